This is an optimization exercise on Yosys and OpenROAD, whose aim is small area, not a production implementation. At most, simulation tests tie the RTL to the original design; equivalence was not proved. Order is by start time. A run may have started before the one above it ended, and the first run may already hold edits. Some runs may be left out. An edit can pass the tests and still lose a function that they never use. Only the layout flow was run in run 4; the RTL was not checked for function there. Power is estimated from default activity; no workload was simulated. No driver is modelled on the clock port, so clocking that relies on it looks cheaper here than on a real chip.

## constraint.sdc

```tcl
create_clock -name core_clock -period 8.0 [get_ports {clock}]
set_input_delay 1.6000 -clock core_clock [delete_from_list [all_inputs] [get_ports {clock}]]
set_output_delay 1.6000 -clock core_clock [all_outputs]
set_load 0.01 [all_outputs]
```

## config.mk

```make
export PLATFORM = sky130hd
export DESIGN_NAME = well_renderer
export DESIGN_NICKNAME = well_renderer
export VERILOG_FILES = /design/flow/design.v
export SDC_FILE = /design/flow/constraint.sdc
export NUM_CORES = 4
export LEC_CHECK = 0
export CAP_MARGIN = 20
export CORE_MARGIN = 2
export CORE_UTILIZATION = 40
export SLEW_MARGIN = 20
```

## design.v

```verilog
package tetris_pkg;
    typedef logic [2:0]  color_code_t;
    typedef logic [23:0] rgb_t;
    function automatic rgb_t PALETTE(input color_code_t code);
        case (code)
            3'd0:    PALETTE = 24'h000000;    
            3'd1:    PALETTE = 24'h00FFFF;    
            3'd2:    PALETTE = 24'hFFFF00;    
            3'd3:    PALETTE = 24'h800080;    
            3'd4:    PALETTE = 24'h00FF00;    
            3'd5:    PALETTE = 24'hFF0000;    
            3'd6:    PALETTE = 24'h0000FF;    
            default: PALETTE = 24'hFFA500;    
        endcase
    endfunction
    localparam rgb_t WALL_COLOR  = 24'hCCCCCC;
    localparam rgb_t FLASH_COLOR = 24'hFFFFFF;
    localparam rgb_t GRID_COLOR  = 24'h404040;
    typedef enum logic {IDLE, FLASH} flash_state_t;
    typedef enum logic [1:0] {
        REGION_OUTSIDE,
        REGION_WALL,
        REGION_INTERIOR
    } region_t;
endpackage
module well_flash_ctrl #(
    parameter int WELL_H       = 20,
    parameter int FLASH_FRAMES = 4
) (
    input  logic                      clock,
    input  logic                      reset,
    input  logic                      frame_tick,
    input  logic                      clear_req,
    input  logic [$clog2(WELL_H)-1:0] clear_row,
    output logic                      clear_busy,
    output logic                      clear_done,
    output logic [$clog2(WELL_H)-1:0] flash_row,
    output logic                      flash_white
);
    localparam int PW = $clog2(FLASH_FRAMES + 1);
    tetris_pkg::flash_state_t state;
    logic [PW-1:0] phase;
    always_ff @(posedge clock or posedge reset) begin
        if (reset) begin
            state      <= tetris_pkg::IDLE;
            phase      <= '0;
            flash_row  <= '0;
            clear_done <= 1'b0;
        end else begin
            clear_done <= 1'b0;
            case (state)
                tetris_pkg::IDLE: begin
                    if (clear_req && (int'(clear_row) < WELL_H)) begin
                        state     <= tetris_pkg::FLASH;
                        phase     <= '0;
                        flash_row <= clear_row;
                    end
                end
                tetris_pkg::FLASH: begin
                    if (frame_tick) begin
                        if (phase == PW'(FLASH_FRAMES - 1)) begin
                            state      <= tetris_pkg::IDLE;
                            phase      <= '0;
                            clear_done <= 1'b1;
                        end else begin
                            phase <= phase + 1'b1;
                        end
                    end
                end
                default: state <= tetris_pkg::IDLE;
            endcase
        end
    end
    assign clear_busy  = (state == tetris_pkg::FLASH);
    assign flash_white = (state == tetris_pkg::FLASH) && !phase[0];
endmodule
module well_renderer #(
    parameter int BLOCK_SIZE   = 20,
    parameter int WELL_W       = 10,
    parameter int WELL_H       = 20,
    parameter int OFF_COL      = 100,
    parameter int OFF_ROW      = 10,
    parameter int FLASH_FRAMES = 4
) (
    input  logic                      clock,
    input  logic                      reset,
    input  logic [10:0]               col,
    input  logic [10:0]               row,
    input  logic                      frame_tick,
    input  logic                      wr_en,
    input  logic [$clog2(WELL_W)-1:0] wr_x,
    input  logic [$clog2(WELL_H)-1:0] wr_y,
    input  logic [2:0]                wr_code,
    input  logic                      board_clr,
    input  logic                      clear_req,
    input  logic [$clog2(WELL_H)-1:0] clear_row,
    output logic                      clear_busy,
    output logic                      clear_done,
    output logic [23:0]               color
);
    localparam int XW = $clog2(WELL_W);
    localparam int YW = $clog2(WELL_H);
    localparam int B  = BLOCK_SIZE;
    localparam logic [10:0] WALL_LEFT  = 11'(OFF_COL);
    localparam logic [10:0] INT_LEFT   = 11'(OFF_COL + B);
    localparam logic [10:0] INT_RIGHT  = 11'(OFF_COL + B * (WELL_W + 1) - 1);
    localparam logic [10:0] WALL_RIGHT = 11'(OFF_COL + B * (WELL_W + 2) - 1);
    localparam logic [10:0] WELL_TOP   = 11'(OFF_ROW);
    localparam logic [10:0] WELL_BOT   = 11'(OFF_ROW + B * WELL_H - 1);
    localparam logic [10:0] FLOOR_BOT  = 11'(OFF_ROW + B * (WELL_H + 1) - 1);
    localparam logic [10:0] BLK        = 11'(B);
    tetris_pkg::region_t     region_d, region_q;
    logic [10:0] dx, dy;
    logic [XW-1:0] blk_x_q;
    logic [YW-1:0] blk_y_q;
    logic        in_frame_cols, in_int_cols, in_well_rows, in_floor_rows;
    assign dx = col - INT_LEFT;
    assign dy = row - WELL_TOP;
    assign in_frame_cols = (col >= WALL_LEFT) && (col <= WALL_RIGHT);
    assign in_int_cols   = (col >= INT_LEFT)  && (col <= INT_RIGHT);
    assign in_well_rows  = (row >= WELL_TOP)  && (row <= WELL_BOT);
    assign in_floor_rows = (row >  WELL_BOT)  && (row <= FLOOR_BOT);
    always_comb begin
        region_d = tetris_pkg::REGION_OUTSIDE;
        if (in_well_rows && in_int_cols)
            region_d = tetris_pkg::REGION_INTERIOR;
        else if ((in_well_rows || in_floor_rows) && in_frame_cols)
            region_d = tetris_pkg::REGION_WALL;
    end
    always_ff @(posedge clock or posedge reset) begin
        if (reset) begin
            region_q <= tetris_pkg::REGION_OUTSIDE;
            blk_x_q  <= '0;
            blk_y_q  <= '0;
        end else begin
            region_q <= region_d;
            blk_x_q  <= XW'(dx / BLK);
            blk_y_q  <= YW'(dy / BLK);
        end
    end
    tetris_pkg::color_code_t board [WELL_H][WELL_W];
    always_ff @(posedge clock or posedge reset) begin
        if (reset) begin
            for (int y = 0; y < WELL_H; y++)
                for (int x = 0; x < WELL_W; x++)
                    board[y][x] <= '0;
        end else if (board_clr) begin
            for (int y = 0; y < WELL_H; y++)
                for (int x = 0; x < WELL_W; x++)
                    board[y][x] <= '0;
        end else if (wr_en && (int'(wr_x) < WELL_W) && (int'(wr_y) < WELL_H)) begin
            board[wr_y][wr_x] <= wr_code;
        end
    end
    logic [YW-1:0] flash_row;
    logic          flash_white;
    well_flash_ctrl #(
        .WELL_H       (WELL_H),
        .FLASH_FRAMES (FLASH_FRAMES)
    ) u_flash (
        .clock       (clock),
        .reset       (reset),
        .frame_tick  (frame_tick),
        .clear_req   (clear_req),
        .clear_row   (clear_row),
        .clear_busy  (clear_busy),
        .clear_done  (clear_done),
        .flash_row   (flash_row),
        .flash_white (flash_white)
    );
    tetris_pkg::color_code_t cell_code;
    tetris_pkg::rgb_t        color_d;
    always_comb begin
        cell_code = '0;
        if (region_q == tetris_pkg::REGION_INTERIOR)
            cell_code = board[blk_y_q][blk_x_q];
    end
    always_comb begin
        color_d = '0;
        case (region_q)
            tetris_pkg::REGION_WALL: color_d = tetris_pkg::WALL_COLOR;
            tetris_pkg::REGION_INTERIOR: begin
                if (flash_white && (blk_y_q == flash_row))
                    color_d = tetris_pkg::FLASH_COLOR;
                else
                    color_d = tetris_pkg::PALETTE(cell_code);
            end
            default: color_d = '0;
        endcase
    end
    always_ff @(posedge clock or posedge reset) begin
        if (reset) color <= '0;
        else       color <= color_d;
    end
endmodule
```

## run.sh

```bash
#!/bin/bash
# synth_recipe.tcl (not shown) runs the flow's synth.tcl, then flattens the netlist and writes it again
# the make line also repeats each setting of config.mk as NAME=value (left out here)
make -C /OpenROAD-flow-scripts/flow DESIGN_CONFIG=/design/flow/config.mk WORK_HOME=/design/flow/orfs CLKGATE_MAP_FILE= SYNTH_SCRIPT=/design/flow/synth_recipe.tcl finish
```

==> results of run 1 <==
## flip-flops by register name (all words and copies together) (netlist names), 2 cells and up
register,count
u_flash.flash_row,5
board,600
color,10
u_flash.phase,3
region_q,2
blk_y_q,5
blk_x_q,4
## critical path, delay by kind of cell
family	cells	cell delay [ps]
AOI/OAI and AO/OA	10	2290
and+or+nand+nor	6	1680
buffers and inverters	2	810
xor gates and xnor gates	1	680
adders and majority gates	1	310
## how the worst max path moves through the flow
| stage | start | endpoint | slack [ps] | cells past startpoint |
|---|---|---|---|---|
| after CTS | row[1] | blk_y_q[0] | 1170 | 20 |
| after global routing | row[1] | blk_y_q[0] | 530 | 20 |
| after global placement | row[1] | blk_y_q[0] | 560 | 20 |
| after detailed placement | row[1] | blk_y_q[0] | 560 | 20 |
| after floorplan | reset | blk_x_q[0] | -2220 | 1 |
| final | row[1] | blk_y_q[0] | 1090 | 20 |
## stage by stage
stage / total power, mW / TNS, ps / util (%) / instances / hold WS, ps
floorplan: 5.65 / -1398830 / - / 4056 / 467
global route: 11.7 / 0 / 45.5 / 5111 / 533
global placement: 7.97 / 0 / 42.7 / 4988 / 485
CTS: 11.3 / 0 / 45.5 / 5111 / 507
finish: 11.5 / 0 / 45.5 / 5111 / 498
detailed placement: 7.97 / 0 / 42.7 / 4988 / 487
## report_power, final
| part | switching, mW | total [mW] | leakage (nW) | internal, mW |
|---|---|---|---|---|
| registers | 0.0545 | 3.29 | 8.78 | 3.23 |
| clock network | 1.38 | 3.34 | 1.14 | 1.96 |
| logic | 3.80 | 4.89 | 4.44 | 1.09 |
| total | 5.23 | 11.5 | 14.4 | 6.28 |
## final cells by class
cell class,instances,area (sq um)
Tap cell,1134,1420
Timing Repair Buffer,188,1700
Sequential cell,631,15800
Multi-Input combinational cell,3014,16800
Clock inverter,15,180
Inverter,21,82.6
Fill cell,8165,45600
Clock buffer,108,2160
## cell usage after synthesis (18+ instances only)
library cell | instances | share of area (%)
a21oi_1 | 596 | 8.8
a221oi_1 | 28 | 0.73
a222oi_1 | 39 | 1.2
a22o_1 | 48 | 1.2
a22oi_1 | 106 | 2.4
a31oi_1 | 36 | 0.67
buf_1 | 26 | 0.29
clkbuf_1 | 345 | 3.8
dfrtp_1 | 631 | 47
ha_1 | 32 | 1.2
inv_1 | 20 | 0.22
mux2i_1 | 94 | 2.8
nand2_1 | 815 | 9.0
nand3_1 | 602 | 8.9
nand4_1 | 18 | 0.33
nor2_1 | 172 | 1.9
nor3_1 | 52 | 0.77
nor4_1 | 25 | 0.46
o21ai_0 | 60 | 0.89
xnor2_1 | 41 | 1.1
## metal layers
layer	vias up	part of all wire [%]	track usage [%]
met3	359	10	6.52
met1	15500	41	40.1
met2	1702	44	43.8
li1	14200	-	-
met5	-	0.0093	0
met4	4	5.6	15.0
## logic make-up (layout without fill, tap and decap cells)
kind of cell	Yosys count	in the layout	share of synthesized area (%)
DFF	631	631	46.7
xor gates and xnor gates	58	58	1.56
adders and majority gates	39	39	1.51
buffers and inverters	411	332	4.77
and+or+nand+nor	1766	1766	23.1
AOI/OAI and AO/OA	1049	1049	19.3
muxes	102	102	3.08
==> summary.txt, run 1 <==
Avg Cell Area, Syn=between 8 and 9 sq um; crit path time final=6910 ps; CP max stage delay=680 ps; Hold Crit Class=reg -> reg; Pleak=~14 nW; Setup CP Type=in -> reg; R2R depth=20; Max Cap Viol=0; setup bufs post-CTS=0; # rows=approximately 110; CTS clk-pin slew, worst paths=60 ps; Setup Slack @ Placement=around 560 ps; PostCTS Resize Cnt=0; Clock Latency Late Sink=roughly 620 ps; layout cell share with drive strength beyond 1=under 10%; Critical Path End Type=flop; Die Wd=slightly below 300 um; worst hold endpoint=u_flash.phase[2]; reg-to-reg endpoint=color[6]; DIE AREA=roughly 0.087 sq mm; hold_sp=u_flash.phase[2]; H-tree levels=3; Area growth syn-to-layout=12.6%; critical path cell sequence=clkdlybuf4s50_1, inv_1, ha_1, nor2b_1, nor2_2, xor2_1, nor4_1, or4_4, o21ai_2, a21oi_2, a22oi_1, o21ai_0, o2bb2ai_2, a31o_2, a21oi_2, and3b_1, o31a_2, o21ai_0, a41oi_1, nand4b_1; worst hold path depth=1; largest net degree at the start of global routing=213; syn nets=just over 4000; outcome=timing/DRC/antenna clean; total global-route track usage=just under 30%; Fin. Hold Viols=0; 1st-pass router iterations=6; drc violations=0; commonest non-fill, non-tap cell in the layout=nand2_1; sequential area share after synthesis=46.7%; Post-Syn Area=approximately 0.034 sq mm; P per Cell Area=approximately 300 mW/mm^2; cts hold-fix bufs=0; Setup Skew=around 25 ps; CTS tree=done; routed len/inst=25.3 um; root buffer cell=clkbuf_16; vias in the first global route=29700; library cells used by synthesis=92; asr flop ratio synth=100%; CTS Buf Count=70; Primary FF master, synth=dfrtp_1; Initial DRC Count=approximately 4300; Initial Util=40.4%; Data arrival, critical path=around 7400 ps; final clock period utilization by the worst path=between 80% and 90%; R2R Setup Slk=1530 ps; post-DP HPWL=~83 mm; Cells after Synth=a little over 4000; Final Max Tran Viols=0; Final #Nets=4007; via count=approximately 32000; PortBufs=70; Worst EP required=around 8500 ps; placed cell areas=0.0357 sq mm; Routed Antenna Nets=0; Ys Warns=3; CORE AREA=roughly 0.084 sq mm; initial antenna violation count=2; fin worst setup slack=1090 ps; vias per inst=6.22; clock sinks=631; commonest cells after routing, fill and taps aside=nand2_1, dfrtp_1, nand3_1, a21oi_1, nor2_1; register bit count reported by yosys=between 600 and 700; n_diodes=0; Setup crit start kind=input pin; DIE HEIGHT=295 um; crit-path max FO=12; I/O pin count=71; Reg-to-Reg Start=blk_y_q[0]; final instance area=~0.038 sq mm; unrepaired setup endpoints after global routing=false; Max Clk Rate=145 MHz; final RePlAce weighted congestion=around 0.99; final setup vio count=0; VDD IR max=0.240 mV; DRT Wirelength=129 mm; Post-synth EDFFs=0; relative slew slack=between 20% and 30%; gr ovfl total=0; first-pass GRT wire length=195 mm; Crit-path slowest cell=xor2_1; CTS max path bufs=3; Worst-Margin Slew=between 1000 and 1500 ps
==> run 2, diff against run 1 <==
==> design.v (replaced) <==
package tetris_pkg;
    typedef logic [2:0]  color_code_t;
    typedef logic [23:0] rgb_t;
    function automatic rgb_t PALETTE(input color_code_t code);
        case (code)
            3'd0:    PALETTE = 24'h000000;    
            3'd1:    PALETTE = 24'h00FFFF;    
            3'd2:    PALETTE = 24'hFFFF00;    
            3'd3:    PALETTE = 24'h800080;    
            3'd4:    PALETTE = 24'h00FF00;    
            3'd5:    PALETTE = 24'hFF0000;    
            3'd6:    PALETTE = 24'h0000FF;    
            default: PALETTE = 24'hFFA500;    
        endcase
    endfunction
    localparam rgb_t WALL_COLOR  = 24'hCCCCCC;
    localparam rgb_t FLASH_COLOR = 24'hFFFFFF;
    localparam rgb_t GRID_COLOR  = 24'h404040;
    typedef enum logic {IDLE, FLASH} flash_state_t;
    typedef enum logic [1:0] {
        REGION_OUTSIDE,
        REGION_WALL,
        REGION_INTERIOR
    } region_t;
endpackage
module well_flash_ctrl #(
    parameter int WELL_H       = 20,
    parameter int FLASH_FRAMES = 4
) (
    input  logic                      clock,
    input  logic                      reset,
    input  logic                      frame_tick,
    input  logic                      clear_req,
    input  logic [$clog2(WELL_H)-1:0] clear_row,
    output logic                      clear_busy,
    output logic                      clear_done,
    output logic [$clog2(WELL_H)-1:0] flash_row,
    output logic                      flash_white
);
    logic [1:0] phase;
    logic       start, last;
    assign start = !clear_busy && clear_req && (int'(clear_row) < WELL_H);
    assign last  = clear_busy && frame_tick && (phase == 2'd3);
    always_ff @(posedge clock or posedge reset) begin
        if (reset) begin
            clear_busy <= 1'b0;
            phase      <= 2'd0;
            clear_done <= 1'b0;
        end else begin
            clear_done <= last;
            if (start)
                clear_busy <= 1'b1;
            else if (last)
                clear_busy <= 1'b0;
            if (clear_busy && frame_tick)
                phase <= phase + 2'd1;
        end
    end
    always_ff @(posedge clock) begin
        if (!clear_busy)
            flash_row <= clear_row;
    end
    assign flash_white = clear_busy && !phase[0];
endmodule
module well_renderer #(
    parameter int BLOCK_SIZE   = 20,
    parameter int WELL_W       = 10,
    parameter int WELL_H       = 20,
    parameter int OFF_COL      = 100,
    parameter int OFF_ROW      = 10,
    parameter int FLASH_FRAMES = 4
) (
    input  logic                      clock,
    input  logic                      reset,
    input  logic [10:0]               col,
    input  logic [10:0]               row,
    input  logic                      frame_tick,
    input  logic                      wr_en,
    input  logic [$clog2(WELL_W)-1:0] wr_x,
    input  logic [$clog2(WELL_H)-1:0] wr_y,
    input  logic [2:0]                wr_code,
    input  logic                      board_clr,
    input  logic                      clear_req,
    input  logic [$clog2(WELL_H)-1:0] clear_row,
    output logic                      clear_busy,
    output logic                      clear_done,
    output logic [23:0]               color
);
    localparam int XW = $clog2(WELL_W);
    localparam int YW = $clog2(WELL_H);
    localparam int B  = BLOCK_SIZE;
    localparam int WALL_LEFT  = OFF_COL;
    localparam int INT_LEFT   = OFF_COL + B;
    localparam int INT_RIGHT  = OFF_COL + B * (WELL_W + 1) - 1;
    localparam int WALL_RIGHT = OFF_COL + B * (WELL_W + 2) - 1;
    localparam int WELL_TOP   = OFF_ROW;
    localparam int WELL_BOT   = OFF_ROW + B * WELL_H - 1;
    localparam int FLOOR_BOT  = OFF_ROW + B * (WELL_H + 1) - 1;
    logic          in_frame_cols, in_int_cols, in_well_rows, in_frame_rows;
    logic          int_d, wall_d;
    logic [XW-1:0] bx_d;
    logic [YW-1:0] by_d;
    assign in_frame_cols = (int'(col) >= WALL_LEFT) && (int'(col) <= WALL_RIGHT);
    assign in_int_cols   = (int'(col) >= INT_LEFT)  && (int'(col) <= INT_RIGHT);
    assign in_well_rows  = (int'(row) >= WELL_TOP)  && (int'(row) <= WELL_BOT);
    assign in_frame_rows = (int'(row) >= WELL_TOP)  && (int'(row) <= FLOOR_BOT);
    assign int_d  = in_well_rows && in_int_cols;
    assign wall_d = in_frame_rows && in_frame_cols && !int_d;
    always_comb begin
        bx_d = '0;
        for (int i = 1; i < WELL_W; i++)
            if (int'(col[8:0]) >= INT_LEFT + B * i) bx_d = XW'(i);
        by_d = '0;
        for (int i = 1; i < WELL_H; i++)
            if (int'(row[8:0]) >= WELL_TOP + B * i) by_d = YW'(i);
    end
    logic          int_q, wall_q;
    logic [XW-1:0] bx_q;
    logic [YW-1:0] by_q;
    always_ff @(posedge clock or posedge reset) begin
        if (reset) begin
            int_q  <= 1'b0;
            wall_q <= 1'b0;
        end else begin
            int_q  <= int_d;
            wall_q <= wall_d;
        end
    end
    always_ff @(posedge clock) begin
        bx_q <= bx_d;
        by_q <= by_d;
    end
    logic [2:0]        brd [WELL_H][WELL_W];
    logic [WELL_H-1:0] row_valid;
    logic              wen;
    logic [WELL_H-1:0] row_wr;
    logic [WELL_W-1:0] col_sel;
    assign wen = wr_en && !board_clr && (int'(wr_x) < WELL_W) && (int'(wr_y) < WELL_H);
    always_comb begin
        for (int y = 0; y < WELL_H; y++) row_wr[y]  = wen && (int'(wr_y) == y);
        for (int x = 0; x < WELL_W; x++) col_sel[x] = (int'(wr_x) == x);
    end
    always_ff @(posedge clock or posedge reset) begin
        if (reset)
            row_valid <= '0;
        else if (board_clr)
            row_valid <= '0;
        else
            row_valid <= row_valid | row_wr;
    end
    logic              wr_row_inval;
    logic [WELL_W-1:0] col_en;
    logic [2:0]        col_data [WELL_W];
    assign wr_row_inval = !row_valid[wr_y];
    always_comb begin
        for (int x = 0; x < WELL_W; x++) begin
            col_en[x]   = col_sel[x] || wr_row_inval;
            col_data[x] = col_sel[x] ? wr_code : 3'd0;
        end
    end
    always_ff @(posedge clock) begin
        for (int y = 0; y < WELL_H; y++)
            for (int x = 0; x < WELL_W; x++)
                if (row_wr[y] && col_en[x])
                    brd[y][x] <= col_data[x];
    end
    logic [YW-1:0] flash_row;
    logic          flash_white;
    well_flash_ctrl #(
        .WELL_H       (WELL_H),
        .FLASH_FRAMES (FLASH_FRAMES)
    ) u_flash (
        .clock       (clock),
        .reset       (reset),
        .frame_tick  (frame_tick),
        .clear_req   (clear_req),
        .clear_row   (clear_row),
        .clear_busy  (clear_busy),
        .clear_done  (clear_done),
        .flash_row   (flash_row),
        .flash_white (flash_white)
    );
    logic [2:0] cell_code;
    logic       hit;
    logic [3:0] code_d, code_q;
    logic [WELL_W-1:0] col_hot;
    logic [WELL_H-1:0] row_hot;
    logic [2:0]        row_rd [WELL_H];
    always_comb begin
        for (int x = 0; x < WELL_W; x++) col_hot[x] = (int'(bx_q) == x);
        for (int y = 0; y < WELL_H; y++) row_hot[y] = (int'(by_q) == y) && row_valid[y];
        for (int y = 0; y < WELL_H; y++) begin
            row_rd[y] = '0;
            for (int x = 0; x < WELL_W; x++)
                row_rd[y] = row_rd[y] | (brd[y][x] & {3{col_hot[x]}});
        end
        cell_code = '0;
        for (int y = 0; y < WELL_H; y++)
            cell_code = cell_code | (row_rd[y] & {3{row_hot[y]}});
    end
    assign hit = flash_white && (by_q == flash_row);
    always_comb begin
        code_d = '0;
        if (int_q) code_d = hit ? 4'b1111 : {1'b0, cell_code};
        else if (wall_q) code_d = 4'b1000;
    end
    always_ff @(posedge clock) code_q <= code_d;
    always_comb begin
        if (code_q[3])
            color = code_q[0] ? tetris_pkg::FLASH_COLOR : tetris_pkg::WALL_COLOR;
        else
            color = tetris_pkg::PALETTE(code_q[2:0]);
    end
endmodule
==> run 2 against run 1 <==
Still clean. Design area decreased by 19%. Sequential cell count up 13. Non-clock buffer count decreased by 65. Total power down 37%. Routed wire length down 17%. Largest power group is now sequential cells.
==> summary.txt, run 2 <==
outcome=timing/DRC/antenna clean; # rows=95; Met3 Routed Length=17.4 mm; wl on met1=~38 mm; CTS clk-pin slew, worst paths=about 60 ps; VDD IR max=~0.21 mV; worst hold path depth=1; Data arrival, critical path=between 5000 and 6000 ps; DRT Wirelength=about 110 mm; Setup CP Type=in -> reg; setup TNS=0 ps; Hold Crit Class=reg -> reg; Post-synth EDFFs=605; sequential area share after synthesis=a little over two thirds; placed insts=between 2000 and 3000; Area growth syn-to-layout=13.5%; max reg flops=600; Setup Skew=about 24 ps; DIE AREA=around 0.070 sq mm; Die Wd=~260 um; total global-route track usage=between 30% and 40%; CTS max path bufs=3; crit-path max FO=20; Top delay family on crit path=multiplexers; routed wl met2=between 40 and 50 mm; Routed Antenna Nets=0; Synth top area share=66.7%; most used cell, CP=mux4_2; Initial DRC Count=3684; CTS Buf Count=slightly below 70; Critical Path End Type=flop; CTS tree=done; post-DP HPWL=roughly 64 mm; Setup crit start kind=input pin; R2R depth=8; drc violations=0; via count=around 20000; commonest cells after routing, fill and taps aside=edfxtp_1, nor2_1, a22oi_1, a21oi_1, mux2i_1; Pleak=~11 nW; largest net degree at the start of global routing=70; top-count cell post-synth=edfxtp_1; commonest non-fill, non-tap cell in the layout=edfxtp_1; Avg Cell Area, Syn=between 10 and 15 sq um; Synth area leader=edfxtp_1; crit path time final=5060 ps; unrepaired setup endpoints after global routing=false; vias per inst=6.76; final setup vio count=0; Most flops, register=brd; CP max stage delay=~860 ps; final clock period utilization by the worst path=between 60% and 70%; Primary FF master, synth=edfxtp_1; Post-Syn Area=approximately 0.027 sq mm; Crit-path slowest cell=clkdlybuf4s50_1; Initial Util=about two fifths; Worst EP required=between 8000 and 9000 ps; Max Cap Viol=0; H-tree levels=3; final RePlAce weighted congestion=approximately 0.96; 1st-pass router iterations=8; Ys Warns=5; critical path cell sequence=clkdlybuf4s50_1, mux4_2, or2_1, mux4_2, a32oi_2, nor2_4, nor2_1; relative slew slack=24.2%; Largest regs=brd x600, row_valid x20; gr ovfl total=0; PortBufs=67; DR top layer=met5; PostCTS Resize Cnt=0; syn nets=2043; vias in the first global route=around 19000; Final Max Tran Viols=0; cts hold-fix bufs=0; root buffer cell=clkbuf_16; top cells by count, synth=edfxtp_1, nor2_1, a22oi_1; routed len/inst=about 36 um; library cells used by synthesis=77; Max Clk Rate=approximately 200 MHz; worst path bufs/invs=1; first-pass GRT wire length=between 100 and 150 mm; Clock Latency Late Sink=620 ps; initial antenna violation count=5; critical path depth=7; Worst-Margin Slew=around 1100 ps; Fin. Hold Viols=0; Cells after Synth=1997; fin cells=approximately 3000; Final #Nets=about 2100; layout cell share with drive strength beyond 1=between 10% and 20%; I/O pin count=just over 70; CORE AREA=0.0673 sq mm; register bit count reported by yosys=around 640; DIE HEIGHT=about 260 um; clock sinks=644; P per Cell Area=about 240 mW/mm^2; setup bufs post-CTS=0; asr flop ratio synth=between 4 and 5%; Synth area leaders=edfxtp_1, nor2_1, mux2i_1, a22oi_1, dfrtp_1
## run 2: cell types whose count changed after synthesis, sizes merged, moves of 34 or more
cell,change
nand3,-569
nor2,+111
nand2,-750
dfrtp,-605
xnor2,-34
a21oi,-516
clkbuf,-254
edfxtp,+605
a222oi,-36
o22ai,+48
## run 2: stage by stage
step	power (mW)	worst slack (ps)	hold WS (ps)	util, %	cell area, sq um
after floorplan	4.02	4100	449	-	27200
after detailed placement	4.27	2350	492	42.8	28800
final	7.30	2940	492	45.9	30900
after CTS	7.28	2960	510	45.9	30900
after global routing	7.44	2800	538	45.9	30900
after global placement	4.27	2350	489	42.8	28800
## run 2: report_power, final
part,leakage (nW),total (mW),switching (mW),internal [mW]
Combinational,3.04,0.521,0.377,0.144
Sequential,7.01,3.71,0.0350,3.67
Clock,1.03,3.07,1.31,1.76
Total,11.1,7.30,1.72,5.58
## run 2: worst paths after layout
| check | from | endpoint | slack (ps) |
|---|---|---|---|
| min in group asynchronous | reset | int_q | 1390 |
| worst max register to register | bx_q[1] | code_q[0] | 3580 |
| max in group asynchronous | reset | row_valid[13] | 6190 |
| worst min-delay path | wall_q | code_q[3] | 490 |
| worst min register to register | wall_q | code_q[3] | 490 |
| worst max-delay path | wr_y[0] | brd[29][0] | 2940 |
## run 2: metal layers
metal  up-vias  global-route usage (%)
li1       7802                       -
met1      9897                    40.3
met2      1870                    42.6
met3       385                    11.6
met4         4                    15.8
met5         -                       0
## run 2: cell families after synthesis
kind of cell | Yosys count | synth area share [%]
muxes | 106 | 4.41
DFF | 644 | 70.1
buffers and inverters | 197 | 3.19
and+or+nand+nor | 558 | 9.55
AOI/OAI and AO/OA | 482 | 12.4
xor gates and xnor gates | 8 | 0.257
adders and majority gates | 2 | 0.0827
## run 2: final cells by class
class | count | area (sq um)
fillers | 5972 | 36400
flip-flops and latches | 644 | 19100
multi-input cells | 1156 | 7370
clock buffers | 77 | 1760
repair buffers | 123 | 1100
well taps | 873 | 1090
clock inverters | 36 | 327
inverters | 35 | 131
diodes | 7 | 17.5
## run 2: worst reg2reg max path, delay by kind of cell (launching register included)
family,cells,cell delay (ps)
flip-flops,1,620
AND/OR/NAND/NOR,2,690
AO/OA/AOI/OAI,4,2030
buffers and inverters,2,940
==> run 3, diff against run 2 <==
--- a/design.v
+++ b/design.v
@@ -187,3 +187,3 @@
     logic [WELL_H-1:0] row_hot;
-    logic [2:0]        row_rd [WELL_H];
+    logic [WELL_W-1:0] col_rd_n [3];
     always_comb begin
@@ -191,11 +191,18 @@
         for (int y = 0; y < WELL_H; y++) row_hot[y] = (int'(by_q) == y) && row_valid[y];
-        for (int y = 0; y < WELL_H; y++) begin
-            row_rd[y] = '0;
-            for (int x = 0; x < WELL_W; x++)
-                row_rd[y] = row_rd[y] | (brd[y][x] & {3{col_hot[x]}});
-        end
-        cell_code = '0;
-        for (int y = 0; y < WELL_H; y++)
-            cell_code = cell_code | (row_rd[y] & {3{row_hot[y]}});
-    end
+    end
+    for (genvar gx = 0; gx < WELL_W; gx++) begin : g_col
+        for (genvar gb = 0; gb < 3; gb++) begin : g_bit
+            logic [WELL_H-1:0] d;
+            always_comb
+                for (int y = 0; y < WELL_H; y++) d[y] = brd[y][gx][gb];
+            well_rd_col u_rd (
+                .d     (d),
+                .sel   (row_hot),
+                .en    (col_hot[gx]),
+                .q_n   (col_rd_n[gb][gx])
+            );
+        end
+    end
+    always_comb
+        for (int b = 0; b < 3; b++) cell_code[b] = !(&col_rd_n[b]);
     assign hit = flash_white && (by_q == flash_row);
@@ -214 +221,37 @@
 endmodule
+module well_rd_col (
+    input  logic [19:0] d,
+    input  logic [19:0] sel,
+    input  logic        en,
+    output logic        q_n
+);
+    logic [6:0] g_n;      
+    logic       p0, p1;   
+    for (genvar i = 0; i < 6; i++) begin : g_aoi
+        well_aoi222 u_aoi (
+            .a (d[3*i]),   .b (sel[3*i]),
+            .c (d[3*i+1]), .e (sel[3*i+1]),
+            .f (d[3*i+2]), .g (sel[3*i+2]),
+            .y (g_n[i])
+        );
+    end
+    well_aoi22 u_aoi_last (.a(d[18]), .b(sel[18]), .c(d[19]), .e(sel[19]), .y(g_n[6]));
+    well_nand4 u_n0 (.a(g_n[0]), .b(g_n[1]), .c(g_n[2]), .e(g_n[3]), .y(p0));
+    well_nand3 u_n1 (.a(g_n[4]), .b(g_n[5]), .c(g_n[6]), .y(p1));
+    well_oai21 u_o  (.a(p0), .b(p1), .c(en), .y(q_n));
+endmodule
+module well_aoi222 (input logic a, b, c, e, f, g, output logic y);
+    assign y = !((a && b) || (c && e) || (f && g));
+endmodule
+module well_aoi22 (input logic a, b, c, e, output logic y);
+    assign y = !((a && b) || (c && e));
+endmodule
+module well_nand4 (input logic a, b, c, e, output logic y);
+    assign y = !(a && b && c && e);
+endmodule
+module well_nand3 (input logic a, b, c, output logic y);
+    assign y = !(a && b && c);
+endmodule
+module well_oai21 (input logic a, b, c, output logic y);
+    assign y = !((a || b) && c);
+endmodule
--- a/config.mk
+++ b/config.mk
@@ -11 +11,2 @@
 export SLEW_MARGIN = 20
+export SYNTH_HIERARCHICAL = 1
==> run 3 against run 2 <==
Global-route usage down 8.3 points. Maximum frequency up 2.1%. Cell count down 13%. Sequential power about the same. Area after synthesis down 8.3%. Critical endpoint is now brd[36][1].
==> summary.txt, run 3 <==
vias per inst=between 6 and 7; crit-path max FO=20; Most flops, register=brd; unrepaired setup endpoints after global routing=false; crit path time final=~5000 ps; Max Clk Rate=202 MHz; CORE AREA=around 0.06 sq mm; setup TNS=0 ps; Clock Latency Late Sink=between 600 and 700 ps; total global-route track usage=21.8%; H-tree levels=2; Final #Nets=1712; Initial Util=between 40% and 50%; gr ovfl total=0; largest family of logic cells by synthesized area=compound AO/OA/AOI/OAI gates; Synth area leader=edfxtp_1; xor/xnor share of the synthesized area=0.246%; largest net degree at the start of global routing=31; relative slew slack=between 10% and 20%; Die Wd=about 250 um; Max Cap Viol=0; PostCTS Resize Cnt=0; Synth area leaders=edfxtp_1, a222oi_1, nor2_1, dfrtp_1, a22oi_2; clock sinks=644; multiplexer share of the synthesized area=less than 1%; Crit-path slowest cell=clkdlybuf4s50_1; Pleak=approximately 9.3 nW; top-count cell post-synth=edfxtp_1; final RePlAce weighted congestion=roughly 0.8; PortBufs=67; Cells after Synth=1575; Hold Crit Class=reg -> reg; sequential area share after synthesis=76.4%; worst path bufs/invs=1; CTS tree=done; outcome=timing/DRC/antenna clean; post-DP HPWL=42.4 mm; I/O pin count=between 70 and 80; register bit count reported by yosys=644; Setup Skew=16.1 ps; Routed Antenna Nets=0; Worst EP required=between 8000 and 9000 ps; Initial DRC Count=between 2000 and 3000; max reg flops=600; Top delay family on crit path=simple AND/OR/NAND/NOR gates; vias in the first global route=approximately 15000; Critical Path End Type=flop; drc violations=0; top cells by count, synth=edfxtp_1, nor2_1, a222oi_1; critical path cell sequence=clkdlybuf4s50_1, mux4_2, and3_1, a21oi_2, nor2_1, nor2_1; layout cell share with drive strength beyond 1=a little over a tenth; CTS clk-pin slew, worst paths=around 60 ps; Post-synth EDFFs=roughly 600; Ys Warns=13; Fillers=between 5000 and 6000; Synth top area share=between 70% and 80%; routed len/inst=around 28 um; setup bufs post-CTS=0; commonest cells after routing, fill and taps aside=edfxtp_1, nor2_1, a222oi_1, clkdlybuf4s50_1, clkbuf_16; Avg Cell Area, Syn=15.9 sq um; WHS=516 ps; Final Max Tran Viols=0; Setup crit start kind=input pin; CTS max path bufs=3; Data arrival, critical path=around 5300 ps; Area growth syn-to-layout=14.3%; asr flop ratio synth=just over 4%; Worst-Margin Slew=approximately 1300 ps; CTS Buf Count=61; final clock period utilization by the worst path=61.9%; 1st-pass router iterations=10; library cells used by synthesis=71; Fin. Hold Viols=0; final setup vio count=0; CP max stage delay=between 1000 and 1500 ps; area share of and/or/nand/nor cells after synthesis=around 9.3%; Adder-Cell Fraction of Synth Area=less than 1%; Primary FF master, synth=edfxtp_1; VDD IR max=0.166 mV; first-pass GRT wire length=between 100 and 150 mm; P per Cell Area=approximately 230 mW/mm^2; most used cell, CP=nor2_1; Post-Syn Area=0.0250 sq mm; post-synthesis compound-gate area fraction=about an eighth; commonest non-fill, non-tap cell in the layout=edfxtp_1; root buffer cell=clkbuf_16; Largest regs=brd x600, row_valid x20; # rows=91; initial antenna violation count=1; DIE HEIGHT=between 200 and 300 um; via count=~16000; DRT Wirelength=a little over 70 mm; Setup CP Type=in -> reg; DIE AREA=0.0644 sq mm; syn nets=between 1500 and 2000; cts hold-fix bufs=0
[run 3: metrics by stage]
step           setup slack (ps)  cells  utilization [%]  cell area, sq um  power, mW
2_1_floorplan              2890   1575                -             25000       3.88
3_3_place_gp               2590   2440             43.2             26600       3.97
3_5_place_dp               2500   2440             43.2             26600       3.97
4_1_cts                    3180   2555             46.2             28500       6.68
5_1_grt                    3030   2555             46.2             28500       6.82
6_report                   3050   2556             46.2             28500       6.64
[run 3: final timing paths]
check / from / slack, ps / cells after the start / endpoint
setup / recovery: wr_y[1] / 3050 / 6 / brd[36][1]
hold / removal: u_flash.phase[0] / 520 / 1 / u_flash.phase[0]
setup reg to reg: by_q[1] / 4640 / 9 / code_q[1]
hold reg to reg: u_flash.phase[0] / 520 / 1 / u_flash.phase[0]
max in group asynchronous: reset / 5990 / 2 / int_q
min in group asynchronous: reset / 1200 / 2 / u_flash.clear_busy
[run 3: final cells by class]
type                            instances  area, sq um  area share, %
Antenna cell                            1         2.50        0.00877
Clock buffer                           85         1670           5.84
Clock inverter                         30          220          0.772
Inverter                               26         97.6          0.342
Multi-Input combinational cell        843         5580           19.6
Sequential cell                       644        19100           66.8
Tap cell                              837         1050           3.67
Timing Repair Buffer                   90          843           2.95
[run 3: kinds of logic after synthesis]
kind of cell    after synthesis
flops                       644
simple gates                489
compound gates              336
buf+inv                      88
mux                           9
xor+xnor                      7
fa+ha+maj                     2
[run 3: routing by layer]
| metal | wire (um) | global-route usage [%] | share of wire, % | up-vias |
|---|---|---|---|---|
| met1 | 27600 | 29.8 | 39 | 7848 |
| met3 | 8100 | 4.53 | 11 | 151 |
| met5 | 0 | 0 | 0 | - |
| met2 | 32400 | 34.3 | 46 | 919 |
| li1 | - | - | - | 6705 |
| met4 | 2620 | 8.64 | 3.7 | 0 |
[run 3: Yosys stat by module (local to each module, per instance), a selection]
module / copies in the design / flops+latches / cells inside
well_aoi22: 30 / 0 / 1
well_aoi222: 180 / 0 / 1
well_nand3: 30 / 0 / 1
well_nand4: 30 / 0 / 1
well_oai21: 30 / 0 / 1
well_renderer: 1 / 635 / 1255
[run 3: power by group]
part           internal [mW]  switching [mW]
Sequential              3.68          0.0257
Combinational         0.0740           0.124
Clock                   1.52            1.22
Total                   5.27            1.37
==> run 4, diff against run 3 <==
--- a/design.v
+++ b/design.v
@@ -133,10 +133,10 @@
     logic [2:0]        brd [WELL_H][WELL_W];
-    logic [WELL_H-1:0] row_valid;
+    logic [WELL_W-1:0] col_valid;
     logic              wen;
-    logic [WELL_H-1:0] row_wr;
-    logic [WELL_W-1:0] col_sel;
+    logic [WELL_W-1:0] col_wr;
+    logic [WELL_H-1:0] row_sel;
     assign wen = wr_en && !board_clr && (int'(wr_x) < WELL_W) && (int'(wr_y) < WELL_H);
     always_comb begin
-        for (int y = 0; y < WELL_H; y++) row_wr[y]  = wen && (int'(wr_y) == y);
-        for (int x = 0; x < WELL_W; x++) col_sel[x] = (int'(wr_x) == x);
+        for (int x = 0; x < WELL_W; x++) col_wr[x]  = wen && (int'(wr_x) == x);
+        for (int y = 0; y < WELL_H; y++) row_sel[y] = (int'(wr_y) == y);
     end
@@ -144,16 +144,31 @@
         if (reset)
-            row_valid <= '0;
+            col_valid <= '0;
         else if (board_clr)
-            row_valid <= '0;
+            col_valid <= '0;
         else
-            row_valid <= row_valid | row_wr;
-    end
-    logic              wr_row_inval;
-    logic [WELL_W-1:0] col_en;
-    logic [2:0]        col_data [WELL_W];
-    assign wr_row_inval = !row_valid[wr_y];
-    always_comb begin
-        for (int x = 0; x < WELL_W; x++) begin
-            col_en[x]   = col_sel[x] || wr_row_inval;
-            col_data[x] = col_sel[x] ? wr_code : 3'd0;
+            col_valid <= col_valid | col_wr;
+    end
+    logic              wr_col_inval;
+    logic [WELL_H-1:0] row_en;
+    logic [2:0]        row_data [WELL_H];
+    assign wr_col_inval = !col_valid[wr_x];
+    always_comb
+        for (int y = 0; y < WELL_H; y++) row_en[y] = row_sel[y] || wr_col_inval;
+    logic [WELL_H-1:0] row_sel_n;
+    logic [2:0]        wr_code_n;
+    assign row_sel_n = ~row_sel;
+    assign wr_code_n = ~wr_code;
+    for (genvar gy = 0; gy < WELL_H; gy++) begin : g_data
+        for (genvar gb = 0; gb < 3; gb++) begin : g_bit
+            well_nor2 u_d (.a(row_sel_n[gy]), .b(wr_code_n[gb]), .y(row_data[gy][gb]));
+        end
+    end
+    logic [WELL_W-1:0] col_wr_n;
+    logic [WELL_H-1:0] row_en_n;
+    logic              cell_en [WELL_H][WELL_W];
+    assign col_wr_n = ~col_wr;
+    assign row_en_n = ~row_en;
+    for (genvar gy = 0; gy < WELL_H; gy++) begin : g_en_y
+        for (genvar gx = 0; gx < WELL_W; gx++) begin : g_en_x
+            well_nor2 u_en (.a(col_wr_n[gx]), .b(row_en_n[gy]), .y(cell_en[gy][gx]));
         end
@@ -163,4 +178,4 @@
             for (int x = 0; x < WELL_W; x++)
-                if (row_wr[y] && col_en[x])
-                    brd[y][x] <= col_data[x];
+                if (cell_en[y][x])
+                    brd[y][x] <= row_data[y];
     end
@@ -189,4 +204,4 @@
     always_comb begin
-        for (int x = 0; x < WELL_W; x++) col_hot[x] = (int'(bx_q) == x);
-        for (int y = 0; y < WELL_H; y++) row_hot[y] = (int'(by_q) == y) && row_valid[y];
+        for (int x = 0; x < WELL_W; x++) col_hot[x] = (int'(bx_q) == x) && col_valid[x];
+        for (int y = 0; y < WELL_H; y++) row_hot[y] = (int'(by_q) == y);
     end
@@ -251,2 +266,5 @@
 endmodule
+module well_nor2 (input logic a, b, output logic y);
+    assign y = !(a || b);
+endmodule
 module well_nand3 (input logic a, b, c, output logic y);
--- a/config.mk
+++ b/config.mk
@@ -10,2 +10,4 @@
 export CORE_UTILIZATION = 40
+export CTS_CLUSTER_DIAMETER = 120
+export CTS_CLUSTER_SIZE = 30
 export SLEW_MARGIN = 20
==> run 4 against run 3 <==
First-iteration DRC count fell by 9.5%. Critical path depth rose by 1. Still clean on timing, DRC and antenna. Cell count fell by 4.9%. Sequential share of layout area rose by 2.9 points. Worst hold slack got worse by 3.1 ps. Core utilization fell by 1.6 points. Sequential power fell by 1%. Clock skew rose by 11 ps. Via count fell by 1.2%. Maximum frequency rose by 3.6%.
==> summary.txt, run 4 <==
post-DP HPWL=between 40 and 50 mm; Most flops, register=brd; Routed Antenna Nets=0; CP max stage delay=~700 ps; Final #Nets=around 1700; CTS clk-pin slew, worst paths=approximately 120 ps; initial antenna violation count=1; routed len/inst=between 20 and 30 um; Final Util=approximately 45%; first-pass GRT wire length=just under 100 mm; R2R Setup Slk=between 3000 and 4000 ps; placed cell areas=0.0262 sq mm; crit-path max FO=12; Largest regs=brd x600, col_valid x10; Reg-to-Reg Start=by_q[1]; worst hold path depth=1; Max Clk Rate=roughly 210 MHz; total global-route track usage=a little over a fifth; syn nets=between 1500 and 2000; fin worst setup slack=3220 ps; placed insts=between 2000 and 2500; # rows=90; largest net degree at the start of global routing=32; via count=about 15000; crit path time final=between 4000 and 5000 ps; Worst-Margin Slew=1200 ps; cts hold-fix bufs=0; Top delay family on crit path=simple AND/OR/NAND/NOR gates; worst hold endpoint=u_flash.phase[0]; register bit count reported by yosys=634; Setup CP Type=in -> reg; library cells used by synthesis=slightly below 70; Setup Skew=27.1 ps; Synth top area share=74.1%; final RePlAce weighted congestion=0.931; PortBufs=68; final instance area=0.0270 sq mm; WHS=512 ps; PostCTS Resize Cnt=0; Initial Util=between 40 and 50%; DIE HEIGHT=roughly 250 um; total design power=around 5.7 mW; layout cell share with drive strength beyond 1=7.35%; Synth area leaders=edfxtp_1, a222oi_1, nor2_1, dfrtp_1, a22oi_2; CORE AREA=0.0605 sq mm; Fin. Hold Viols=0; worst path bufs/invs=2; Crit-path slowest cell=nor3_1; vias per inst=between 6 and 7; Data arrival, critical path=just over 5000 ps; DIE AREA=0.0633 sq mm; Setup crit start kind=input pin; fin cells=between 2000 and 2500; DRT Wirelength=roughly 70 mm; Fillers=roughly 5300; setup bufs post-CTS=0; root buffer cell=clkbuf_16; reg-to-reg endpoint=code_q[1]; VDD IR max=approximately 0.15 mV; critical path cell sequence=clkdlybuf4s50_1, o21ai_0, nand3b_1, nor3_1, nand3_1, buf_4, nor2_1; Area growth syn-to-layout=10.1%; Cells after Synth=around 1600; Post-Syn Area=approximately 0.025 sq mm; commonest non-fill, non-tap cell in the layout=edfxtp_1; top cells by count, synth=edfxtp_1, nor2_1, a222oi_1; Initial DRC Count=roughly 2600; Die Wd=roughly 250 um; P per Cell Area=~210 mW/mm^2; Pleak=between 8 and 9 nW; setup TNS=0 ps; H-tree levels=1; Post-synth EDFFs=roughly 600; Worst EP required=between 8000 and 9000 ps; Avg Cell Area, Syn=15.8 sq um; Hold Crit Class=reg -> reg; final clock period utilization by the worst path=~60%; Primary FF master, synth=edfxtp_1; Clock Latency Late Sink=just under 600 ps; I/O pin count=71; unrepaired setup endpoints after global routing=false; hold_sp=u_flash.phase[0]; clock sinks=approximately 630; sequential area share after synthesis=between 70% and 80%; asr flop ratio synth=about 2.5%; outcome=timing/DRC/antenna clean; Ys Warns=13; vias in the first global route=about 15000; max reg flops=600; drc violations=0; Max Cap Viol=0; commonest cells after routing, fill and taps aside=edfxtp_1, nor2_1, a222oi_1, clkdlybuf4s50_1, nand2_1; R2R depth=9; Final Max Tran Viols=0; CTS Buf Count=25; CTS tree=done; CP startpoint=wr_y[3]; 1st-pass router iterations=10; relative slew slack=20.3%; final setup vio count=0; gr ovfl total=0; top-count cell post-synth=edfxtp_1; Synth area leader=edfxtp_1; Setup Slack @ Placement=2780 ps; Critical Path End Type=flop; CTS max path bufs=3
==> run 4: modules after synthesis (local to each module, per instance), a selection <==
module         times used  cell area (sq um)  cells inside  flops+latches
well_aoi22             30               12.5             1              0
well_nand4             30               6.26             1              0
well_renderer           1              20500           976            625
well_nand3             30               5.00             1              0
well_nor2             260               3.75             1              0
well_oai21             30               5.00             1              0
well_aoi222           180               10.0             1              0
==> run 4: power breakdown <==
part           total (mW)  switching, mW  internal, mW
sequential           3.66         0.0312          3.63
combinational       0.478          0.323         0.155
clock                1.55          0.946         0.609
==> run 4: kinds of logic (layout without fill, tap and decap cells) <==
logic type / count (synthesis) / after routing / synth area share (%)
XOR/XNOR: 7 / 7 / 0.250
buffers and inverters: 61 / 152 / 1.25
multiplexers: 5 / 5 / 0.327
AO/OA/AOI/OAI: 347 / 347 / 12.3
flip-flops: 634 / 634 / 76.8
AND/OR/NAND/NOR: 500 / 500 / 8.99
adder cells (fa/ha/maj): 2 / 2 / 0.0918
other: 0 / 1 / 0
==> run 4: worst reg2reg max path, stage by stage (launching register included) <==
cell and delay, ps:
dfxtp_1 770, nand2b_1 540, nor2_1 110, buf_4 260
a222oi_1 670, nand4_1 340, o21ai_1 220, nand4_1 140
o31ai_1 880, nand2_1 130
==> run 4: final cells by class <==
type                    count  area [sq um]  area share [%]
multi-input cells         861          5540            20.5
repair buffers             89           853            3.16
flip-flops and latches    634         18800            69.7
diodes                      1          2.50         0.00927
inverters                  18          67.6           0.250
well taps                 782           978            3.62
clock buffers              43           693            2.57
clock inverters             2          36.3           0.134
==> run 4: routing by layer <==
metal	up-vias	track usage (%)	wire length [um]
met5	-	0	0
met4	0	6.62	2210
met3	84	3.03	7190
met2	926	34.0	32100
met1	7846	30.8	28300
li1	6584	-	-
==> run 4: worst max-delay path by stage <==
stage / endpoint / slack [ps] / cells after the start
2_1_floorplan: brd[73][0] / 4550 / 7
6_report: brd[43][1] / 3220 / 7
3_3_place_gp: brd[0][1] / 2790 / 6
5_1_grt: brd[43][1] / 3170 / 7
3_5_place_dp: brd[4][1] / 2780 / 6
4_1_cts: brd[171][1] / 3410 / 6
==> run 5, diff against run 4 <==
--- a/design.v
+++ b/design.v
@@ -165,10 +165,14 @@
     end
-    logic [WELL_W-1:0] col_wr_n;
-    logic [WELL_H-1:0] row_en_n;
-    logic              cell_en [WELL_H][WELL_W];
-    assign col_wr_n = ~col_wr;
-    assign row_en_n = ~row_en;
-    for (genvar gy = 0; gy < WELL_H; gy++) begin : g_en_y
-        for (genvar gx = 0; gx < WELL_W; gx++) begin : g_en_x
-            well_nor2 u_en (.a(col_wr_n[gx]), .b(row_en_n[gy]), .y(cell_en[gy][gx]));
+    logic              cell_keep [WELL_H][WELL_W];
+    logic [2:0]        brd_d     [WELL_H][WELL_W];
+    for (genvar gy = 0; gy < WELL_H; gy++) begin : g_cell_y
+        for (genvar gx = 0; gx < WELL_W; gx++) begin : g_cell_x
+            well_nand2 u_keep (.a(col_wr[gx]), .b(row_en[gy]), .y(cell_keep[gy][gx]));
+            for (genvar gb = 0; gb < 3; gb++) begin : g_bit
+                well_ao22 u_next (
+                    .a (brd[gy][gx][gb]), .b (cell_keep[gy][gx]),
+                    .c (col_wr[gx]),      .e (row_data[gy][gb]),
+                    .y (brd_d[gy][gx][gb])
+                );
+            end
         end
@@ -178,4 +182,3 @@
             for (int x = 0; x < WELL_W; x++)
-                if (cell_en[y][x])
-                    brd[y][x] <= row_data[y];
+                brd[y][x] <= brd_d[y][x];
     end
@@ -269,2 +272,8 @@
 endmodule
+module well_nand2 (input logic a, b, output logic y);
+    assign y = !(a && b);
+endmodule
+module well_ao22 (input logic a, b, c, e, output logic y);
+    assign y = (a && b) || (c && e);
+endmodule
 module well_nand3 (input logic a, b, c, output logic y);
==> flow/run.sh (new file) <==
#!/bin/bash
# Layout flow: the standard ORFS flow (standard.sh, unchanged synthesis)
# with these changes to the layout steps:
#  - ports are buffered with the smallest buffer (buf_1) instead of the
#    default choice;
#  - clock tree: larger sink clusters and no dummy loads.
# Each make step writes its own logs under orfs/logs; the make output itself
# goes to standard.log here.
set -euo pipefail
export BUFFER_PORTS_ARGS="-buffer_cell sky130_fd_sc_hd__buf_1"
export CTS_ARGS="-sink_clustering_enable -repair_clock_nets -sink_clustering_size 30 -sink_clustering_max_diameter 120 -dont_use_dummy_load"
bash standard.sh > standard.log 2>&1
==> standard.sh (new file) <==
#!/bin/bash
# synth_recipe.tcl (not shown) runs the flow's synth.tcl, then flattens the netlist and writes it again
# the make line also repeats each setting of config.mk as NAME=value (left out here)
make -C /OpenROAD-flow-scripts/flow DESIGN_CONFIG=/design/flow/config.mk WORK_HOME=/design/flow/orfs CLKGATE_MAP_FILE= SYNTH_SCRIPT=/design/flow/synth_recipe.tcl "${@:-finish}"
removed: run.sh
==> run 5 against run 4 <==
Via count is 28% higher. Area after synthesis down 3.4%. Cell count increased by 24%. Non-clock buffer count is 14 higher. Clock-buffer cell count fell by 18. Clock power barely moved. Sequential share of layout area fell by 20 points. Design area is 4.3% lower. Clock skew is 35 ps higher. Register-to-register slack better by 490 ps. Highest routed layer is now met5. Sequential power down 11%. Routed wire length increased by 15%.
==> summary.txt, run 5 <==
Worst EP required=~8500 ps; top cells by count, synth=dfxtp_1, a22o_1, nand2_1; vias per inst=6.59; met2 GRT Util=approximately two fifths; H-tree levels=1; commonest non-fill, non-tap cell in the layout=dfxtp_1; Ys Warns=14; Max Cap Viol=0; commonest cells after routing, fill and taps aside=dfxtp_1, a22o_1, nand2_1, a222oi_1, nor2_1; DIE AREA=0.0612 sq mm; GR Util met3=4.03%; Cells after Synth=~2100; final RePlAce weighted congestion=approximately 0.93; CTS Buf Count=25; placed insts=2978; Synth area leaders=dfxtp_1, a22o_1, a222oi_1, nand2_1, nor2_1; worst path bufs/invs=2; multiplexer share of the synthesized area=less than 1%; Area growth syn-to-layout=9.06%; Post-Syn Area=roughly 0.024 sq mm; cts hold-fix bufs=0; sequential area share after synthesis=a little over half; fin cells=3010; unrepaired setup endpoints after global routing=false; WHS=approximately 490 ps; Hold Crit Class=reg -> reg; post-DP HPWL=roughly 55 mm; Initial Util=around two fifths; total global-route track usage=~25%; Primary FF master, synth=dfxtp_1; PortBufs=67; Top delay family on crit path=simple AND/OR/NAND/NOR gates; CTS tree=done; Most flops, register=brd; largest family of logic cells by synthesized area=compound AO/OA/AOI/OAI gates; first-pass GRT wire length=roughly 120 mm; library cells used by synthesis=61; Pleak=between 9 and 10 nW; Final Max Tran Viols=0; DIE HEIGHT=about 250 um; CTS max path bufs=3; Fin. Hold Viols=0; syn nets=roughly 2200; CP max stage delay=just under 800 ps; setup bufs post-CTS=0; clock sinks=between 600 and 700; Crit-path slowest cell=nor2_4; Top Usage Layer GRT=met2; Worst-Margin Slew=roughly 1300 ps; Die Wd=roughly 250 um; I/O pin count=71; Avg Cell Area, Syn=about 11 sq um; crit-path max FO=45; # rows=89; Largest regs=brd x600, col_valid x10; PostCTS Resize Cnt=0; post-synthesis compound-gate area fraction=34.5%; via count=between 15000 and 20000; layout cell share with drive strength beyond 1=6.22%; Final #Nets=approximately 2300; DRT Wirelength=80.3 mm; vias in the first global route=18300; final setup vio count=0; xor/xnor share of the synthesized area=0.333%; gr ovfl total=0; Setup crit start kind=input pin; area share of and/or/nand/nor cells after synthesis=approximately a tenth; setup TNS=0 ps; crit path time final=between 4000 and 5000 ps; asr flop ratio synth=2.52%; P per Cell Area=between 150 and 200 mW/mm^2; grt met1 use=around 37%; Synth top area share=between 50 and 60%; top-count cell post-synth=dfxtp_1; Routed Antenna Nets=0; VDD IR max=around 0.14 mV; Data arrival, critical path=about 4800 ps; Post-synth EDFFs=5; register bit count reported by yosys=approximately 630; routed len/inst=approximately 27 um; Clock Latency Late Sink=roughly 590 ps; relative slew slack=approximately 16%; initial antenna violation count=1; outcome=timing/DRC/antenna clean; Setup CP Type=in -> reg; Adder-Cell Fraction of Synth Area=less than 1%; Initial DRC Count=3010; critical path cell sequence=buf_1, o21ai_0, and3b_1, nand3_1, nor2_4, buf_4, nand2_1, a22o_1; Synth area leader=dfxtp_1; largest net degree at the start of global routing=50; Critical Path End Type=flop; 1st-pass router iterations=9; Max Clk Rate=roughly 230 MHz; max reg flops=600; CORE AREA=0.0588 sq mm; drc violations=0; Setup Skew=between 60 and 70 ps; root buffer cell=clkbuf_16; final clock period utilization by the worst path=a little over half; CTS clk-pin slew, worst paths=around 110 ps
## run 5: cell types whose count changed after synthesis, sizes merged, moves of 18 or more
cell	before	now
edfxtp	605	5
a22o	0	600
nor2	308	110
nand2	47	257
dfxtp	13	613
a21oi	39	21
## run 5: path summary, 6_finish.rpt
| path | slack [ps] | endpoint | cells past startpoint | startpoint |
|---|---|---|---|---|
| setup / recovery | 3710 | brd[189][2] | 8 | wr_y[3] |
| hold / removal | 490 | brd[128][2] | 1 | brd[128][2] |
| setup reg to reg | 4290 | code_q[2] | 9 | by_q[0] |
| hold reg to reg | 490 | brd[128][2] | 1 | brd[128][2] |
| min in group asynchronous | 870 | u_flash.clear_done | 2 | reset |
| max in group asynchronous | 6620 | col_valid[9] | 2 | reset |
## run 5: layout make-up
class | count | area, sq um
Timing Repair Buffer | 103 | 572
Multi-Input combinational cell | 1457 | 10800
Fill cell | 5597 | 33000
Tap cell | 773 | 967
Clock buffer | 25 | 626
Inverter | 17 | 63.8
Antenna cell | 1 | 2.50
Sequential cell | 634 | 12800
## run 5: Yosys stat by module (local to each module, per instance), a selection
module / cell area [sq um] / flip-flops and latches
well_aoi22: 12.5 / 0
well_oai21: 5.00 / 0
well_aoi222: 10.0 / 0
well_nand4: 6.26 / 0
well_ao22: 8.76 / 0
well_nand3: 5.00 / 0
well_renderer: 14500 / 625
well_nor2: 3.75 / 0
well_nand2: 3.75 / 0
## run 5: stage by stage
step | cell area (sq um) | power (mW) | util [%] | worst slack, ps
2_1_floorplan | 23700 | 3.47 | - | 916
3_3_place_gp | 25100 | 3.56 | 42.7 | 3150
5_1_grt | 25800 | 5.18 | 43.9 | 3640
6_report | 25800 | 5.02 | 44.0 | 3710
4_1_cts | 25700 | 5.03 | 43.8 | 3720
3_5_place_dp | 25100 | 3.56 | 42.7 | 3090
## run 5: worst reg2reg max path, cell delays in order (launching register included)
cell      delay (ps)
dfxtp_1          640
nand2b_1         480
nor2_2            50
buf_4            250
a222oi_1         770
nand4_1          520
o21ai_1          250
nand4_1          140
o31ai_1          230
nand2_1          200
## run 5: logic make-up after synthesis
| logic type | Yosys count |
|---|---|
| AOI/OAI and AO/OA | 927 |
| xor gates and xnor gates | 9 |
| adders and majority gates | 2 |
| buffers and inverters | 54 |
| DFF | 634 |
| muxes | 5 |
| and+or+nand+nor | 514 |
## run 5: metal layers
| layer | up-vias | share of wire, % |
|---|---|---|
| li1 | 9006 | - |
| met1 | 9790 | 44 |
| met2 | 922 | 43 |
| met3 | 111 | 9.3 |
| met4 | 2 | 3.6 |
| met5 | - | 0.017 |
## run 5: where the power goes
| part | internal, mW | leakage [nW] | switching (mW) |
|---|---|---|---|
| sequential | 3.21 | 5.20 | 0.0367 |
| combinational | 0.0815 | 3.63 | 0.170 |
| clock | 0.565 | 0.308 | 0.958 |
==> run 6, diff against run 5 <==
--- a/config.mk
+++ b/config.mk
@@ -9,5 +9,3 @@
 export CORE_MARGIN = 2
-export CORE_UTILIZATION = 40
-export CTS_CLUSTER_DIAMETER = 120
-export CTS_CLUSTER_SIZE = 30
+export CORE_UTILIZATION = 60
 export SLEW_MARGIN = 20
==> run 6 against run 5 <==
Sequential share of layout area grew 0.80 points. Area after synthesis stayed put. Largest power group unchanged. Global-route usage up 11 points. Clock power hardly changed. Highest routed layer unchanged. Critical path type unchanged. Clock-buffer cell count stayed put. Synthesized cell count is the same. Design area fell by 1.6%.
==> summary.txt, run 6 <==
unrepaired setup endpoints after global routing=false; sequential area share after synthesis=a little over half; placed cell areas=0.0248 sq mm; top cells by count, synth=dfxtp_1, a22o_1, nand2_1; root buffer cell=clkbuf_16; vias in the first global route=18200; setup bufs post-CTS=0; final clock period utilization by the worst path=52.3%; Top delay family on crit path=simple AND/OR/NAND/NOR gates; final instance area=approximately 0.025 sq mm; library cells used by synthesis=61; Synth area leader=dfxtp_1; Pleak=~9.1 nW; commonest cells after routing, fill and taps aside=dfxtp_1, a22o_1, nand2_1, a222oi_1, nor2_1; top-count cell post-synth=dfxtp_1; total global-route track usage=36.7%; worst path bufs/invs=2; Die Wd=between 200 and 250 um; Critical Path End Type=flop; commonest non-fill, non-tap cell in the layout=dfxtp_1; Area growth syn-to-layout=7.34%; CP max stage delay=approximately 760 ps; max reg flops=600; Post-Syn Area=roughly 0.024 sq mm; H-tree levels=1; Hold Crit Class=reg -> reg; syn nets=roughly 2200; Initial Util=about three fifths; Ys Warns=14; Fin. Hold Viols=0; total design power=4.99 mW; Setup Skew=a little under 70 ps; Crit-path slowest cell=nor2_4; setup TNS=0 ps; # rows=72; post-DP HPWL=around 52 mm; Setup Slack @ Placement=3260 ps; vias per inst=7.42; 1st-pass router iterations=14; drc violations=0; Worst EP required=between 8000 and 9000 ps; fin worst setup slack=roughly 3800 ps; clock sinks=634; PostCTS Resize Cnt=0; CTS max path bufs=3; Max Cap Viol=0; first-pass GRT wire length=approximately 120 mm; initial antenna violation count=1; P per Cell Area=196 mW/mm^2; Initial DRC Count=around 3300; critical path cell sequence=buf_1, o21ai_0, and3b_1, nand3_1, nor2_4, buf_4, nand2_1, a22o_1; gr ovfl total=0; Final #Nets=around 2300; Routed Antenna Nets=0; register bit count reported by yosys=634; n_diodes=0; VDD IR max=approximately 0.17 mV; DRT Wirelength=between 70 and 80 mm; DIE HEIGHT=203 um; asr flop ratio synth=under 10%; CTS clk-pin slew, worst paths=around 110 ps; I/O pin count=a little over 70; Setup CP Type=in -> reg; Setup crit start kind=input pin; Most flops, register=brd; layout cell share with drive strength beyond 1=5.88%; CORE AREA=between 0.03 and 0.04 sq mm; via count=around 20000; Synth area leaders=dfxtp_1, a22o_1, a222oi_1, nand2_1, nor2_1; Primary FF master, synth=dfxtp_1; Largest regs=brd x600, col_valid x10; cts hold-fix bufs=0; routed len/inst=~28 um; Max Clk Rate=around 240 MHz; crit path time final=roughly 4200 ps; Synth top area share=between 50% and 60%; Cells after Synth=between 2000 and 2500; Worst-Margin Slew=1240 ps; largest net degree at the start of global routing=just over 80; DIE AREA=0.0411 sq mm; final setup vio count=0; Data arrival, critical path=~4700 ps; final RePlAce weighted congestion=~0.98; Clock Latency Late Sink=about 590 ps; Post-synth EDFFs=5; PortBufs=67; outcome=timing/DRC/antenna clean; CTS Buf Count=25; Final Max Tran Viols=0; Avg Cell Area, Syn=11.0 sq um; WHS=approximately 490 ps; Fillers=approximately 3100; CTS tree=done; relative slew slack=17.0%; crit-path max FO=47
## run 6: cell counts after synthesis
No cell type changed its count.
## run 6: final cells by class
class,count,area (sq um),area share [%]
inverters,17,63.8,0.251
clock buffers,25,626,2.46
well taps,518,648,2.55
repair buffers,96,485,1.91
flip-flops and latches,634,12800,50.4
multi-input cells,1457,10800,42.4
## run 6: layer usage
layer  GRT usage [%]  up-vias  wire [um]
met4            13.1        2       3410
met3            5.47      138       9640
met1            56.3     9984      32600
met2            52.2     1281      32100
li1                -     8983          -
met5            1.55        -         90
## run 6: worst paths after layout
kind	startpoint	end	slack (ps)	cells past startpoint
max in group asynchronous	reset	col_valid[5]	6640	2
setup reg to reg	by_q[0]	code_q[2]	4300	9
min in group asynchronous	reset	u_flash.clear_done	870	2
hold / removal	brd[146][1]	brd[146][1]	490	1
hold reg to reg	brd[146][1]	brd[146][1]	490	1
setup / recovery	wr_y[3]	brd[15][2]	3820	8
## run 6: Yosys stat by module, one instance, submodules excluded, a selection
module | flip-flops and latches | times used
well_aoi22 | 0 | 30
well_nand2 | 0 | 200
well_nand3 | 0 | 30
well_nand4 | 0 | 30
well_oai21 | 0 | 30
well_renderer | 625 | 1
## run 6: cells by family after synthesis
logic type | Yosys count | synth area share, %
xor gates and xnor gates | 9 | 0.333
adders and majority gates | 2 | 0.0950
and+or+nand+nor | 514 | 9.54
AOI/OAI and AO/OA | 927 | 34.5
muxes | 5 | 0.338
DFF | 634 | 54.1
buffers and inverters | 54 | 1.12
## run 6: where the power goes
| part | switching [mW] | internal, mW |
|---|---|---|
| sequential | 0.0364 | 3.21 |
| combinational | 0.172 | 0.0801 |
| clock | 0.931 | 0.564 |
## run 6: per-stage QoR
step,utilization [%],std cells
2_1_floorplan,-,2145
3_3_place_gp,63.7,2719
3_5_place_dp,63.8,2720
4_1_cts,65.4,2745
5_1_grt,65.5,2747
6_report,65.5,2747
==> run 7, diff against run 6 <==
--- a/flow/run.sh
+++ b/flow/run.sh
@@ -5,3 +5,6 @@
 #    default choice;
-#  - clock tree: larger sink clusters and no dummy loads.
+#  - clock tree: larger sink clusters and no dummy loads;
+#  - after synthesis, combinational cells get their smallest drive strength
+#    (flow/downsize.tcl, run at the end of the synth_odb step; its report is
+#    in orfs/logs/.../1_synth.log).
 # Each make step writes its own logs under orfs/logs; the make output itself
@@ -11,2 +14,3 @@
 export CTS_ARGS="-sink_clustering_enable -repair_clock_nets -sink_clustering_size 30 -sink_clustering_max_diameter 120 -dont_use_dummy_load"
+export POST_SYNTH_TCL="$PWD/flow/downsize.tcl"
 bash standard.sh > standard.log 2>&1
==> flow/downsize.tcl (new file) <==
# Sourced at the end of ORFS's synth_odb step (POST_SYNTH_TCL): give every
# combinational cell the smallest-area drive strength of its family. ABC sizes
# cells up for its own assumed loads; the later repair steps (repair_design,
# repair_timing) size up again wherever the layout needs it.
set db [ord::get_db]
set block [ord::get_db_block]
set best [dict create]
foreach lib [$db getLibs] {
  foreach m [$lib getMasters] {
    set n [$m getName]
    if {![regexp {^(sky130_fd_sc_hd__[a-z0-9]+)_([0-9]+)$} $n -> base drive]} { continue }
    set a [expr {[$m getWidth] * [$m getHeight]}]
    if {![dict exists $best $base] || $a < [lindex [dict get $best $base] 0]} {
      dict set best $base [list $a $m]
    }
  }
}
set dont_use [split $::env(DONT_USE_CELLS)]
set n_swapped 0
foreach inst [$block getInsts] {
  set m [$inst getMaster]
  set n [$m getName]
  if {![regexp {^(sky130_fd_sc_hd__[a-z0-9]+)_([0-9]+)$} $n -> base drive]} { continue }
  if {[regexp {__(df|edf|sdf|sedf|dl|clk|conb|tap|fill|decap|diode|lpflow|probe)} $base]} { continue }
  if {![dict exists $best $base]} { continue }
  set nm [lindex [dict get $best $base] 1]
  if {$nm eq $m} { continue }
  if {[$nm getWidth] * [$nm getHeight] >= [$m getWidth] * [$m getHeight]} { continue }
  if {[lsearch -exact $dont_use [$nm getName]] >= 0} { continue }
  puts "downsize: [$inst getName] $n -> [$nm getName]"
  $inst swapMaster $nm
  incr n_swapped
}
puts "downsize: $n_swapped cells swapped"
--- a/config.mk
+++ b/config.mk
@@ -9,3 +9,5 @@
 export CORE_MARGIN = 2
-export CORE_UTILIZATION = 60
+export CORE_UTILIZATION = 40
+export CTS_CLUSTER_DIAMETER = 120
+export CTS_CLUSTER_SIZE = 30
 export SLEW_MARGIN = 20
==> run 7 against run 6 <==
Register-to-register slack gained 120 ps. Clock-buffer cell count stayed put. Combinational power down 4%. Clock power increased by 3%. Worst hold slack improved by 11 ps. Worst setup slack lost 510 ps. Maximum frequency decreased by 11%. Global-route usage shrank 10 points. Sequential cell count unchanged.
==> summary.txt, run 7 <==
outcome=timing/DRC/antenna clean; Yosys Chip Area=0.0237 sq mm; footprint of the multi-input gates=roughly 0.011 sq mm; Setup Slack @ Placement=between 3000 and 4000 ps; CTS tree=done; total global-route track usage=between 20% and 30%; commonest non-fill, non-tap cell in the layout=dfxtp_1; drc violations=0; root buffer cell=clkbuf_16; Synth area leader=dfxtp_1; VDD IR max=between 0.1 and 0.15 mV; R2R Setup Slk=roughly 4400 ps; Primary FF master, synth=dfxtp_1; asr flop ratio synth=under 10%; Routed Antenna Nets=0; Synth top area share=approximately half; Seq. cell area=around 0.013 sq mm; library cells used by synthesis=61; Max Clk Rate=roughly 210 MHz; I/O pin count=between 70 and 80; top cells by count, synth=dfxtp_1, a22o_1, nand2_1; final RePlAce weighted congestion=between 0.9 and 1; Setup crit start kind=flop; DIE HEIGHT=~250 um; vias per inst=6.76; critical path cell sequence=nand2b_1, o21ai_0, a21boi_0, buf_1; top-count cell post-synth=dfxtp_1; DRT Wirelength=83.8 mm; initial antenna violation count=1; Fillers=between 5000 and 6000; CP startpoint=code_q[0]; gr ovfl total=0; largest net degree at the start of global routing=~80; Die Wd=between 200 and 250 um; DIE AREA=about 0.061 sq mm; Crit-path slowest cell=a21boi_0; Clock Latency Late Sink=between 600 and 700 ps; CTS Buf Count=25; setup bufs post-CTS=0; final instance area=around 0.026 sq mm; crit-path max FO=6; WHS=about 500 ps; setup TNS=0 ps; final setup vio count=0; vias in the first global route=between 15000 and 20000; PortBufs=between 60 and 70; Cells after Synth=2145; sequential area share after synthesis=between 50 and 60%; final clock period utilization by the worst path=between 50% and 60%; relative slew slack=16.5%; CTS clk-pin slew, worst paths=between 100 and 150 ps; Hold Crit Class=reg -> reg; # rows=around 90; post-DP HPWL=between 50 and 60 mm; CORE AREA=0.0578 sq mm; Setup CP Type=reg -> out; Critical Path End Type=output pin; Area growth syn-to-layout=8.96%; Worst EP required=6400 ps; R2R depth=9; clock sinks=~630; Fin. Hold Viols=0; Final #Nets=between 2000 and 2500; Worst-Margin Slew=between 1000 and 1500 ps; Most flops, register=brd; register bit count reported by yosys=634; Initial Util=between 40% and 50%; CTS max path bufs=3; Setup Skew=between 80 and 90 ps; PostCTS Resize Cnt=0; max reg flops=600; P per Cell Area=~200 mW/mm^2; Largest regs=brd x600, col_valid x10; first-pass GRT wire length=123 mm; layout cell share with drive strength beyond 1=between 4 and 5%; Avg Cell Area, Syn=about 11 sq um; n_diodes=0; placed cell areas=approximately 0.025 sq mm; 1st-pass router iterations=10; Data arrival, critical path=roughly 3000 ps; fin worst setup slack=3310 ps; Post-synth EDFFs=5; syn nets=2191; Reg-to-Reg Start=by_q[1]; H-tree levels=1; CP max stage delay=between 800 and 900 ps; Final Max Tran Viols=0; reg-to-reg endpoint=code_q[1]; crit path time final=about 4700 ps; routed len/inst=28.0 um; commonest cells after routing, fill and taps aside=dfxtp_1, a22o_1, nand2_1, a222oi_1, nor2_1; via count=20200; Pleak=~9.1 nW; cts hold-fix bufs=0; Ys Warns=14; worst setup path endpoint=color[4]; unrepaired setup endpoints after global routing=false; Initial DRC Count=approximately 3100; Synth area leaders=dfxtp_1, a22o_1, a222oi_1, nand2_1, nor2_1; Max Cap Viol=0; Post-Syn Area=0.0235 sq mm
run 7: cell types whose count changed in the layout (fill, tap and decap cells not counted), moves of 2 or more:
| cell | before | now |
|---|---|---|
| nor2_2 | 10 | 12 |
| a22oi_1 | 0 | 30 |
| a22oi_2 | 30 | 0 |
| nor2_4 | 13 | 11 |
| buf_4 | 27 | 32 |
run 7: stage by stage:
| stage | power [mW] | std cells | utilization (%) |
|---|---|---|---|
| after floorplan | 3.46 | 2145 | - |
| after global placement | 3.55 | 2968 | 43.1 |
| after detailed placement | 3.56 | 2969 | 43.1 |
| after CTS | 5.04 | 2994 | 44.2 |
| after global routing | 5.17 | 2997 | 44.2 |
| final | 5.03 | 2997 | 44.2 |
run 7: critical path: cells and delay by family (launching register included):
kind | cells | cell delay (ps)
compound gates | 2 | 1710
flops | 1 | 440
buf+inv | 1 | 220
simple gates | 1 | 110
run 7: report_power, final:
part           internal, mW  total, mW  switching, mW
Clock                 0.565       1.54          0.971
Sequential             3.21       3.25         0.0400
Combinational        0.0749      0.243          0.168
run 7: cell type report:
class	count	area share [%]
flip-flops and latches	634	50.1
multi-input cells	1457	41.5
well taps	765	3.74
clock buffers	25	2.45
repair buffers	99	1.92
inverters	17	0.250
run 7: how the worst min path moves through the flow:
stage	start	to	slack [ps]	cells past startpoint
after floorplan	brd[0][0]	brd[0][0]	460	1
after global placement	brd[56][0]	brd[56][0]	470	1
after detailed placement	brd[125][1]	brd[125][1]	470	1
after CTS	brd[177][2]	brd[177][2]	490	1
after global routing	brd[42][1]	brd[42][1]	510	1
final	brd[125][1]	brd[125][1]	500	1
run 7: per-module statistics from Yosys (local to each module, per instance), a selection:
module | flops+latches | cell area (sq um) | cells
well_nand2 | 0 | 3.75 | 1
well_oai21 | 0 | 5.00 | 1
well_ao22 | 0 | 8.76 | 1
well_aoi222 | 0 | 10.0 | 1
well_aoi22 | 0 | 12.5 | 1
well_nor2 | 0 | 3.75 | 1
run 7: cells by family (layout without fill, tap and decap cells):
| logic type | count (synthesis) | in the layout | synth area share (%) |
|---|---|---|---|
| simple gates | 514 | 514 | 9.54 |
| buf+inv | 54 | 141 | 1.12 |
| flops | 634 | 634 | 54.1 |
| compound gates | 927 | 927 | 34.5 |
| mux | 5 | 5 | 0.338 |
| xor+xnor | 9 | 9 | 0.333 |
| fa+ha+maj | 2 | 2 | 0.0950 |
run 7: metal layers:
metal	GRT usage [%]	vias to the layer above	wire length, um
li1	-	9021	-
met1	38.7	10100	36600
met2	40.4	1027	35900
met3	4.18	145	8240
met4	9.11	2	3070
met5	0	-	16
==> run 8, diff against run 7 <==
--- a/config.mk
+++ b/config.mk
@@ -9,5 +9,3 @@
 export CORE_MARGIN = 2
-export CORE_UTILIZATION = 40
-export CTS_CLUSTER_DIAMETER = 120
-export CTS_CLUSTER_SIZE = 30
+export CORE_UTILIZATION = 60
 export SLEW_MARGIN = 20
==> run 8 against run 7 <==
Largest cell class unchanged. Still clean. Maximum frequency up 18%. First-iteration DRC count grew 11%. Global-route usage is 8.9 points higher. Routed wire length down 10%. Design area down 1.3%. Critical path type is now in -> reg. Sequential power hardly changed.
==> summary.txt, run 8 <==
outcome=timing/DRC/antenna clean; Most flops, register=brd; clock sinks=around 630; Setup crit start kind=input pin; CTS Buf Count=25; worst hold path depth=1; Die Wd=202 um; crit path time final=approximately 4000 ps; final clock period utilization by the worst path=49.8%; Pleak=roughly 9.1 nW; final setup vio count=0; combinational share of power=under 10%; Reg power frac=between 60% and 70%; Reg-to-Reg Start=by_q[1]; first-pass GRT wire length=111 mm; Final Max Tran Viols=0; I/O pin count=71; Post-synth EDFFs=5; Data arrival, critical path=about 4500 ps; root buffer cell=clkbuf_16; H-tree levels=1; hold_sp=brd[146][1]; CORE AREA=between 0.03 and 0.04 sq mm; Worst-Margin Slew=1250 ps; Post-Syn Area=0.0235 sq mm; # rows=72; asr flop ratio synth=approximately 2.5%; Largest regs=brd x600, col_valid x10; Avg Cell Area, Syn=10.9 sq um; DIE HEIGHT=a little over 200 um; max reg flops=600; largest net degree at the start of global routing=82; post-DP HPWL=just over 50 mm; relative slew slack=16.7%; crit-path max FO=49; Area growth syn-to-layout=7.53%; CTS max path bufs=3; DRT Wirelength=around 75 mm; gr ovfl total=0; final RePlAce weighted congestion=roughly 0.99; Initial DRC Count=about 3500; setup TNS=0 ps; commonest cells after routing, fill and taps aside=dfxtp_1, a22o_1, nand2_1, a222oi_1, nor2_1; unrepaired setup endpoints after global routing=false; Synth area leader=dfxtp_1; NetSw=between 1 and 1.5 mW; via count=20100; Worst EP required=8490 ps; register bit count reported by yosys=634; commonest non-fill, non-tap cell in the layout=dfxtp_1; sequential area share after synthesis=54.1%; routed len/inst=27.4 um; Primary FF master, synth=dfxtp_1; Final Util=65.3%; vias in the first global route=18000; total global-route track usage=between 30% and 40%; CTS tree=done; 1st-pass router iterations=13; Initial Util=approximately 61%; Max Clk Rate=between 200 and 300 MHz; VDD IR max=around 0.18 mV; Clock power frac=30.2%; drc violations=0; top cells by count, synth=dfxtp_1, a22o_1, nand2_1; layout cell share with drive strength beyond 1=under 10%; Setup CP Type=in -> reg; Fin. Hold Viols=0; Clock Latency Late Sink=just under 600 ps; Synth top area share=51.8%; top-count cell post-synth=dfxtp_1; library cells used by synthesis=around 60; P per Cell Area=198 mW/mm^2; Max Cap Viol=0; PostCTS Resize Cnt=0; cts hold-fix bufs=0; Final #Nets=around 2300; Synth area leaders=dfxtp_1, a22o_1, a222oi_1, nand2_1, nor2_1; PortBufs=67; vias per inst=7.31; Fillers=about 3100; Setup Skew=~64 ps; Ys Warns=14; Critical Path End Type=flop; Hold Crit Class=reg -> reg; R2R depth=9; CP startpoint=wr_y[3]; Internal=around 3.8 mW; setup bufs post-CTS=0; DIE AREA=0.0407 sq mm; CTS clk-pin slew, worst paths=~110 ps; initial antenna violation count=3; Routed Antenna Nets=0; Sw Ratio=a little under a quarter; Cells after Synth=around 2100; Yosys Chip Area=about 0.024 sq mm; syn nets=2191
run 8: cell count changes in the layout (fill, tap and decap cells not counted), sizes merged:
| cell | before | now |
|---|---|---|
| buf | 99 | 94 |
| diode | 0 | 1 |
run 8: critical path: stages:
cell	delay (ps)
buf_1	230
o21ai_0	230
and3b_1	290
nand3_1	270
nor2_4	760
buf_4	600
nand2_1	200
a22o_1	260
run 8: modules after synthesis (local to each module, per instance), a selection:
module | cells | copies in the design | flops+latches | area (sq um)
well_nand2 | 1 | 200 | 0 | 3.75
well_oai21 | 1 | 30 | 0 | 5.00
well_nand3 | 1 | 30 | 0 | 5.00
well_aoi22 | 1 | 30 | 0 | 12.5
well_renderer | 965 | 1 | 625 | 14500
well_aoi222 | 1 | 180 | 0 | 10.0
run 8: cells by family after synthesis:
family	share of synthesized area (%)
mux	0.338
simple gates	9.54
xor+xnor	0.333
buf+inv	1.12
compound gates	34.5
fa+ha+maj	0.0950
flops	54.1
run 8: through the flow:
step | setup WS [ps] | total power, mW | instances | hold WS, ps | area [sq um]
after floorplan | 904 | 3.46 | 2145 | 455 | 23500
after global placement | 3570 | 3.54 | 2718 | 466 | 24600
after detailed placement | 3440 | 3.55 | 2720 | 470 | 24600
after CTS | 4070 | 4.99 | 2745 | 487 | 25200
after global routing | 3770 | 5.13 | 2745 | 510 | 25200
final | 4010 | 4.99 | 2746 | 489 | 25200
run 8: per-layer routing:
metal  wire (um)  global-route usage, %  up-vias
met1       31600                   53.7     9749
met3        9850                   7.95      134
met4        2780                   12.0        4
met5          26                      0        -
met2       31100                   50.3     1183
li1            -                      -     9007
run 8: path summary, 6_finish.rpt:
kind | endpoint | slack [ps]
max | brd[59][1] | 4010
min | brd[146][1] | 490
max reg2reg | code_q[1] | 4290
min reg2reg | brd[146][1] | 490
max in group asynchronous | col_valid[8] | 6660
min in group asynchronous | u_flash.phase[1] | 870
run 8: cell type report:
class | instances | area (sq um) | area share, %
sequential | 634 | 12800 | 50.8
multi-input combinational | 1457 | 10600 | 42.1
tap | 518 | 648 | 2.57
clock buffer | 25 | 626 | 2.48
timing repair buffer | 94 | 462 | 1.83
inverter | 17 | 63.8 | 0.253
antenna | 1 | 2.50 | 0.00991
run 8: power groups by stage:
stage / Combinational, mW / Clock (mW) / Sequential, mW
2_1_floorplan: 0.153 / 0 / 3.30
5_1_grt: 0.258 / 1.62 / 3.25
3_3_place_gp: 0.226 / 0 / 3.32
6_report: 0.241 / 1.51 / 3.25
3_5_place_dp: 0.235 / 0 / 3.32
4_1_cts: 0.235 / 1.51 / 3.25
==> run 9, diff against run 8 <==
--- a/config.mk
+++ b/config.mk
@@ -7,6 +7,6 @@
 export LEC_CHECK = 0
-export CAP_MARGIN = 20
+export CAP_MARGIN = 0
 export CORE_MARGIN = 2
 export CORE_UTILIZATION = 60
-export SLEW_MARGIN = 20
+export SLEW_MARGIN = 0
 export SYNTH_HIERARCHICAL = 1
==> run 9 against run 8 <==
Still clean. Die area is the same. Non-clock buffer count shrank 2. Register-to-register slack gained 30 ps. Worst setup slack gained 16 ps. Cell count shrank 0.11%. Sequential power is essentially flat. Maximum frequency grew 0.41%. Combinational power is essentially flat. Total power is essentially flat. First-iteration DRC count grew 0.49%. Critical path type unchanged. Largest power group unchanged.
==> summary.txt, run 9 <==
clock sinks=634; commonest cells after routing, fill and taps aside=dfxtp_1, a22o_1, nand2_1, a222oi_1, nor2_1; PostCTS Resize Cnt=0; P per Cell Area=about 200 mW/mm^2; setup bufs post-CTS=0; relative slew slack=12.7%; total global-route track usage=a little over a third; Post-Syn Area=about 0.023 sq mm; VDD IR max=0.183 mV; CORE AREA=slightly below 0.04 sq mm; Max Clk Rate=252 MHz; final clock period utilization by the worst path=49.6%; Ys Warns=14; final setup vio count=0; combinational share of power=4.8%; cts hold-fix bufs=0; DIE AREA=roughly 0.041 sq mm; 1st-pass router iterations=11; max reg flops=600; Sw Ratio=between 20% and 30%; placed insts=about 2700; Fin. Hold Viols=0; top cells by count, synth=dfxtp_1, a22o_1, nand2_1; WHS=roughly 500 ps; root buffer cell=clkbuf_16; Largest regs=brd x600, col_valid x10; library cells used by synthesis=61; vias per inst=7.33; Reg power frac=about two thirds; CTS Buf Count=25; outcome=timing/DRC/antenna clean; asr flop ratio synth=under 10%; # rows=approximately 70; Internal=between 3 and 4 mW; via count=20100; Clock power frac=30.3%; Synth area leaders=dfxtp_1, a22o_1, a222oi_1, nand2_1, nor2_1; H-tree levels=1; CTS clk-pin slew, worst paths=around 110 ps; top-count cell post-synth=dfxtp_1; largest net degree at the start of global routing=82; Setup crit start kind=input pin; vias in the first global route=17900; Synth top area share=51.8%; fin cells=2743; first-pass GRT wire length=~110 mm; Most flops, register=brd; commonest non-fill, non-tap cell in the layout=dfxtp_1; syn nets=2191; total design power=approximately 5 mW; routed len/inst=27.5 um; Post-synth EDFFs=5; DIE HEIGHT=between 200 and 250 um; Cells after Synth=approximately 2100; CTS max path bufs=3; Area growth syn-to-layout=7.30%; register bit count reported by yosys=roughly 630; setup TNS=0 ps; I/O pin count=between 70 and 80; n_diodes=0; Initial DRC Count=between 3000 and 4000; layout cell share with drive strength beyond 1=a little over 4%; Max Cap Viol=0; Hold Crit Class=reg -> reg; Die Wd=202 um; Setup Skew=roughly 73 ps; crit path time final=roughly 4000 ps; initial antenna violation count=0; Worst-Margin Slew=around 1300 ps; Avg Cell Area, Syn=between 10 and 15 sq um; crit-path max FO=a little under 50; NetSw=1.15 mW; DRT Wirelength=approximately 76 mm; post-DP HPWL=~50 mm; Synth area leader=dfxtp_1; Final Max Tran Viols=0; PortBufs=67; Yosys Chip Area=0.0237 sq mm; unrepaired setup endpoints after global routing=false; Setup CP Type=in -> reg; Final #Nets=roughly 2300; Initial Util=a little over 60%; Critical Path End Type=flop; final RePlAce weighted congestion=between 0.9 and 1; CTS tree=done; Primary FF master, synth=dfxtp_1; Pleak=slightly above 9 nW; Data arrival, critical path=4460 ps; Worst EP required=between 8000 and 9000 ps; Clock Latency Late Sink=roughly 600 ps; Routed Antenna Nets=0; drc violations=0; sequential area share after synthesis=a little over half; gr ovfl total=0
-- run 9: cell counts after synthesis --
No cell type changed its count.
-- run 9: per-module statistics from Yosys, one instance, submodules excluded, excerpt --
module | times used | cells | cell area (sq um)
well_oai21 | 30 | 1 | 5.00
well_aoi22 | 30 | 1 | 12.5
well_nand3 | 30 | 1 | 5.00
well_nand2 | 200 | 1 | 3.75
well_nor2 | 60 | 1 | 3.75
well_ao22 | 600 | 1 | 8.76
-- run 9: cell type report --
class	instances	area (sq um)
Timing Repair Buffer	92	439
Fill cell	3145	13500
Inverter	17	63.8
Tap cell	518	648
Clock buffer	25	626
Multi-Input combinational cell	1457	10600
Sequential cell	634	12800
-- run 9: cells by family (layout without fill, tap and decap cells) --
kind of cell,after synthesis,after routing,synth area share [%]
DFF,634,634,54.1
AOI/OAI and AO/OA,927,927,34.5
and+or+nand+nor,514,514,9.54
adders and majority gates,2,2,0.0950
buffers and inverters,54,134,1.12
muxes,5,5,0.338
xor gates and xnor gates,9,9,0.333
-- run 9: path summary, 6_finish.rpt --
check / from / endpoint / cells after the start / slack [ps]
max in group asynchronous: reset / col_valid[4] / 2 / 6680
min in group asynchronous: reset / u_flash.clear_busy / 2 / 870
max: wr_y[3] / brd[59][1] / 8 / 4030
min reg2reg: brd[143][0] / brd[143][0] / 1 / 490
max reg2reg: by_q[1] / code_q[1] / 9 / 4320
min: brd[143][0] / brd[143][0] / 1 / 490
-- run 9: critical path, cell delays in order --
cell	delay, ps
buf_1	240
o21ai_0	210
and3b_1	290
nand3_1	270
nor2_4	760
buf_4	580
nand2_1	200
a22o_1	260
-- run 9: stage by stage --
stage,util [%],area (sq um),setup slack [ps]
floorplan,-,23500,904
global placement,63.6,24600,3570
detailed placement,63.6,24600,3510
CTS,65.2,25200,4110
global route,65.2,25200,3840
finish,65.2,25200,4030
-- run 9: layer usage --
layer	share of wire [%]	global-route usage (%)	up-vias
li1	-	-	8979
met5	0	0	-
met1	42	53.1	9775
met2	42	52.1	1244
met3	13	8.06	111
met4	2.9	9.11	0
-- run 9: power by group through the flow --
stage,Combinational [mW],Clock [mW],Sequential [mW]
floorplan,0.153,0,3.30
global placement,0.226,0,3.32
detailed placement,0.233,0,3.32
CTS,0.233,1.52,3.25
global route,0.255,1.63,3.25
finish,0.239,1.51,3.25
==> run 10, diff against run 9 <==
--- a/flow/run.sh
+++ b/flow/run.sh
@@ -13,3 +13,3 @@
 export BUFFER_PORTS_ARGS="-buffer_cell sky130_fd_sc_hd__buf_1"
-export CTS_ARGS="-sink_clustering_enable -repair_clock_nets -sink_clustering_size 30 -sink_clustering_max_diameter 120 -dont_use_dummy_load"
+export CTS_ARGS="-sink_clustering_enable -repair_clock_nets -sink_clustering_size 32 -sink_clustering_max_diameter 80 -dont_use_dummy_load"
 export POST_SYNTH_TCL="$PWD/flow/downsize.tcl"
--- a/config.mk
+++ b/config.mk
@@ -9,3 +9,3 @@
 export CORE_MARGIN = 2
-export CORE_UTILIZATION = 60
+export CORE_UTILIZATION = 70
 export SLEW_MARGIN = 0
==> run 10 against run 9 <==
Via count is 3.0% higher. Critical path depth stayed put. Cell count is 2.4% lower. Area after synthesis stayed put. Critical path type unchanged. Highest routed layer unchanged.
==> summary.txt, run 10 <==
outcome=timing/DRC/antenna clean; via count=about 21000; VDD IR max=between 0.2 and 0.25 mV; Hold Crit Class=reg -> reg; post-DP HPWL=roughly 50 mm; CTS max path bufs=3; CORE AREA=0.0333 sq mm; DIE HEIGHT=187 um; top-count cell post-synth=dfxtp_1; Max Cap Viol=0; setup TNS=0 ps; vias in the first global route=~19000; Cells after Synth=roughly 2100; Post-Syn Area=between 0.02 and 0.025 sq mm; asr flop ratio synth=2.52%; Die Wd=approximately 190 um; Critical Path End Type=flop; Avg Cell Area, Syn=around 11 sq um; Yosys Chip Area=~0.024 sq mm; commonest non-fill, non-tap cell in the layout=dfxtp_1; # rows=67; Largest regs=brd x600, col_valid x10; P per Cell Area=201 mW/mm^2; top cells by count, synth=dfxtp_1, a22o_1, nand2_1; Final Max Tran Viols=0; Worst EP required=approximately 8500 ps; setup bufs post-CTS=0; root buffer cell=clkbuf_16; placed cell areas=about 0.024 sq mm; vias per inst=between 7 and 8; Setup CP Type=in -> reg; Max Clk Rate=261 MHz; PostCTS Resize Cnt=0; crit-path max FO=between 40 and 50; CTS clk-pin slew, worst paths=~90 ps; library cells used by synthesis=61; Initial DRC Count=approximately 4200; Fin. Hold Viols=0; cts hold-fix bufs=0; Final Util=between 70% and 80%; Final #Nets=2274; drc violations=0; register bit count reported by yosys=between 600 and 700; DRT Wirelength=~76 mm; total design power=5.06 mW; Synth area leader=dfxtp_1; largest net degree at the start of global routing=between 80 and 90; Worst-Margin Slew=1370 ps; Setup crit start kind=input pin; final clock period utilization by the worst path=48.0%; 1st-pass router iterations=13; Data arrival, critical path=roughly 4300 ps; H-tree levels=1; gr ovfl total=0; Primary FF master, synth=dfxtp_1; Area growth syn-to-layout=7.22%; Ys Warns=14; Synth top area share=between 50% and 60%; Clock Latency Late Sink=around 610 ps; first-pass GRT wire length=115 mm; CTS Buf Count=28; Most flops, register=brd; Post-synth EDFFs=5; sequential area share after synthesis=between 50 and 60%; final RePlAce weighted congestion=~0.95; final setup vio count=0; Initial Util=between 70% and 80%; I/O pin count=71; layout cell share with drive strength beyond 1=under 10%; commonest cells after routing, fill and taps aside=dfxtp_1, a22o_1, nand2_1, a222oi_1, nor2_1; PortBufs=between 60 and 70; Setup Skew=41.4 ps; max reg flops=600; routed len/inst=roughly 28 um; DIE AREA=around 0.035 sq mm; Routed Antenna Nets=0; total global-route track usage=a little over two fifths; CTS tree=done; relative slew slack=under 10%; unrepaired setup endpoints after global routing=false; clock sinks=~630; syn nets=2191; Synth area leaders=dfxtp_1, a22o_1, a222oi_1, nand2_1, nor2_1; crit path time final=3840 ps; Pleak=between 9 and 10 nW; initial antenna violation count=2; final instance area=0.0252 sq mm
[run 10: power by group]
part / switching [mW] / internal [mW] / leakage [nW] / total (mW)
sequential: 0.0356 / 3.21 / 5.20 / 3.24
combinational: 0.166 / 0.0736 / 3.54 / 0.240
clock: 0.955 / 0.626 / 0.345 / 1.58
[run 10: cell type report]
cell class | instances | area, sq um
inverters | 17 | 63.8
diodes | 3 | 7.51
well taps | 448 | 561
repair buffers | 90 | 424
multi-input cells | 1457 | 10600
clock buffers | 28 | 701
flip-flops and latches | 634 | 12800
fillers | 2375 | 8110
[run 10: kinds of logic after synthesis]
family	synth area share (%)
XOR/XNOR	0.333
flip-flops	54.1
AO/OA/AOI/OAI	34.5
AND/OR/NAND/NOR	9.54
adder cells (fa/ha/maj)	0.0950
buffers and inverters	1.12
multiplexers	0.338
[run 10: routing by layer]
| metal | GRT usage, % | share of wire, % | vias up |
|---|---|---|---|
| met3 | 8.80 | 15 | 194 |
| met2 | 61.6 | 42 | 1510 |
| li1 | - | - | 8984 |
| met4 | 15.4 | 4.8 | 0 |
| met1 | 61.7 | 38 | 10000 |
| met5 | 0 | 0 | - |
[run 10: stage by stage]
| stage | hold WS, ps | setup slack, ps | instances |
|---|---|---|---|
| after floorplan | 455 | 904 | 2145 |
| after global placement | 465 | 3770 | 2646 |
| after detailed placement | 470 | 3660 | 2646 |
| after CTS | 489 | 4270 | 2674 |
| after global routing | 504 | 3970 | 2674 |
| final | 489 | 4160 | 2677 |
[run 10: worst max-delay path, stage by stage]
cell	delay (ps)
buf_1	180
o21ai_0	180
and3b_1	290
nand3_1	270
nor2_4	720
buf_4	610
nand2_1	190
a22o_1	250
[run 10: worst paths after layout]
kind,cells past startpoint,end,slack [ps],startpoint
min in group asynchronous,2,u_flash.phase[1],850,reset
max in group asynchronous,2,col_valid[1],6650,reset
max reg2reg,8,code_q[0],4320,by_q[0]
max,8,brd[35][1],4160,wr_y[3]
min reg2reg,1,brd[197][1],490,brd[197][1]
min,1,brd[197][1],490,brd[197][1]
[run 10: per-module statistics from Yosys, one instance, submodules excluded, a selection]
| module | cells | area, sq um | times used | flip-flops and latches |
|---|---|---|---|---|
| well_nand3 | 1 | 5.00 | 30 | 0 |
| well_nand2 | 1 | 3.75 | 200 | 0 |
| well_aoi222 | 1 | 10.0 | 180 | 0 |
| well_nor2 | 1 | 3.75 | 60 | 0 |
| well_renderer | 965 | 14500 | 1 | 625 |
| well_aoi22 | 1 | 12.5 | 30 | 0 |
| well_ao22 | 1 | 8.76 | 600 | 0 |
| well_nand4 | 1 | 6.26 | 30 | 0 |
| well_oai21 | 1 | 5.00 | 30 | 0 |
==> run 11, diff against run 10 <==
--- a/design.v
+++ b/design.v
@@ -152,3 +152,2 @@
     logic [WELL_H-1:0] row_en;
-    logic [2:0]        row_data [WELL_H];
     assign wr_col_inval = !col_valid[wr_x];
@@ -156,9 +155,10 @@
         for (int y = 0; y < WELL_H; y++) row_en[y] = row_sel[y] || wr_col_inval;
-    logic [WELL_H-1:0] row_sel_n;
+    logic [WELL_W-1:0] col_wr_n;
     logic [2:0]        wr_code_n;
-    assign row_sel_n = ~row_sel;
+    logic [2:0]        col_code [WELL_W];
+    assign col_wr_n  = ~col_wr;
     assign wr_code_n = ~wr_code;
-    for (genvar gy = 0; gy < WELL_H; gy++) begin : g_data
+    for (genvar gx = 0; gx < WELL_W; gx++) begin : g_data
         for (genvar gb = 0; gb < 3; gb++) begin : g_bit
-            well_nor2 u_d (.a(row_sel_n[gy]), .b(wr_code_n[gb]), .y(row_data[gy][gb]));
+            well_nor2 u_d (.a(col_wr_n[gx]), .b(wr_code_n[gb]), .y(col_code[gx][gb]));
         end
@@ -172,4 +172,4 @@
                 well_ao22 u_next (
-                    .a (brd[gy][gx][gb]), .b (cell_keep[gy][gx]),
-                    .c (col_wr[gx]),      .e (row_data[gy][gb]),
+                    .a (brd[gy][gx][gb]),  .b (cell_keep[gy][gx]),
+                    .c (col_code[gx][gb]), .e (row_sel[gy]),
                     .y (brd_d[gy][gx][gb])
--- a/flow/run.sh
+++ b/flow/run.sh
@@ -13,3 +13,3 @@
 export BUFFER_PORTS_ARGS="-buffer_cell sky130_fd_sc_hd__buf_1"
-export CTS_ARGS="-sink_clustering_enable -repair_clock_nets -sink_clustering_size 32 -sink_clustering_max_diameter 80 -dont_use_dummy_load"
+export CTS_ARGS="-sink_clustering_enable -repair_clock_nets -sink_clustering_size 30 -sink_clustering_max_diameter 120 -dont_use_dummy_load"
 export POST_SYNTH_TCL="$PWD/flow/downsize.tcl"
--- a/config.mk
+++ b/config.mk
@@ -9,3 +9,3 @@
 export CORE_MARGIN = 2
-export CORE_UTILIZATION = 70
+export CORE_UTILIZATION = 60
 export SLEW_MARGIN = 0
==> run 11 against run 10 <==
Highest routed layer unchanged. Critical path type unchanged. Clock-buffer cell count shrank 3. Critical endpoint is now brd[75][1]. Maximum frequency shrank 6.9%. Register-to-register slack gained 230 ps. Still clean. First-iteration DRC count shrank 32%. Cell count grew 3.2%. Die area grew 16%.
==> summary.txt, run 11 <==
Max Clk Rate=243 MHz; unrepaired setup endpoints after global routing=false; Synth area leader=dfxtp_1; worst hold endpoint=brd[134][2]; hold_sp=brd[134][2]; placed insts=about 2700; R2R depth=9; root buffer cell=clkbuf_16; Worst EP required=around 8500 ps; Routed Antenna Nets=0; Post-Syn Area=about 0.023 sq mm; total design power=~5.0 mW; Final Util=approximately 66%; drc violations=0; Seq. cell area=approximately 0.013 sq mm; commonest cells after routing, fill and taps aside=dfxtp_1, a22o_1, nand2_1, a222oi_1, buf_1; Avg Cell Area, Syn=about 11 sq um; footprint of the multi-input gates=between 0.01 and 0.015 sq mm; Primary FF master, synth=dfxtp_1; CTS max path bufs=3; H-tree levels=1; Critical Path End Type=flop; syn nets=~2200; 1st-pass router iterations=9; Final Max Tran Viols=0; Area growth syn-to-layout=8.92%; final RePlAce weighted congestion=about 0.97; routed len/inst=between 20 and 30 um; post-DP HPWL=roughly 50 mm; I/O pin count=71; setup TNS=0 ps; Post-synth EDFFs=5; Cells after Synth=roughly 2100; via count=~21000; Synth top area share=around half; R2R Setup Slk=4550 ps; n_diodes=0; DRT Wirelength=roughly 80 mm; fin cells=2763; crit-path max FO=20; Yosys Chip Area=~0.024 sq mm; register bit count reported by yosys=634; VDD IR max=around 0.17 mV; largest net degree at the start of global routing=32; Data arrival, critical path=between 4000 and 5000 ps; asr flop ratio synth=~2.5%; Setup CP Type=in -> reg; CTS tree=done; worst hold path depth=1; final setup vio count=0; CORE AREA=0.0386 sq mm; library cells used by synthesis=69; Setup Skew=about 100 ps; top cells by count, synth=dfxtp_1, a22o_1, nand2_1; vias per inst=approximately 7.4; Pleak=9.28 nW; relative slew slack=20.6%; DIE AREA=between 0.04 and 0.05 sq mm; Worst-Margin Slew=1190 ps; Final #Nets=between 2000 and 2500; Largest regs=brd x600, col_valid x10; crit path time final=about 4100 ps; Setup crit start kind=input pin; sequential area share after synthesis=approximately 54%; CTS clk-pin slew, worst paths=110 ps; Fin. Hold Viols=0; Initial DRC Count=approximately 2800; # rows=~70; final clock period utilization by the worst path=between 50% and 60%; vias in the first global route=a little under 20000; Fillers=3144; gr ovfl total=0; commonest non-fill, non-tap cell in the layout=dfxtp_1; P per Cell Area=just under 200 mW/mm^2; top-count cell post-synth=dfxtp_1; CTS Buf Count=25; Ys Warns=14; DIE HEIGHT=roughly 200 um; Clock Latency Late Sink=around 600 ps; Initial Util=60.7%; clock sinks=around 630; Die Wd=between 200 and 250 um; total global-route track usage=37.5%; Most flops, register=brd; PortBufs=67; outcome=timing/DRC/antenna clean; Reg-to-Reg Start=by_q[1]; max reg flops=600; first-pass GRT wire length=roughly 120 mm; PostCTS Resize Cnt=0; initial antenna violation count=0; reg-to-reg endpoint=code_q[2]; cts hold-fix bufs=0; layout cell share with drive strength beyond 1=7.35%; Hold Crit Class=reg -> reg; setup bufs post-CTS=0; Max Cap Viol=0; Synth area leaders=dfxtp_1, a22o_1, a222oi_1, nand2_1, dfrtp_1
## run 11: cell families after synthesis
kind of cell               after synthesis  share of synthesized area, %
muxes                                    5                         0.344
buffers and inverters                   69                          1.37
AOI/OAI and AO/OA                      947                          34.9
xor gates and xnor gates                 7                         0.260
and+or+nand+nor                        460                          8.67
DFF                                    634                          54.3
adders and majority gates                3                         0.143
## run 11: metrics by stage
step / hold WS, ps / area [sq um] / setup slack (ps)
floorplan: 455 / 23400 / 3630
global placement: 465 / 24900 / 3490
detailed placement: 470 / 24900 / 3430
CTS: 488 / 25500 / 4030
global route: 510 / 25500 / 3790
finish: 495 / 25500 / 3880
## run 11: worst max path at each step
stage	from	to	slack (ps)
6_report	wr_y[3]	brd[75][1]	3880
3_3_place_gp	wr_y[3]	brd[55][2]	3490
5_1_grt	wr_x[1]	brd[179][2]	3790
3_5_place_dp	wr_x[1]	brd[170][2]	3430
2_1_floorplan	wr_y[3]	brd[163][0]	3630
4_1_cts	wr_x[1]	brd[179][2]	4030
## run 11: per-module statistics from Yosys, one instance, submodules excluded, a selection
module	flip-flops and latches	times used	cells inside	cell area, sq um
well_nand2	0	200	1	3.75
well_nand3	0	30	1	5.00
well_aoi222	0	180	1	10.0
well_aoi22	0	30	1	12.5
well_oai21	0	30	1	5.00
well_ao22	0	600	1	8.76
well_renderer	625	1	975	14500
well_nand4	0	30	1	6.26
well_nor2	0	30	1	3.75
## run 11: critical path: stages
cell	delay, ps
buf_1	140
o21ai_0	680
nand3b_1	180
nor3b_1	530
nand2_1	290
inv_1	640
nand2_1	230
a22o_1	280
## run 11: metal layers
layer	GRT usage, %	share of wire, %	vias up	routed length [um]
met5	0	0	-	0
met4	18.1	5.2	0	4080
met3	6.62	12	228	9300
met2	58.2	43	1266	33800
met1	50.8	40	10000	30900
li1	-	-	8988	-
## run 11: power breakdown
part	internal (mW)	switching [mW]
logic	0.0806	0.182
registers	3.21	0.0357
clock network	0.564	0.943
## run 11: final cells by class
| cell class | instances | area share (%) |
|---|---|---|
| clock buffer | 25 | 2.46 |
| tap | 518 | 2.54 |
| timing repair buffer | 132 | 2.90 |
| sequential | 634 | 50.3 |
| multi-input combinational | 1422 | 41.3 |
| inverter | 32 | 0.471 |
==> run 12, diff against run 11 <==
--- a/config.mk
+++ b/config.mk
@@ -10,2 +10,3 @@
 export CORE_UTILIZATION = 60
+export GPL_TIMING_DRIVEN = 0
 export SLEW_MARGIN = 0
==> run 12 against run 11 <==
Clock skew is 30 ps lower. Critical path type unchanged. Cell count is 0.65% higher. Still clean. Global-route usage is 0.14 points higher. Sequential power hardly changed. Routed wire length is 0.45% higher. Sequential share of layout area is 1.0 points lower. Sequential cell count stayed put. Worst hold slack worse by 14 ps. First-iteration DRC count is 2.7% higher.
==> summary.txt, run 12 <==
routed len/inst=around 28 um; 1st-pass router iterations=10; root buffer cell=clkbuf_16; Hold Crit Class=reg -> reg; Synth top area share=between 50% and 60%; CP max stage delay=roughly 750 ps; Avg Cell Area, Syn=11.0 sq um; Worst-Margin Slew=about 1100 ps; top-count cell post-synth=dfxtp_1; Clock power frac=29.8%; Clock Latency Late Sink=~590 ps; commonest cells after routing, fill and taps aside=dfxtp_1, a22o_1, nand2_1, a222oi_1, buf_1; Setup CP Type=in -> reg; final clock period utilization by the worst path=about half; Ys Warns=14; VDD IR max=around 0.18 mV; initial antenna violation count=0; crit path time final=~4100 ps; Post-Syn Area=0.0234 sq mm; relative slew slack=24.7%; DIE AREA=0.0406 sq mm; Primary FF master, synth=dfxtp_1; drc violations=0; Die Wd=between 200 and 250 um; Final #Nets=2311; R2R depth=9; top cells by count, synth=dfxtp_1, a22o_1, nand2_1; Area growth syn-to-layout=11.1%; DRT Wirelength=between 70 and 80 mm; final RePlAce weighted congestion=~0.94; Initial DRC Count=2919; CTS Buf Count=25; unrepaired setup endpoints after global routing=false; post-DP HPWL=51.3 mm; gr ovfl total=0; Pleak=between 9 and 10 nW; Largest regs=brd x600, col_valid x10; syn nets=2171; CORE AREA=between 0.03 and 0.04 sq mm; commonest non-fill, non-tap cell in the layout=dfxtp_1; layout cell share with drive strength beyond 1=7.64%; final instance area=around 0.026 sq mm; P per Cell Area=193 mW/mm^2; Post-synth EDFFs=5; library cells used by synthesis=between 60 and 70; Routed Antenna Nets=0; Reg power frac=64.6%; Worst EP required=between 8000 and 9000 ps; NetSw=1.16 mW; Synth area leaders=dfxtp_1, a22o_1, a222oi_1, nand2_1, dfrtp_1; H-tree levels=1; Yosys Chip Area=~0.024 sq mm; setup TNS=0 ps; Initial Util=between 60% and 70%; Internal=around 3.9 mW; setup bufs post-CTS=0; register bit count reported by yosys=between 600 and 700; CTS clk-pin slew, worst paths=approximately 110 ps; first-pass GRT wire length=118 mm; sequential area share after synthesis=about 54%; vias in the first global route=between 20000 and 25000; Data arrival, critical path=4660 ps; max reg flops=600; cts hold-fix bufs=0; worst hold path depth=1; PostCTS Resize Cnt=0; Fin. Hold Viols=0; via count=slightly above 20000; combinational share of power=5.6%; Critical Path End Type=flop; crit-path max FO=13; vias per inst=7.40; final setup vio count=0; outcome=timing/DRC/antenna clean; Sw Ratio=23.1%; Synth area leader=dfxtp_1; Final Max Tran Viols=0; placed cell areas=roughly 0.025 sq mm; Setup crit start kind=input pin; total global-route track usage=around 38%; Setup Skew=71.0 ps; Cells after Synth=roughly 2100; CTS tree=done; asr flop ratio synth=approximately 2.5%; CTS max path bufs=3; n_diodes=0; clock sinks=roughly 630; Max Cap Viol=0; I/O pin count=71; # rows=just over 70; Crit-path slowest cell=nor3_2; Max Clk Rate=242 MHz; PortBufs=62; Most flops, register=brd; DIE HEIGHT=roughly 200 um; critical path cell sequence=buf_1, o21ai_0, and3b_1, nand3_1, nor3_2, buf_6, inv_1, nor2_2, buf_8, a22o_1; largest net degree at the start of global routing=31
[run 12: changes by cell type in the layout (fill, tap and decap cells not counted), sizes merged]
cell and delta:
buf +3, clkbuf +15
[run 12: through the flow]
step                utilization, %  instances  power [mW]  worst slack (ps)  hold WS (ps)
finish                        67.4       2781        5.02              3870           480
CTS                           67.4       2781        5.02              3920           483
global route                  67.4       2781        5.16              3700           509
global placement              63.0       2705        3.55               961           466
floorplan                        -       2125        3.46              3630           455
detailed placement            65.8       2756        3.59              3320           470
[run 12: power by group through the flow]
stage               sequential, mW  clock, mW  combinational, mW
floorplan                     3.31          0              0.154
global route                  3.25       1.61              0.298
CTS                           3.24       1.50              0.273
finish                        3.24       1.49              0.281
detailed placement            3.31          0              0.272
global placement              3.31          0              0.236
[run 12: worst max-delay path: cells and delay by family]
family	cells	cell delay, ps
buf+inv	4	730
compound gates	2	700
simple gates	4	1600
[run 12: final timing paths]
| check | start | end | slack (ps) |
|---|---|---|---|
| max | wr_y[3] | brd[33][2] | 3870 |
| min | brd[194][0] | brd[194][0] | 480 |
| max reg2reg | by_q[1] | code_q[0] | 4130 |
| min reg2reg | brd[194][0] | brd[194][0] | 480 |
| max in group asynchronous | reset | col_valid[2] | 6450 |
| min in group asynchronous | reset | u_flash.phase[0] | 870 |
[run 12: kinds of logic (layout without fill, tap and decap cells)]
logic type,count (synthesis),count (layout),share of synthesized area (%)
compound gates,947,947,34.9
flops,634,634,54.3
simple gates,460,460,8.67
buf+inv,69,207,1.37
xor+xnor,7,7,0.260
mux,5,5,0.344
fa+ha+maj,3,3,0.143
[run 12: modules after synthesis, one instance, submodules excluded, a selection]
module         cells  times used  flops+latches  area, sq um
well_nand4         1          30              0         6.26
well_oai21         1          30              0         5.00
well_renderer    975           1            625        14500
well_nand2         1         200              0         3.75
well_ao22          1         600              0         8.76
well_nor2          1          30              0         3.75
well_aoi222        1         180              0         10.0
well_aoi22         1          30              0         12.5
well_nand3         1          30              0         5.00
[run 12: area by class of cell]
type                            count  area (sq um)
Sequential cell                   634         12800
Fill cell                        3042         12600
Multi-Input combinational cell   1422         10700
Timing Repair Buffer              113           928
Tap cell                          518           648
Clock buffer                       25           626
Buffer                             37           139
Inverter                           32           120
[run 12: metal layers]
metal	GRT usage, %	vias to the layer above	wire [um]
met5	0	-	0
met4	18.8	0	4470
met3	6.48	283	9310
met2	59.7	1247	34800
met1	49.8	10000	29900
li1	-	9031	-
==> run 13, diff against run 12 <==
--- a/design.v
+++ b/design.v
@@ -152,2 +152,3 @@
     logic [WELL_H-1:0] row_en;
+    logic [2:0]        row_data [WELL_H];
     assign wr_col_inval = !col_valid[wr_x];
@@ -155,10 +156,9 @@
         for (int y = 0; y < WELL_H; y++) row_en[y] = row_sel[y] || wr_col_inval;
-    logic [WELL_W-1:0] col_wr_n;
+    logic [WELL_H-1:0] row_sel_n;
     logic [2:0]        wr_code_n;
-    logic [2:0]        col_code [WELL_W];
-    assign col_wr_n  = ~col_wr;
+    assign row_sel_n = ~row_sel;
     assign wr_code_n = ~wr_code;
-    for (genvar gx = 0; gx < WELL_W; gx++) begin : g_data
+    for (genvar gy = 0; gy < WELL_H; gy++) begin : g_data
         for (genvar gb = 0; gb < 3; gb++) begin : g_bit
-            well_nor2 u_d (.a(col_wr_n[gx]), .b(wr_code_n[gb]), .y(col_code[gx][gb]));
+            well_nor2 u_d (.a(row_sel_n[gy]), .b(wr_code_n[gb]), .y(row_data[gy][gb]));
         end
@@ -172,4 +172,4 @@
                 well_ao22 u_next (
-                    .a (brd[gy][gx][gb]),  .b (cell_keep[gy][gx]),
-                    .c (col_code[gx][gb]), .e (row_sel[gy]),
+                    .a (brd[gy][gx][gb]), .b (cell_keep[gy][gx]),
+                    .c (col_wr[gx]),      .e (row_data[gy][gb]),
                     .y (brd_d[gy][gx][gb])
--- a/flow/downsize.tcl
+++ b/flow/downsize.tcl
@@ -1,5 +1 @@
-# Sourced at the end of ORFS's synth_odb step (POST_SYNTH_TCL): give every
-# combinational cell the smallest-area drive strength of its family. ABC sizes
-# cells up for its own assumed loads; the later repair steps (repair_design,
-# repair_timing) size up again wherever the layout needs it.
 set db [ord::get_db]
@@ -25,2 +21,10 @@
   if {![dict exists $best $base]} { continue }
+  set fanout 0
+  foreach it [$inst getITerms] {
+    if {![$it isOutputSignal]} { continue }
+    set net [$it getNet]
+    if {$net eq "NULL"} { continue }
+    incr fanout [expr {[llength [$net getITerms]] - 1 + [llength [$net getBTerms]]}]
+  }
+  if {$fanout > 4} { continue }
   set nm [lindex [dict get $best $base] 1]
--- a/config.mk
+++ b/config.mk
@@ -10,3 +10,2 @@
 export CORE_UTILIZATION = 60
-export GPL_TIMING_DRIVEN = 0
 export SLEW_MARGIN = 0
==> run 13 against run 12 <==
Combinational power shrank 16%. First-iteration DRC count is 13% higher. Critical path depth decreased by 2. Clock skew is 2.2 ps lower. Global-route usage down 2.0 points. Worst setup slack better by 100 ps. Sequential power barely moved. Clock-buffer cell count stayed put. Critical endpoint is now brd[97][1]. Largest cell class unchanged. Largest power group unchanged.
==> summary.txt, run 13 <==
R2R depth=8; first-pass GRT wire length=between 100 and 150 mm; vias in the first global route=roughly 18000; Final Max Tran Viols=0; DIE HEIGHT=202 um; cts hold-fix bufs=0; reg-to-reg endpoint=code_q[1]; Clock Latency Late Sink=590 ps; register bit count reported by yosys=634; Most flops, register=brd; final RePlAce weighted congestion=around 0.94; R2R Setup Slk=between 4000 and 5000 ps; Area growth syn-to-layout=7.24%; relative slew slack=5.93%; Setup crit start kind=input pin; worst hold endpoint=brd[148][1]; Worst-Margin Slew=between 1000 and 1500 ps; layout cell share with drive strength beyond 1=4.09%; Critical Path End Type=flop; VDD IR max=roughly 0.21 mV; hold_sp=brd[148][1]; placed insts=~2700; library cells used by synthesis=between 60 and 70; outcome=timing/DRC/antenna clean; Die Wd=roughly 200 um; sequential area share after synthesis=between 50 and 60%; crit path time final=roughly 4000 ps; routed len/inst=between 20 and 30 um; Synth area leader=dfxtp_1; CTS tree=done; clock sinks=between 600 and 700; total global-route track usage=a little over a third; Hold Crit Class=reg -> reg; syn nets=2191; worst hold path depth=1; asr flop ratio synth=between 2 and 3%; Synth top area share=roughly 52%; Fillers=roughly 3200; 1st-pass router iterations=12; Ys Warns=14; vias per inst=around 7.4; Routed Antenna Nets=0; top cells by count, synth=dfxtp_1, a22o_1, nand2_1; Crit-path slowest cell=nor2_4; PostCTS Resize Cnt=0; CORE AREA=between 0.03 and 0.04 sq mm; Post-Syn Area=0.0235 sq mm; commonest cells after routing, fill and taps aside=dfxtp_1, a22o_1, nand2_1, a222oi_1, nor2_1; DRT Wirelength=roughly 75 mm; Synth area leaders=dfxtp_1, a22o_1, a222oi_1, nand2_1, nor2_1; Initial DRC Count=approximately 3300; CTS Buf Count=25; Reg-to-Reg Start=by_q[0]; Fin. Hold Viols=0; Primary FF master, synth=dfxtp_1; Worst EP required=about 8500 ps; via count=~20000; H-tree levels=1; DIE AREA=between 0.04 and 0.05 sq mm; final clock period utilization by the worst path=between 50% and 60%; CTS max path bufs=3; final setup vio count=0; # rows=72; unrepaired setup endpoints after global routing=false; CTS clk-pin slew, worst paths=110 ps; Yosys Chip Area=between 0.02 and 0.025 sq mm; largest net degree at the start of global routing=just over 80; PortBufs=67; I/O pin count=71; root buffer cell=clkbuf_16; commonest non-fill, non-tap cell in the layout=dfxtp_1; Final #Nets=2272; Cells after Synth=between 2000 and 2500; P per Cell Area=roughly 200 mW/mm^2; Max Clk Rate=248 MHz; Pleak=approximately 9.1 nW; max reg flops=600; CP max stage delay=~700 ps; Initial Util=60.8%; Data arrival, critical path=around 4500 ps; setup TNS=0 ps; Setup CP Type=in -> reg; Avg Cell Area, Syn=10.9 sq um; initial antenna violation count=1; crit-path max FO=between 40 and 50; Largest regs=brd x600, col_valid x10; gr ovfl total=0; drc violations=0; Setup Skew=~69 ps; setup bufs post-CTS=0; critical path cell sequence=buf_1, o21ai_0, and3b_1, nand3_1, nor2_4, buf_4, nand2_1, a22o_1; Post-synth EDFFs=5; post-DP HPWL=50.3 mm; Max Cap Viol=0; fin cells=between 2000 and 3000; top-count cell post-synth=dfxtp_1
[run 13: worst max-delay path by stage]
stage,startpoint,to,cells after the start
after global placement,wr_y[3],brd[67][2],8
final,wr_y[2],brd[97][1],8
after global routing,wr_y[2],brd[7][2],8
after floorplan,wr_y[4],brd[101][0],7
after CTS,wr_y[2],brd[67][0],8
after detailed placement,wr_y[2],brd[67][1],8
[run 13: per-module statistics from Yosys (local to each module, per instance), excerpt]
module | flip-flops and latches | times used | cell area [sq um]
well_renderer | 625 | 1 | 14500
well_oai21 | 0 | 30 | 5.00
well_aoi22 | 0 | 30 | 12.5
well_aoi222 | 0 | 180 | 10.0
well_nand4 | 0 | 30 | 6.26
well_nand3 | 0 | 30 | 5.00
well_ao22 | 0 | 600 | 8.76
[run 13: routing by layer]
| metal | vias up | track usage, % | wire (um) |
|---|---|---|---|
| li1 | 8979 | - | - |
| met1 | 9949 | 53.3 | 31600 |
| met2 | 1154 | 52.5 | 31900 |
| met3 | 107 | 5.26 | 9070 |
| met4 | 4 | 11.4 | 2490 |
| met5 | - | 2.14 | 120 |
[run 13: logic make-up after synthesis]
| logic type | share of synthesized area, % |
|---|---|
| compound gates | 34.5 |
| xor+xnor | 0.333 |
| fa+ha+maj | 0.0950 |
| buf+inv | 1.12 |
| flops | 54.1 |
| mux | 0.338 |
| simple gates | 9.54 |
[run 13: through the flow]
stage	hold slack (ps)	instance area, sq um	worst slack (ps)	power (mW)	utilization, %
after floorplan	455	23500	916	3.46	-
after global placement	465	24600	3500	3.54	63.5
after detailed placement	470	24600	3440	3.55	63.5
after CTS	482	25200	4060	4.99	65.2
after global routing	494	25200	3790	5.12	65.2
final	486	25200	3970	4.98	65.2
[run 13: critical path, delay by kind of cell]
kind | cells | cell delay (ps)
buffers and inverters | 2 | 840
and+or+nand+nor | 4 | 1380
AOI/OAI and AO/OA | 2 | 610
[run 13: cell type report]
type | instances | area (sq um) | share of cell area [%]
well taps | 518 | 648 | 2.57
inverters | 17 | 63.8 | 0.253
repair buffers | 91 | 432 | 1.71
diodes | 1 | 2.50 | 0.00994
multi-input cells | 1457 | 10600 | 42.0
flip-flops and latches | 634 | 12800 | 50.9
clock buffers | 25 | 626 | 2.48
[run 13: report_power, final]
part	internal [mW]	switching, mW	total [mW]
clock network	0.564	0.936	1.50
registers	3.21	0.0370	3.25
logic	0.0735	0.163	0.237
==> run 14, diff against run 13 <==
--- a/flow/downsize.tcl
+++ b/flow/downsize.tcl
@@ -1 +1,5 @@
+# Sourced at the end of ORFS's synth_odb step (POST_SYNTH_TCL): give every
+# combinational cell the smallest-area drive strength of its family. ABC sizes
+# cells up for its own assumed loads; the later repair steps (repair_design,
+# repair_timing) size up again wherever the layout needs it.
 set db [ord::get_db]
@@ -21,10 +25,2 @@
   if {![dict exists $best $base]} { continue }
-  set fanout 0
-  foreach it [$inst getITerms] {
-    if {![$it isOutputSignal]} { continue }
-    set net [$it getNet]
-    if {$net eq "NULL"} { continue }
-    incr fanout [expr {[llength [$net getITerms]] - 1 + [llength [$net getBTerms]]}]
-  }
-  if {$fanout > 4} { continue }
   set nm [lindex [dict get $best $base] 1]
--- a/config.mk
+++ b/config.mk
@@ -10,2 +10,3 @@
 export CORE_UTILIZATION = 60
+export GPL_ROUTABILITY_DRIVEN = 0
 export SLEW_MARGIN = 0
==> run 14 against run 13 <==
Clock skew shrank 1.5 ps. Sequential share of layout area is essentially flat. Sequential cell count is the same. Clock-buffer cell count is the same. Critical endpoint is now brd[49][1]. Highest routed layer unchanged. Area after synthesis is essentially flat. Die area is essentially flat. Routed wire length grew 2.4%. Core utilization is essentially flat.
==> summary.txt, run 14 <==
VDD IR max=between 0.15 and 0.2 mV; initial antenna violation count=4; crit path time final=just under 4000 ps; Cells after Synth=around 2100; Ys Warns=14; Yosys Chip Area=approximately 0.024 sq mm; Synth area leader=dfxtp_1; CTS Buf Count=25; Max Clk Rate=about 260 MHz; Worst EP required=roughly 8500 ps; via count=between 20000 and 25000; register bit count reported by yosys=between 600 and 700; CORE AREA=0.0386 sq mm; Critical Path End Type=flop; outcome=timing/DRC/antenna clean; Fin. Hold Viols=0; 1st-pass router iterations=10; Routed Antenna Nets=0; first-pass GRT wire length=approximately 110 mm; Final Util=65.2%; CTS tree=done; Final Max Tran Viols=0; Synth area leaders=dfxtp_1, a22o_1, a222oi_1, nand2_1, nor2_1; GR Util met3=around 8.3%; largest net degree at the start of global routing=between 80 and 90; critical path cell sequence=buf_1, o21ai_0, and3b_1, nand3_1, nor2_4, buf_4, nand2_1, a22o_1; Avg Cell Area, Syn=around 11 sq um; Setup CP Type=in -> reg; PostCTS Resize Cnt=0; Setup Skew=about 67 ps; CP max stage delay=between 700 and 800 ps; DIE AREA=a little over 0.04 sq mm; clock sinks=634; I/O pin count=~70; CTS clk-pin slew, worst paths=around 110 ps; vias in the first global route=roughly 18000; syn nets=approximately 2200; Crit-path slowest cell=nor2_4; Synth top area share=between 50% and 60%; max reg flops=600; Area growth syn-to-layout=7.27%; P per Cell Area=198 mW/mm^2; H-tree levels=1; unrepaired setup endpoints after global routing=false; Post-Syn Area=approximately 0.023 sq mm; Largest regs=brd x600, col_valid x10; Clock Latency Late Sink=around 600 ps; total global-route track usage=36.4%; Pleak=roughly 9.1 nW; Top Usage Layer GRT=met2; met2 GRT Util=54.0%; crit-path max FO=49; asr flop ratio synth=between 2 and 3%; Worst-Margin Slew=between 1000 and 1500 ps; # rows=72; Post-synth EDFFs=5; DRT Wirelength=between 70 and 80 mm; Final #Nets=~2300; DIE HEIGHT=202 um; top-count cell post-synth=dfxtp_1; R2R Setup Slk=around 4300 ps; Top delay family on crit path=simple AND/OR/NAND/NOR gates; setup bufs post-CTS=0; library cells used by synthesis=61; n_diodes=0; CTS max path bufs=3; PortBufs=67; relative slew slack=between 6 and 7%; setup TNS=0 ps; drc violations=0; top cells by count, synth=dfxtp_1, a22o_1, nand2_1; Data arrival, critical path=~4400 ps; Die Wd=202 um; Fillers=approximately 3100; grt met1 use=a little over half; Most flops, register=brd; Max Cap Viol=0; Primary FF master, synth=dfxtp_1; root buffer cell=clkbuf_16; routed len/inst=approximately 28 um; final setup vio count=0; final clock period utilization by the worst path=48.2%; Setup crit start kind=input pin; post-DP HPWL=between 50 and 60 mm; Hold Crit Class=reg -> reg; Initial DRC Count=about 3000; gr ovfl total=0; Initial Util=between 60% and 70%; worst path bufs/invs=2; commonest cells after routing, fill and taps aside=dfxtp_1, a22o_1, nand2_1, a222oi_1, nor2_1; vias per inst=7.37; commonest non-fill, non-tap cell in the layout=dfxtp_1; sequential area share after synthesis=a little over half; layout cell share with drive strength beyond 1=approximately 4.1%; cts hold-fix bufs=0
-- run 14: changes by cell type in the layout (fill, tap and decap cells not counted), sizes merged --
cell	previous run	this run
diode	1	0
-- run 14: cell type report --
type                            instances  area, sq um  share of cell area (%)
Multi-Input combinational cell       1457        10600                    42.0
Timing Repair Buffer                   91          432                    1.71
Clock buffer                           25          626                    2.48
Inverter                               17         63.8                   0.253
Tap cell                              518          648                    2.57
Sequential cell                       634        12800                    50.9
-- run 14: path summary, 6_finish.rpt --
check                       startpoint                 end  cells after the start
max in group asynchronous        reset        col_valid[3]                      2
min reg2reg                brd[146][2]         brd[146][2]                      1
max                            wr_y[2]          brd[49][1]                      8
min                        brd[146][2]         brd[146][2]                      1
max reg2reg                    by_q[0]           code_q[1]                      8
min in group asynchronous        reset  u_flash.clear_busy                      2
-- run 14: through the flow --
step	hold slack, ps	cell area [sq um]	setup slack [ps]	cells	power (mW)
after floorplan	455	23500	904	2145	3.46
final	485	25200	4140	2742	4.99
after CTS	488	25200	4180	2742	4.99
after global routing	498	25200	3940	2742	5.13
after detailed placement	470	24600	3580	2717	3.55
after global placement	465	24600	3680	2717	3.54
-- run 14: logic make-up after synthesis --
logic type	Yosys count	synth area share, %
AO/OA/AOI/OAI	927	34.5
flip-flops	634	54.1
AND/OR/NAND/NOR	514	9.54
buffers and inverters	54	1.12
XOR/XNOR	9	0.333
multiplexers	5	0.338
adder cells (fa/ha/maj)	2	0.0950
-- run 14: metal layers --
layer | vias to the layer above | wire length, um
met5 | - | 55
met4 | 8 | 3000
met3 | 178 | 9700
met2 | 1219 | 32700
met1 | 9835 | 31600
li1 | 8976 | -
-- run 14: power by group --
part	internal [mW]	leakage, nW	total [mW]	switching (mW)
combinational	0.0730	3.54	0.237	0.164
clock	0.564	0.308	1.51	0.944
sequential	3.21	5.20	3.25	0.0374
-- run 14: per-module statistics from Yosys (local to each module, per instance), excerpt --
module | cells | cell area [sq um] | flops+latches
well_nor2 | 1 | 3.75 | 0
well_nand4 | 1 | 6.26 | 0
well_ao22 | 1 | 8.76 | 0
well_aoi22 | 1 | 12.5 | 0
well_nand2 | 1 | 3.75 | 0
well_nand3 | 1 | 5.00 | 0
well_aoi222 | 1 | 10.0 | 0
well_renderer | 965 | 14500 | 625
well_oai21 | 1 | 5.00 | 0

[port drivers added, routing unchanged]
In the flow no input, the clock included, has a driving cell. The finished layouts below were timed again as built, in two steps. Step 1 sets driving cells, clkbuf_16 on the clock port and buf_2 on the other inputs (assumed; they add their load-dependent delay and slew). Step 2 adds t to the input delays and takes it off the output delays; t is the mean of the earliest and latest rising clock arrival at the registers after step 1. Input paths then give back, and output paths get back, about the clock's delay inside the block. a / b / c = no drivers / after step 1 / after step 2; a / b = the first two.
run | t, ns | setup WS [ns] | hold slack, ns | slew at the worst register clock pin (ns) | pins driven straight from the clock port
run 1 | 0.676 | 1.093 / 1.132 / 0.455 | 0.498 / 0.498 / 0.498 | 0.06 / 0.06 | 1
run 2 | 0.667 | 2.941 / 2.977 / 2.309 | 0.492 / 0.492 / 0.492 | 0.06 / 0.06 | 1
run 3 | 0.683 | 3.046 / 3.077 / 2.393 | 0.516 / 0.516 / 0.516 | 0.07 / 0.07 | 1
run 4 | 0.631 | 3.220 / 3.255 / 2.624 | 0.512 / 0.512 / 0.512 | 0.12 / 0.12 | 1
run 5 | 0.622 | 3.710 / 3.716 / 3.094 | 0.487 / 0.487 / 0.487 | 0.12 / 0.12 | 1
run 6 | 0.620 | 3.818 / 3.825 / 3.205 | 0.486 / 0.486 / 0.486 | 0.12 / 0.12 | 1
run 7 | 0.644 | 3.306 / 3.247 / 3.191 | 0.496 / 0.496 / 0.496 | 0.12 / 0.12 | 1
run 8 | 0.621 | 4.013 / 4.030 / 3.409 | 0.489 / 0.489 / 0.489 | 0.12 / 0.12 | 1
run 9 | 0.625 | 4.030 / 4.044 / 3.420 | 0.490 / 0.490 / 0.490 | 0.12 / 0.12 | 1
run 10 | 0.653 | 4.163 / 4.169 / 3.516 | 0.489 / 0.489 / 0.489 | 0.12 / 0.12 | 1
run 11 | 0.612 | 3.877 / 3.893 / 3.282 | 0.495 / 0.495 / 0.495 | 0.12 / 0.12 | 1
run 12 | 0.609 | 3.868 / 3.882 / 3.273 | 0.480 / 0.480 / 0.480 | 0.12 / 0.12 | 1
run 13 | 0.617 | 3.968 / 3.979 / 3.362 | 0.486 / 0.486 / 0.486 | 0.12 / 0.12 | 1
run 14 | 0.621 | 4.141 / 4.150 / 3.529 | 0.485 / 0.485 / 0.485 | 0.12 / 0.12 | 1
After both steps setup and hold are still met in every run listed. For run 3, which loses most, drivers alone change the setup slack by +0.031 ns; drivers and shift together by -0.653 ns.
